Background: an optimization exercise with open tools, aiming at small area. Do not read the settings as production practice.
RTL that was checked went through simulation tests only; none was proved equivalent to the original.
Order is by start time. A run may have started before the one above it ended, and the first run may already hold edits.
The series may have gaps, and a smaller design here may also do less where the tests do not look.
For runs 6, 11 and 12, only the layout was checked, not whether the RTL still works.
Power figures rest on the tool's default switching activity, not on a simulated workload.

==> flow/design.v <==
module bin2sevenseg #(
  parameter int W    = 27,
  parameter int NDIG = 8
) (
  input  logic [W-1:0]      value,
  input  logic              neg,
  output logic [7*NDIG-1:0] segs
);
  localparam logic [6:0] SEG_MINUS = 7'h40;
  localparam logic [6:0] SEG_BLANK = 7'h00;
  localparam int SW = 4*NDIG + W;
  function automatic logic [6:0] seg_digit(input logic [3:0] d);
    logic [6:0] s;
    case (d)
      4'd0:    s = 7'h3F;
      4'd1:    s = 7'h06;
      4'd2:    s = 7'h5B;
      4'd3:    s = 7'h4F;
      4'd4:    s = 7'h66;
      4'd5:    s = 7'h6D;
      4'd6:    s = 7'h7D;
      4'd7:    s = 7'h07;
      4'd8:    s = 7'h7F;
      4'd9:    s = 7'h6F;
      default: s = SEG_BLANK;
    endcase
    seg_digit = s;
  endfunction
  logic [SW-1:0]     sr;
  logic [4*NDIG-1:0] bcd;
  integer            msd;
  always_comb begin
    sr = {{(4*NDIG){1'b0}}, value};
    for (int i = 0; i < W; i++) begin
      for (int d = 0; d < NDIG; d++) begin
        if (sr[W + 4*d +: 4] >= 4'd5) sr[W + 4*d +: 4] = sr[W + 4*d +: 4] + 4'd3;
      end
      sr = sr << 1;
    end
    bcd = sr[W +: 4*NDIG];
  end
  always_comb begin
    msd = 0;
    for (int k = 0; k < NDIG; k++) begin
      if (bcd[4*k +: 4] != 4'd0) msd = k;
    end
    for (int k = 0; k < NDIG; k++) begin
      if (k <= msd)                 segs[7*k +: 7] = seg_digit(bcd[4*k +: 4]);
      else if (neg && k == msd + 1) segs[7*k +: 7] = SEG_MINUS;
      else                          segs[7*k +: 7] = SEG_BLANK;
    end
  end
endmodule
module calculator_top #(
  parameter int NDIG = 8,
  parameter int W    = 27
) (
  input  logic              clock,
  input  logic              reset,
  input  logic [3:0]        cmd,
  output logic [7*NDIG-1:0] displays,
  output logic [1:0]        status,
  output logic [2:0]        EA,
  output logic [2:0]        PE
);
  localparam logic [2:0] ENTER_A = 3'd0;
  localparam logic [2:0] ENTER_B = 3'd1;
  localparam logic [2:0] CALC    = 3'd2;
  localparam logic [2:0] RESULT  = 3'd3;
  localparam logic [2:0] ERROR   = 3'd4;
  localparam logic [1:0] OP_ADD = 2'd0;
  localparam logic [1:0] OP_SUB = 2'd1;
  localparam logic [1:0] OP_MUL = 2'd2;
  localparam logic [3:0] CMD_ADD  = 4'b1010;
  localparam logic [3:0] CMD_SUB  = 4'b1011;
  localparam logic [3:0] CMD_MUL  = 4'b1100;
  localparam logic [3:0] CMD_IDLE = 4'b1101;
  localparam logic [3:0] CMD_EQ   = 4'b1110;
  localparam logic [3:0] CMD_CLR  = 4'b1111;
  localparam logic [1:0] STATUS_READY = 2'b00;
  localparam logic [1:0] STATUS_BUSY  = 2'b01;
  localparam logic [1:0] STATUS_ERROR = 2'b10;
  localparam logic [6:0] SEG_E     = 7'h79;
  localparam logic [6:0] SEG_BLANK = 7'h00;
  function automatic logic [63:0] pow10(input integer n);
    logic [63:0] p;
    p = 64'd1;
    for (int i = 0; i < n; i++) p = p * 64'd10;
    pow10 = p;
  endfunction
  localparam int WP = W + 1;
  localparam int W2 = 2 * W;
  localparam int CW = $clog2(W + 1);
  localparam logic [WP-1:0] MAX_VAL   = WP'(pow10(NDIG) - 1);
  localparam logic [W2-1:0] MAX_ACC   = W2'(pow10(NDIG) - 1);
  localparam logic [W-1:0]  DIG_LIMIT = W'(pow10(NDIG - 1));
  localparam logic [CW-1:0] MUL_STEPS = CW'(W);
  logic [2:0]    state;
  logic [2:0]    next;
  logic [1:0]    op;
  logic [1:0]    key_op;
  logic [3:0]    prev_cmd;
  logic          key_ok, is_digit, is_op, is_eq, is_clr;
  logic [W-1:0]  digit_ext;
  logic [W-1:0]  a_val, b_val, result;
  logic          sign;
  logic [W2-1:0] acc, mcand;
  logic [W-1:0]  mplier;
  logic [CW-1:0] cnt;
  logic          a_ge_b, addsub_ovf, mul_done, mul_ovf;
  logic [WP-1:0] addsub;
  logic [W-1:0]  held_val, src_val;
  logic          held_neg, src_neg;
  logic [7*NDIG-1:0] num_segs;
  assign key_ok    = (cmd != prev_cmd) && (cmd != CMD_IDLE);
  assign is_digit  = key_ok && (cmd <= 4'd9);
  assign is_op     = key_ok && ((cmd == CMD_ADD) || (cmd == CMD_SUB) || (cmd == CMD_MUL));
  assign is_eq     = key_ok && (cmd == CMD_EQ);
  assign is_clr    = key_ok && (cmd == CMD_CLR);
  assign digit_ext = W'(cmd);
  always_comb begin
    case (cmd[1:0])
      2'b10:   key_op = OP_ADD;
      2'b11:   key_op = OP_SUB;
      default: key_op = OP_MUL;
    endcase
  end
  assign a_ge_b     = (a_val >= b_val);
  assign addsub     = (op == OP_ADD) ? ({1'b0, a_val} + {1'b0, b_val})
                    : (a_ge_b ? {1'b0, a_val - b_val} : {1'b0, b_val - a_val});
  assign addsub_ovf = (addsub > MAX_VAL);
  assign mul_done   = (cnt == MUL_STEPS);
  assign mul_ovf    = (acc > MAX_ACC);
  always_ff @(posedge clock or negedge reset) begin
    if (!reset) state <= ENTER_A;
    else        state <= next;
  end
  always_comb begin
    next   = state;
    status = STATUS_READY;
    case (state)
      CALC:    status = STATUS_BUSY;
      ERROR:   status = STATUS_ERROR;
      default: status = STATUS_READY;
    endcase
    if (!reset) begin
      next = ENTER_A;
    end else if (is_clr) begin
      next = ENTER_A;
    end else begin
      case (state)
        ENTER_A: if (is_op) next = ENTER_B;
        ENTER_B: if (is_eq) next = CALC;
        CALC: begin
          if (op != OP_MUL)  next = addsub_ovf ? ERROR : RESULT;
          else if (mul_done) next = mul_ovf ? ERROR : RESULT;
        end
        RESULT: begin
          if (is_digit)   next = ENTER_A;
          else if (is_op) next = ENTER_B;
        end
        ERROR:   next = ERROR;
        default: next = ENTER_A;
      endcase
    end
  end
  always_ff @(posedge clock or negedge reset) begin
    if (!reset) begin
      prev_cmd <= CMD_IDLE;
      a_val    <= '0;
      b_val    <= '0;
      result   <= '0;
      sign     <= 1'b0;
      op       <= OP_ADD;
      acc      <= '0;
      mcand    <= '0;
      mplier   <= '0;
      cnt      <= '0;
      held_val <= '0;
      held_neg <= 1'b0;
    end else begin
      prev_cmd <= cmd;
      if (state != CALC) begin
        held_val <= src_val;
        held_neg <= src_neg;
      end
      if (is_clr) begin
        a_val    <= '0;
        b_val    <= '0;
        result   <= '0;
        sign     <= 1'b0;
        op       <= OP_ADD;
        acc      <= '0;
        mcand    <= '0;
        mplier   <= '0;
        cnt      <= '0;
        held_val <= '0;
        held_neg <= 1'b0;
      end else begin
        case (state)
          ENTER_A: begin
            if (is_digit && (a_val < DIG_LIMIT)) a_val <= a_val * W'(10) + digit_ext;
            else if (is_op) begin
              op    <= key_op;
              b_val <= '0;
            end
          end
          ENTER_B: begin
            if (is_digit && (b_val < DIG_LIMIT)) b_val <= b_val * W'(10) + digit_ext;
            else if (is_op) op <= key_op;
            else if (is_eq) begin
              acc    <= '0;
              cnt    <= '0;
              mcand  <= W2'(a_val);
              mplier <= b_val;
            end
          end
          CALC: begin
            if (op != OP_MUL) begin
              result <= addsub[W-1:0];
              sign   <= (op == OP_SUB) && !a_ge_b;
            end else if (!mul_done) begin
              if (mplier[0]) acc <= acc + mcand;
              mcand  <= mcand << 1;
              mplier <= mplier >> 1;
              cnt    <= cnt + 1'b1;
            end else begin
              result <= acc[W-1:0];
              sign   <= 1'b0;
            end
          end
          RESULT: begin
            if (is_digit) begin
              a_val <= digit_ext;
              sign  <= 1'b0;
            end else if (is_op) begin
              a_val <= result;
              op    <= key_op;
              b_val <= '0;
              sign  <= 1'b0;
            end
          end
          default: ;
        endcase
      end
    end
  end
  always_comb begin
    src_val = held_val;
    src_neg = held_neg;
    case (state)
      ENTER_A: begin src_val = a_val;  src_neg = 1'b0; end
      ENTER_B: begin src_val = b_val;  src_neg = 1'b0; end
      RESULT:  begin src_val = result; src_neg = sign; end
      default: ;
    endcase
  end
  bin2sevenseg #(.W(W), .NDIG(NDIG)) u_conv (
    .value (src_val),
    .neg   (src_neg),
    .segs  (num_segs)
  );
  always_comb begin
    for (int k = 0; k < NDIG; k++) begin
      if (state == ERROR) displays[7*k +: 7] = (k == 0) ? SEG_E : SEG_BLANK;
      else                displays[7*k +: 7] = num_segs[7*k +: 7];
    end
  end
  assign EA = state;
  assign PE = next;
endmodule
==> flow/run.sh <==
#!/bin/bash
# synth_recipe.tcl (not shown) runs the flow's synth.tcl, then flattens the netlist and writes it again
# the make line also repeats each setting of config.mk as NAME=value (left out here)
make -C /OpenROAD-flow-scripts/flow DESIGN_CONFIG=/design/flow/config.mk WORK_HOME=/design/flow/orfs CLKGATE_MAP_FILE= SYNTH_SCRIPT=/design/flow/synth_recipe.tcl finish
==> flow/config.mk <==
export PLATFORM = sky130hd
export DESIGN_NAME = calculator_top
export DESIGN_NICKNAME = calculator_top
export VERILOG_FILES = /design/flow/design.v
export SDC_FILE = /design/flow/constraint.sdc
export NUM_CORES = 4
export LEC_CHECK = 0
export CAP_MARGIN = 20
export CORE_MARGIN = 2
export CORE_UTILIZATION = 40
export SLEW_MARGIN = 20
==> flow/constraint.sdc <==
create_clock -name core_clock -period 50.0 [get_ports {clock}]
set_input_delay 10.0000 -clock core_clock [delete_from_list [all_inputs] [get_ports {clock}]]
set_output_delay 10.0000 -clock core_clock [all_outputs]
set_load 0.01 [all_outputs]
==> impl_metrics.env, run 1 <==
export IMPL_postCtsHoldBufs=0
export IMPL_clk_path_buf_depth=3
export IMPL_drtIter0Drc=2713
export IMPL_crit_fanout=46
export IMPL_drv_cap=0
export IMPL_synth_edf_count=0
export IMPL_dieHeight_um=318
export IMPL_fillers=10000
export IMPL_fin_nets=5658
export IMPL_track_usage_pct=21.1
export IMPL_cts_sinks=259
export IMPL_layout_setup_ws_ns=7.44
export IMPL_io_pin_count=70
export IMPL_die_w_um=318
export IMPL_finalMaxSlewViolations=0
export IMPL_h_tree_depth=2
export IMPL_rows=115
export IMPL_cpMostUsedCell="ha_1"
export IMPL_status="complete, no violations"
export IMPL_synthToLayoutAreaGrowth_pct=7.60
export IMPL_netlist_cell_type_count=146
export IMPL_wl_per_cell_um=16.9
export IMPL_cts_root_buffer="clkbuf_16"
export IMPL_cts_tree="built"
export IMPL_crit_arrival_ns=32.56
export IMPL_setup_violations=0
export IMPL_synth_commonest_cells="nor2_1 (545), nand2_1 (540), a21oi_1 (453)"
export IMPL_place_area_mm2=0.0412
export IMPL_drc=0
export IMPL_stdcell_area_mm2=0.0424
export IMPL_yosys_area_top_type_share_pct=16.3
export IMPL_finalHoldViolCount=0
export IMPL_fin_crit_sh_pct=85.1
export IMPL_worst_slew_pin_slew_ns=1.04
export IMPL_hpwl_mm=84.4
export IMPL_vias_per_cell=5.87
export IMPL_initial_core_util_pct=40.2
export IMPL_slowest_stage="dfrtp_2"
export IMPL_crit_required_ns=40.00
export IMPL_syn_cell_area_mm2=0.0394
export IMPL_fmax_mhz=23.5
export IMPL_synthFlopType="dfrtp_1"
export IMPL_crit_buf_inv=18
export IMPL_ys_ff_latch=259
export IMPL_ys_seq_area_share_pct=16.5
export IMPL_port_buffers=69
export IMPL_cts_resized=0
export IMPL_drive_gt1_share_pct=7.47
export IMPL_die_area_mm2=0.101
export IMPL_cts_buffers=34
export IMPL_min_path_type="flop to flop"
export IMPL_grt_pass1_vias=35300
export IMPL_min_period_ns=42.56
export IMPL_grt_pass1_wl_mm=183
export IMPL_post_cts_setup_buffers=0
export IMPL_setup_tns_ns=0
export IMPL_overflow=0
export IMPL_syn_avg_cell_area_um2=7.42
export IMPL_slew_headroom_pct=30.3
export IMPL_wl_mm=110
export IMPL_synth_net_count=5730
export IMPL_rsz0062_at_grt="false"
export IMPL_cp_top_family="simple AND/OR/NAND/NOR gates"
export IMPL_core_mm2=0.0980
export IMPL_critPathKind="flop to output port"
export IMPL_startpoint_type="flop"
export IMPL_post_place_ws_ns=8.36
export IMPL_synth_most_common_cell="nor2_1"
export IMPL_clock_skew_ns=0.0175
export IMPL_insertion_delay_ns=0.55
export IMPL_first_pass_iters=7
export IMPL_cp_end_kind="output port"
export IMPL_place_gp_congestion=0.904
export IMPL_cts_clk_slew_worst_paths_ns=0.06
export IMPL_vias=38400
export IMPL_yosys_warnings=2
export IMPL_synthTopCellsByArea="dfrtp_1 (16%), ha_1 (13%), a21oi_1 (5.8%), nor2_1 (5.2%), nand2_1 (5.1%)"
export IMPL_drtAntennaViolNets=0
export IMPL_synth_top_area_cell="dfrtp_1"
export IMPL_postSynthCellCount=5308
export IMPL_grt_max_degree=84
export IMPL_async_reset_ff_share_pct=100
export IMPL_antenna_found_initial=1
export IMPL_max_stage_delay_ns=1.02
[worst min-delay path, delay by kind of cell (launching register included)]
family | cells | cell delay [ns]
AND/OR/NAND/NOR | 1 | 0.05
AO/OA/AOI/OAI | 1 | 0.05
flip-flops | 1 | 0.34
[stage by stage]
step	hold slack (ns)	cells	util [%]
after floorplan	0.443	5308	-
after global placement	0.461	6487	42.1
after detailed placement	0.467	6487	42.1
after CTS	0.481	6549	43.2
after global routing	0.504	6549	43.3
final	0.478	6551	43.3
[area by class of cell]
type                    instances  area, um^2  share of cell area, %
diodes                          2        5.00                 0.0118
clock buffers                  49        1020                   2.40
clock inverters                13         139                  0.328
inverters                     337        1270                   3.00
multi-input cells            4489       30800                   72.7
flip-flops and latches        259        6490                   15.3
well taps                    1287        1610                   3.80
repair buffers                115        1040                   2.46
[cell usage in the layout, fill, tap and decap left out, types with 71 or more instances in the layout]
| cell type | count |
|---|---|
| ha_1 | 408 |
| nand3_1 | 141 |
| nor2_1 | 544 |
| nand2_1 | 540 |
| o21ai_0 | 291 |
| nor3_1 | 106 |
| xnor2_1 | 158 |
| o31ai_1 | 107 |
| a211oi_1 | 81 |
| a21o_1 | 104 |
| o21bai_1 | 71 |
| a21oi_1 | 452 |
| inv_1 | 307 |
| mux2i_1 | 105 |
| dfrtp_1 | 254 |
[flip-flops by register name (all words and copies together), names as in the netlist]
register,cells
cnt,5
held_val,27
mplier,27
b_val,27
sign,1
acc,54
prev_cmd,4
held_neg,1
state,3
mcand,54
op,2
a_val,27
result,27
[final timing paths]
| path | to | from | cells after the start | slack [ns] |
|---|---|---|---|---|
| setup / recovery | displays[20] | state[2] | 139 | 7.44 |
| min in group asynchronous | acc[2] | reset | 1 | 9.39 |
| setup reg to reg | acc[52] | acc[0] | 47 | 39.63 |
| hold reg to reg | mplier[1] | mplier[1] | 2 | 0.48 |
| hold / removal | mplier[1] | mplier[1] | 2 | 0.48 |
| max in group asynchronous | b_val[14] | reset | 3 | 38.77 |
[per-layer routing]
metal / track usage [%] / up-vias / share of wire (%)
met5: 0 / - / 0
met4: 4.20 / 0 / 1.8
met3: 1.73 / 106 / 4.7
met2: 33.8 / 879 / 44
met1: 30.8 / 18000 / 50
li1: - / 19400 / -
[logic make-up after synthesis]
family | count (synthesis) | share of synthesized area, %
muxes | 176 | 4.86
xor gates and xnor gates | 240 | 5.75
buffers and inverters | 560 | 5.51
adders and majority gates | 420 | 13.5
DFF | 259 | 16.5
and+or+nand+nor | 1803 | 21.6
AOI/OAI and AO/OA | 1850 | 32.4
Power of run 1 is not shown: default switching activity piles up to over one toggle a cycle in this logic, so the estimate is an artifact.
==> run 2: changes to the inputs <==
==> flow/design.v (replaced) <==
module bin2sevenseg #(
  parameter int NDIG = 8
) (
  input  logic [4*NDIG-1:0] value,
  input  logic              neg,
  input  logic              err,
  output logic [7*NDIG-1:0] segs
);
  logic [NDIG:0] z;
  always_comb begin
    z[NDIG] = 1'b1;
    for (int k = NDIG - 1; k >= 0; k--)
      z[k] = z[k+1] && (value[4*k +: 4] == 4'd0);
    for (int k = 0; k < NDIG; k++) begin
      logic d3, d2, d1, d0, bl, mi;
      {d3, d2, d1, d0} = value[4*k +: 4];
      bl = (k == 0) ? 1'b0 : z[k];                            
      mi = (k == 0) ? 1'b0 : (neg && z[k] && (k == 1 || !z[k-1]));
      segs[7*k+0] = !bl && (d3 || d1 || !(d2 ^ d0));
      segs[7*k+1] = !bl && (!d2 || !(d1 ^ d0)) && !(k == 0 && err);
      segs[7*k+2] = !bl && (d2 || !d1 || d0) && !(k == 0 && err);
      segs[7*k+3] = !bl && (d3 || (!d2 && !d0) || (!d2 && d1) || (d1 && !d0) || (d2 && !d1 && d0));
      segs[7*k+4] = !bl && !d0 && (!d2 || d1);
      segs[7*k+5] = !bl && (d3 || (!d1 && !d0) || (d2 && !d1) || (d2 && !d0));
      segs[7*k+6] = (d3 || (d2 ^ d1) || (d1 && !d0)) || mi || (k == 0 && err);
    end
  end
endmodule
module bcd_add8 (
  input  logic [31:0] x,
  input  logic [31:0] y,
  input  logic        cin,
  output logic [31:0] s,
  output logic        cout
);
  always_comb begin
    logic c;
    logic [4:0] t;
    logic k10;
    c = cin;
    for (int k = 0; k < 8; k++) begin
      t   = {1'b0, x[4*k +: 4]} + {1'b0, y[4*k +: 4]} + {4'd0, c};
      k10 = t[4] || (t[3] && (t[2] || t[1]));
      s[4*k+0] = t[0];
      s[4*k+1] = t[1] ^ k10;
      s[4*k+2] = t[2] ^ (k10 && !t[1]);
      s[4*k+3] = t[3] ^ (k10 && (t[1] || t[2]));
      c = k10;
    end
    cout = c;
  end
endmodule
module calculator_top (
  input  logic        clock,
  input  logic        reset,
  input  logic [3:0]  cmd,
  output logic [55:0] displays,
  output logic [1:0]  status,
  output logic [2:0]  EA,
  output logic [2:0]  PE
);
  localparam logic [2:0] ENTER_A = 3'd0;
  localparam logic [2:0] ENTER_B = 3'd1;
  localparam logic [2:0] CALC    = 3'd2;
  localparam logic [2:0] RESULT  = 3'd3;
  localparam logic [2:0] ERROR   = 3'd4;
  logic [2:0]  state, next;
  logic [3:0]  prev_cmd;
  logic [1:0]  op;           
  logic [31:0] r_val;        
  logic [31:0] b_val;        
  logic [31:0] m_val;        
  logic        sign;
  logic        cy;           
  logic [4:0]  cnt;
  logic key_ok, is_digit, is_op, is_eq, is_clr;
  assign key_ok   = (cmd != prev_cmd) && (cmd != 4'd13);
  assign is_digit = key_ok && !(cmd[3] && (cmd[2] || cmd[1]));
  assign is_op    = key_ok && cmd[3] && (cmd[2] ? (cmd[1:0] == 2'b00) : cmd[1]);
  assign is_eq    = key_ok && (cmd == 4'd14);
  assign is_clr   = key_ok && (cmd == 4'd15);
  wire st_a    = (state == ENTER_A);
  wire st_b    = (state == ENTER_B);
  wire st_calc = (state == CALC);
  wire st_res  = (state == RESULT);
  wire st_err  = (state == ERROR);
  wire op_mul = !op[1];
  wire op_sub = op[1] && op[0];
  wire op_add = op[1] && !op[0];
  wire s0 = (cnt == 5'd0) || (cnt == 5'd3) || (cnt == 5'd6) || (cnt == 5'd9) ||
            (cnt == 5'd12) || (cnt == 5'd15) || (cnt == 5'd18) || (cnt == 5'd21);
  wire s1 = (cnt == 5'd1) || (cnt == 5'd4) || (cnt == 5'd7) || (cnt == 5'd10) ||
            (cnt == 5'd13) || (cnt == 5'd16) || (cnt == 5'd19) || (cnt == 5'd22);
  wire s2 = (cnt == 5'd2) || (cnt == 5'd5) || (cnt == 5'd8) || (cnt == 5'd11) ||
            (cnt == 5'd14) || (cnt == 5'd17) || (cnt == 5'd20) || (cnt == 5'd23);
  wire mul_done = (cnt == 5'd27);
  wire [3:0] md = m_val[31:28];
  wire md_ge5 = md[3] || (md[2] && (md[1] || md[0]));
  wire md_is1 = (md == 4'd1), md_is3 = (md == 4'd3), md_is4 = (md == 4'd4);
  wire md_is6 = (md == 4'd6), md_is7 = (md == 4'd7);
  wire md_is8 = (md == 4'd8), md_is9 = (md == 4'd9);
  wire mul1 = (s0 && md_is1) || (s1 && (md_is3 || md_is6)) || (s2 && md_is8);
  wire mul2 = (s0 && !md_ge5 && (md[2] || md[1])) ||
              (s1 && (md_is4 || md_is7 || md_is8 || md_is9)) || (s2 && md_is9);
  wire mul5 = s0 && md_ge5;
  logic [31:0] b2, b5, r9;
  always_comb begin
    for (int k = 0; k < 8; k++) begin
      logic [3:0] c, l, r;
      logic ge5, lge5, odd;
      logic [2:0] h;
      c    = b_val[4*k +: 4];
      l    = (k == 0) ? 4'd0 : b_val[4*k-4 +: 4];
      ge5  = c[3] || (c[2] && (c[1] || c[0]));
      lge5 = l[3] || (l[2] && (l[1] || l[0]));
      b2[4*k+0] = lge5;
      b2[4*k+1] = c[0] ^ ge5;
      b2[4*k+2] = (c[1] && !c[2]) || (c[2] && c[1] && c[0]) || (c[3] && !c[0]);
      b2[4*k+3] = (c[2] && !c[1] && !c[0]) || (c[3] && c[0]);
      odd = c[0];
      h   = l[3:1];
      b5[4*k+0] = h[0] ^ odd;
      b5[4*k+1] = odd ? (h[0] ^ h[1]) : h[1];
      b5[4*k+2] = odd ? !(h[2] || (h[1] && h[0])) : h[2];
      b5[4*k+3] = odd && (h[2] || (h[1] && h[0]));
      r = r_val[4*k +: 4];
      r9[4*k+0] = !r[0];
      r9[4*k+1] = r[1];
      r9[4*k+2] = r[1] ^ r[2];
      r9[4*k+3] = !(r[3] || r[2] || r[1]);
    end
  end
  wire b2_ovf = b_val[31] || (b_val[30] && (b_val[29] || b_val[28]));
  wire b5_ovf = b_val[31] || b_val[30] || b_val[29];
  wire a_room = (r_val[31:28] == 4'd0);
  wire b_room = (b_val[31:28] == 4'd0);
  logic xr, xr10, xr9, yd, yb, yb2, yb5, cin;
  always_comb begin
    xr = 1'b0; xr10 = 1'b0; xr9 = 1'b0;
    yd = 1'b0; yb = 1'b0; yb2 = 1'b0; yb5 = 1'b0; cin = 1'b0;
    if (!is_clr) begin
      case (state)
        ENTER_A: begin
          if (is_digit && a_room) begin xr10 = 1'b1; yd = 1'b1; end
          else xr = 1'b1;
        end
        ENTER_B: begin
          if (is_eq) begin
            xr = op_add; xr9 = op_sub; yb = !op_mul;
          end else xr = 1'b1;
        end
        CALC: begin
          if (op_add) xr = !cy;
          else if (op_sub) begin
            xr = cy; cin = cy; xr9 = !cy;
          end else begin
            xr10 = s0;
            xr   = !s0 && !(mul_done && cy);
            yb   = mul1; yb2 = mul2; yb5 = mul5;
          end
        end
        RESULT: begin
          if (is_digit) yd = 1'b1;
          else xr = 1'b1;
        end
        default: xr = 1'b1;    
      endcase
    end
  end
  logic [31:0] xv, yv, sum;
  logic        cout;
  assign xv = ({32{xr}} & r_val) | ({32{xr10}} & {r_val[27:0], 4'd0}) | ({32{xr9}} & r9);
  assign yv = ({32{yd}} & {28'd0, cmd}) | ({32{yb}} & b_val) | ({32{yb2}} & b2) | ({32{yb5}} & b5);
  bcd_add8 u_add (.x(xv), .y(yv), .cin(cin), .s(sum), .cout(cout));
  wire mul_ovf_step = cout || (s0 && !a_room) || (yb2 && b2_ovf) || (yb5 && b5_ovf);
  always_comb begin
    next = state;
    if (!reset || is_clr) begin
      next = ENTER_A;
    end else begin
      case (state)
        ENTER_A: if (is_op) next = ENTER_B;
        ENTER_B: if (is_eq) next = CALC;
        CALC: begin
          if (!op_mul)       next = (op_add && cy) ? ERROR : RESULT;
          else if (mul_done) next = cy ? ERROR : RESULT;
        end
        RESULT: begin
          if (is_digit)   next = ENTER_A;
          else if (is_op) next = ENTER_B;
        end
        ERROR:   next = ERROR;
        default: next = ENTER_A;
      endcase
    end
  end
  always_ff @(posedge clock or negedge reset) begin
    if (!reset) begin
      state    <= ENTER_A;
      prev_cmd <= 4'd13;
      r_val    <= '0;
    end else begin
      state    <= next;
      prev_cmd <= cmd;
      r_val    <= sum;
    end
  end
  always_ff @(posedge clock) begin
    if (st_calc && op_mul) cy <= cy || mul_ovf_step;
    else                   cy <= cout;
    if (st_calc) sign <= op_sub && cy;
    cnt <= st_calc ? cnt + 5'd1 : 5'd0;
    if (!st_calc)  m_val <= r_val;
    else if (s2)   m_val <= {m_val[27:0], 4'd0};
    if (st_b || st_calc) begin
      if (st_b && is_digit && b_room) b_val <= {b_val[27:0], cmd};
    end else begin
      b_val <= '0;
    end
    if (is_op && !st_calc) op <= cmd[1:0];
  end
  logic [55:0] num_segs;
  bin2sevenseg u_conv (
    .value ((st_b || st_calc) ? b_val : r_val),
    .neg   (st_res && sign),
    .err   (st_err),
    .segs  (displays)
  );
  assign status = st_calc ? 2'b01 : st_err ? 2'b10 : 2'b00;
  assign EA = state;
  assign PE = next;
endmodule
==> impl_metrics.env, run 2 <==
export IMPL_cts_root_buffer="clkbuf_16"
export IMPL_drv_cap=0
export IMPL_ir_drop_v=0.0000434
export IMPL_finish_utilization_pct=45.0
export IMPL_finalHoldViolCount=0
export IMPL_rows=58
export IMPL_max_stage_delay_ns=0.83
export IMPL_fin_crit_sh_pct=48.1
export IMPL_min_period_ns=24.04
export IMPL_slowest_stage="and2_1"
export IMPL_drtAntennaViolNets=0
export IMPL_rsz0062_at_grt="false"
export IMPL_synthTopCellsByArea="ha_1 (13%), edfxtp_1 (10%), dfrtp_1 (8.9%), dfxtp_1 (7.5%), nand2_1 (6.7%)"
export IMPL_dieHeight_um=163
export IMPL_syn_cell_area_mm2=0.0101
export IMPL_wl_mm=29.2
export IMPL_async_reset_ff_share_pct=34.8
export IMPL_rr_worst_depth=51
export IMPL_antenna_found_initial=0
export IMPL_worstReg2RegEnd="r_val[30]"
export IMPL_clk_path_buf_depth=2
export IMPL_cts_buffers=9
export IMPL_netlist_cell_type_count=85
export IMPL_crit_fanout=17
export IMPL_post_cts_setup_buffers=0
export IMPL_min_path_type="flop to flop"
export IMPL_num_antenna_cells=0
export IMPL_fin_nets=1387
export IMPL_vias=9010
export IMPL_hold_end="cnt[0]"
export IMPL_crit_required_ns=50.28
export IMPL_status="complete, no violations"
export IMPL_place_gp_congestion=0.842
export IMPL_finalMaxSlewViolations=0
export IMPL_port_buffers=69
export IMPL_drive_gt1_share_pct=5.70
export IMPL_final_common_cell="nand2_1"
export IMPL_cts_resized=0
export IMPL_cts_sinks=112
export IMPL_initial_core_util_pct=40.4
export IMPL_cts_tree="built"
export IMPL_power_per_cell_area_mw_per_mm2=51.9
export IMPL_setup_tns_ns=0
export IMPL_synthFlopType="dfxtp_1"
export IMPL_crit_arrival_ns=24.33
export IMPL_worst_slew_pin_slew_ns=1.02
export IMPL_die_w_um=163
export IMPL_critPathKind="input port to flop"
export IMPL_synth_most_common_cell="nand2_1"
export IMPL_regArea_mm2=0.00279
export IMPL_cp_end_kind="flop"
export IMPL_grt_pass1_vias=8592
export IMPL_insertion_delay_ns=0.37
export IMPL_track_usage_pct=22.4
export IMPL_setup_violations=0
export IMPL_synth_commonest_cells="nand2_1 (181), nor2_1 (115), ha_1 (106)"
export IMPL_slew_headroom_pct=31.9
export IMPL_rrSetupSlack_ns=35.11
export IMPL_cts_clk_slew_worst_paths_ns=0.07
export IMPL_hpwl_mm=21.0
export IMPL_cpMostUsedCell="fa_1"
export IMPL_reg_top3="b_val (32), m_val (32), r_val (32)"
export IMPL_first_pass_iters=5
export IMPL_grt_pass1_wl_mm=47.1
export IMPL_drtIter0Drc=675
export IMPL_holdPathStages=1
export IMPL_h_tree_depth=3
export IMPL_vias_per_cell=5.65
export IMPL_fmax_mhz=41.6
export IMPL_multi_input_area_mm2=0.00664
export IMPL_drc=0
export IMPL_fillers=2562
export IMPL_final_cell_mix="nand2_1 (181), nor2_1 (114), ha_1 (106)"
export IMPL_postSynthCellCount=1240
export IMPL_io_pin_count=70
export IMPL_synth_edf_count=35
export IMPL_synthToLayoutAreaGrowth_pct=11.3
export IMPL_clock_skew_ns=0.0104
export IMPL_yosys_warnings=3
export IMPL_r2r_start="state[2]"
export IMPL_postCtsHoldBufs=0
export IMPL_startpoint_type="input port"
export IMPL_yosys_area_top_type_share_pct=13.1
export IMPL_synth_top_area_cell="ha_1"
export IMPL_grt_max_degree=54
export IMPL_p_leak_nw=5.06
export IMPL_synth_net_count=1368
export IMPL_ys_seq_area_share_pct=27.6
export IMPL_die_area_mm2=0.0266
export IMPL_wl_per_cell_um=18.3
export IMPL_ys_ff_latch=112
export IMPL_overflow=0
export IMPL_syn_avg_cell_area_um2=8.16
export IMPL_core_mm2=0.0250
export IMPL_min_from="cnt[0]"
-- run 2: changes by cell type after synthesis, sizes merged, moves of 121 or more --
cell,change
dfrtp,-220
xnor2,-157
a21oi,-393
inv,-242
ha,-302
clkbuf,-129
nand3,-121
nand2,-361
nor2,-437
o21ai,-281
-- run 2: critical path, delay by kind of cell --
family,cells,cell delay (ns)
AOI/OAI and AO/OA,15,2.85
xor gates and xnor gates,5,0.95
adders and majority gates,17,6.97
buffers and inverters,5,0.92
and+or+nand+nor,10,2.64
-- run 2: metrics by stage --
| stage | instances | hold slack [ns] | instance area (um^2) | setup slack, ns | power, W |
|---|---|---|---|---|---|
| CTS | 1594 | 0.498 | 11300 | 26.03 | 0.000589 |
| detailed placement | 1578 | 0.479 | 11000 | 25.71 | 0.000510 |
| global route | 1594 | 0.527 | 11300 | 25.04 | 0.000630 |
| finish | 1594 | 0.492 | 11300 | 25.96 | 0.000585 |
| floorplan | 1240 | 0.445 | 10100 | 27.89 | 0.000342 |
| global placement | 1578 | 0.467 | 11000 | 26.01 | 0.000508 |
-- run 2: worst max path at each step --
stage / start / endpoint / slack [ns] / cells after the start
2_1_floorplan: cmd[1] / r_val[30] / 27.89 / 53
3_3_place_gp: cmd[2] / r_val[30] / 26.01 / 52
3_5_place_dp: cmd[2] / r_val[30] / 25.71 / 52
4_1_cts: cmd[2] / r_val[30] / 26.03 / 52
5_1_grt: cmd[2] / r_val[30] / 25.04 / 52
6_report: cmd[2] / r_val[30] / 25.96 / 52
-- run 2: kinds of logic after synthesis --
| logic type | synth area share (%) |
|---|---|
| adders and majority gates | 16.3 |
| buffers and inverters | 6.97 |
| xor gates and xnor gates | 3.20 |
| AOI/OAI and AO/OA | 22.4 |
| muxes | 1.78 |
| DFF | 27.6 |
| and+or+nand+nor | 21.8 |
-- run 2: layout make-up --
| cell class | count | share of cell area (%) |
|---|---|---|
| inverter | 90 | 3.00 |
| tap | 330 | 3.67 |
| timing repair buffer | 83 | 7.02 |
| clock buffer | 15 | 2.57 |
| multi-input combinational | 963 | 58.9 |
| sequential | 112 | 24.8 |
| clock inverter | 1 | 0.0777 |
-- run 2: routing by layer --
layer | GRT usage [%] | up-vias | part of all wire, %
met5 | 0 | - | 0
met4 | 7.08 | 0 | 2.7
met3 | 2.64 | 44 | 4.4
li1 | - | 4429 | -
met1 | 31.6 | 4300 | 47
met2 | 35.8 | 237 | 46
-- run 2: where the power goes --
part | internal [W] | total [W] | switching, W
Sequential | 0.000115 | 0.000139 | 0.0000239
Clock | 0.0000400 | 0.0000757 | 0.0000357
Combinational | 0.000181 | 0.000370 | 0.000189
Total | 0.000336 | 0.000585 | 0.000249
==> run 3: changes to the inputs <==
==> flow/flow/run.sh (new file) <==
#!/bin/bash
# Layout flow: the standard synthesis, then the combinational logic is re-mapped
# for area with ABC (flip-flops, their names and cell types untouched), then the
# standard layout from that netlist.
set -euo pipefail
WORK=$(pwd)
RES=orfs/results/${FLOW_PLATFORM}/calculator_top/base

# 1. standard synthesis
bash standard.sh synth > std_synth.log 2>&1
cp $RES/1_2_yosys.v synth_std.v
mv orfs orfs_std

# 2. area re-mapping of the combinational logic
LIB=$FLOW_HOME/platforms/$FLOW_PLATFORM/lib/sky130_fd_sc_hd__tt_025C_1v80.lib
DU=$(for c in $(sed -n '/DONT_USE_CELLS/,/^$/p' $FLOW_HOME/platforms/$FLOW_PLATFORM/config.mk | grep -o 'sky130_fd_sc_hd__[a-z0-9_]*'); do echo -n " -dont_use $c"; done)
cat > reopt.ys <<EOS
read_liberty -ignore_miss_func $LIB
setattr -mod -set keep_hierarchy 1 sky130_fd_sc_hd__df* sky130_fd_sc_hd__edf* sky130_fd_sc_hd__sdf* sky130_fd_sc_hd__conb_1
read_verilog synth_std.v
hierarchy -top $FLOW_TOP
flatten
opt -purge
abc -liberty $LIB $DU -script $WORK/flow/area.abc
splitnets
opt_clean -purge
hilomap -singleton -hicell sky130_fd_sc_hd__conb_1 HI -locell sky130_fd_sc_hd__conb_1 LO
insbuf -buf sky130_fd_sc_hd__buf_4 A X
opt_clean -purge
tee -o reopt_stat.txt stat -liberty $LIB
select $FLOW_TOP
write_verilog -noattr -noexpr -nohex -nodec -selected $WORK/reopt.v
EOS
yosys -s reopt.ys > reopt.log 2>&1

# 3. standard layout of the re-mapped netlist
bash standard.sh SYNTH_NETLIST_FILES=$WORK/reopt.v finish > layout.log 2>&1
==> flow/flow/area.abc (new file) <==
strash
&get -n
&deepsyn -T 30
&put
dch -f
amap
topo
==> flow/standard.sh (new file) <==
#!/bin/bash
# synth_recipe.tcl (not shown) runs the flow's synth.tcl, then flattens the netlist and writes it again
# the make line also repeats each setting of config.mk as NAME=value (left out here)
make -C /OpenROAD-flow-scripts/flow DESIGN_CONFIG=/design/flow/config.mk WORK_HOME=/design/flow/orfs CLKGATE_MAP_FILE= SYNTH_SCRIPT=/design/flow/synth_recipe.tcl "${@:-finish}"
removed: flow/run.sh
==> impl_metrics.env, run 3 <==
export IMPL_track_usage_pct=24.6
export IMPL_grt_pass1_vias=7319
export IMPL_vias=8338
export IMPL_holdPathStages=1
export IMPL_regArea_mm2=0.00279
export IMPL_status="complete, no violations"
export IMPL_wl_per_cell_um=17.5
export IMPL_overflow=0
export IMPL_drc=0
export IMPL_port_buffers=69
export IMPL_cts_clk_slew_worst_paths_ns=0.08
export IMPL_crit_fanout=18
export IMPL_drtIter0Drc=671
export IMPL_postCtsHoldBufs=0
export IMPL_min_period_ns=24.57
export IMPL_dp_cells=1403
export IMPL_fmax_mhz=40.7
export IMPL_synthToLayoutAreaGrowth_pct=18.1
export IMPL_place_area_mm2=0.00880
export IMPL_cts_sinks=112
export IMPL_postSynthCellCount=1087
export IMPL_slew_headroom_pct=29.4
export IMPL_min_path_type="flop to flop"
export IMPL_drtAntennaViolNets=0
export IMPL_cts_resized=0
export IMPL_startpoint_type="input port"
export IMPL_h_tree_depth=3
export IMPL_initial_core_util_pct=41.0
export IMPL_rows=50
export IMPL_synth_net_count=1093
export IMPL_cp_end_kind="flop"
export IMPL_vias_per_cell=5.88
export IMPL_finalMaxSlewViolations=0
export IMPL_drv_cap=0
export IMPL_multi_input_area_mm2=0.00442
export IMPL_post_place_ws_ns=25.34
export IMPL_first_pass_iters=5
export IMPL_clock_skew_ns=0.0111
export IMPL_hpwl_mm=17.7
export IMPL_reg_top3="b_val (32), m_val (32), r_val (32)"
export IMPL_fin_crit_sh_pct=49.1
export IMPL_max_stage_delay_ns=0.78
export IMPL_fillers=1893
export IMPL_critPathKind="input port to flop"
export IMPL_syn_cell_area_mm2=0.00769
export IMPL_fin_cells=1419
export IMPL_rr_worst_depth=92
export IMPL_finish_utilization_pct=48.4
export IMPL_num_antenna_cells=0
export IMPL_setup_violations=0
export IMPL_setup_tns_ns=0
export IMPL_cpMostUsedCell="nor2_1"
export IMPL_rsz0062_at_grt="false"
export IMPL_crit_arrival_ns=24.84
export IMPL_yosys_warnings=0
export IMPL_clk_path_buf_depth=2
export IMPL_dieHeight_um=143
export IMPL_stdcell_area_mm2=0.00909
export IMPL_grt_pass1_wl_mm=38.8
export IMPL_antenna_found_initial=0
export IMPL_cts_tree="built"
export IMPL_place_gp_congestion=0.872
export IMPL_finalHoldViolCount=0
export IMPL_final_common_cell="nor2_1"
export IMPL_layout_setup_ws_ns=25.43
export IMPL_slowest_stage="clkinv_1"
export IMPL_ir_drop_v=0.0000332
export IMPL_cts_buffers=9
export IMPL_die_area_mm2=0.0204
export IMPL_die_w_um=143
export IMPL_worst_slew_pin_slew_ns=1.06
export IMPL_io_pin_count=70
export IMPL_insertion_delay_ns=0.37
export IMPL_crit_required_ns=50.26
export IMPL_p_leak_nw=3.21
export IMPL_final_cell_mix="nor2_1 (223), clkinv_1 (131), nand2_1 (112)"
export IMPL_drive_gt1_share_pct=3.54
export IMPL_fin_nets=1186
export IMPL_core_mm2=0.0188
export IMPL_cts_root_buffer="clkbuf_16"
export IMPL_grt_max_degree=55
export IMPL_post_cts_setup_buffers=0
export IMPL_wl_mm=24.8
export IMPL_syn_avg_cell_area_um2=7.08
export IMPL_power_per_cell_area_mw_per_mm2=58.9
==> run 3: changes by cell type in the layout (fill, tap and decap cells not counted), moves of 16 or more <==
| cell | change |
|---|---|
| a221o_1 | -35 |
| nor2_1 | +109 |
| nand2_1 | -69 |
| nor3_1 | -21 |
| o21ai_0 | +35 |
| inv_1 | -90 |
| fa_1 | -16 |
| clkinv_1 | +131 |
| o22ai_1 | +63 |
| a21oi_1 | +20 |
| ha_1 | -106 |
| xor2_1 | -25 |
| a22o_1 | -17 |
==> run 3: area by class of cell <==
class,count,share of cell area (%)
clock inverter,7,0.730
tap,234,3.22
sequential,112,30.7
clock buffer,9,2.48
timing repair buffer,85,8.87
inverter,131,5.41
multi-input combinational,841,48.6
==> run 3: per-layer routing <==
layer  wire, um  vias up  part of all wire [%]  global-route usage (%)
met4        697        0                   2.8                    8.70
met1      11000     3853                    44                    32.2
met5          0        -                     0                       0
met2      11300      269                    46                    39.5
met3       1850       53                   7.4                    6.34
li1           -     4163                     -                       -
==> run 3: worst paths after layout <==
path                       startpoint         to  slack, ns
setup / recovery               cmd[1]         cy      25.43
hold / removal                 cnt[0]     cnt[0]       0.47
setup reg to reg               cnt[0]         cy      35.34
hold reg to reg                cnt[0]     cnt[0]       0.47
max in group asynchronous       reset  r_val[20]      39.61
min in group asynchronous       reset   state[2]       9.77
==> run 3: report_power, final <==
group	switching (W)	total (W)	internal [W]
registers	0.0000184	0.000143	0.000125
logic	0.000180	0.000317	0.000137
clock network	0.0000393	0.0000749	0.0000356
==> run 3: metrics by stage <==
step | total power [W] | hold WS [ns]
floorplan | 0.000345 | 0.426
global placement | 0.000458 | 0.446
detailed placement | 0.000460 | 0.457
CTS | 0.000537 | 0.477
global route | 0.000581 | 0.498
finish | 0.000535 | 0.474
==> run 3: critical path: cells and delay by family <==
kind	cells	cell delay (ns)
AO/OA/AOI/OAI	35	6.75
buffers and inverters	8	2.14
AND/OR/NAND/NOR	47	5.94
==> run 4: changes to the inputs <==
--- a/flow/flow/run.sh
+++ b/flow/flow/run.sh
@@ -21,7 +21,7 @@
 hierarchy -top $FLOW_TOP
 flatten
 opt -purge
-abc -liberty $LIB $DU -script $WORK/flow/area.abc
+abc -liberty $LIB $DU -script $WORK/flow/area.abc $FLOW_TOP
 splitnets
 opt_clean -purge
 hilomap -singleton -hicell sky130_fd_sc_hd__conb_1 HI -locell sky130_fd_sc_hd__conb_1 LO
==> impl_metrics.env, run 4 <==
export IMPL_clk_path_buf_depth=2
export IMPL_cts_resized=0
export IMPL_worst_slew_pin_slew_ns=1.06
export IMPL_max_stage_delay_ns=0.78
export IMPL_drtIter0Drc=671
export IMPL_drive_gt1_share_pct=3.54
export IMPL_setup_tns_ns=0
export IMPL_ir_drop_v=0.0000332
export IMPL_regArea_mm2=0.00279
export IMPL_critPathKind="input port to flop"
export IMPL_rsz0062_at_grt="false"
export IMPL_dieHeight_um=143
export IMPL_vias_per_cell=5.88
export IMPL_synth_net_count=1093
export IMPL_grt_pass1_vias=7319
export IMPL_die_area_mm2=0.0204
export IMPL_overflow=0
export IMPL_drc=0
export IMPL_fillers=1893
export IMPL_yosys_warnings=0
export IMPL_cp_end_kind="flop"
export IMPL_hpwl_mm=17.7
export IMPL_total_power_w=0.000535
export IMPL_grt_pass1_wl_mm=38.8
export IMPL_finalMaxSlewViolations=0
export IMPL_first_pass_iters=5
export IMPL_syn_avg_cell_area_um2=7.08
export IMPL_cts_buffers=9
export IMPL_cts_tree="built"
export IMPL_drtAntennaViolNets=0
export IMPL_p_leak_nw=3.21
export IMPL_fin_nets=1186
export IMPL_final_common_cell="nor2_1"
export IMPL_status="complete, no violations"
export IMPL_worstReg2RegEnd="cy"
export IMPL_power_per_cell_area_mw_per_mm2=58.9
export IMPL_vias=8338
export IMPL_num_antenna_cells=0
export IMPL_slew_headroom_pct=29.4
export IMPL_crit_path_end="cy"
export IMPL_startpoint="cmd[1]"
export IMPL_holdWs_ns=0.474
export IMPL_syn_cell_area_mm2=0.00769
export IMPL_cts_root_buffer="clkbuf_16"
export IMPL_finalHoldViolCount=0
export IMPL_cp_depth=90
export IMPL_postCtsHoldBufs=0
export IMPL_port_buffers=69
export IMPL_final_cell_mix="nor2_1 (223), clkinv_1 (131), nand2_1 (112)"
export IMPL_cts_clk_slew_worst_paths_ns=0.08
export IMPL_fmax_mhz=40.7
export IMPL_place_gp_congestion=0.872
export IMPL_rr_worst_depth=92
export IMPL_cp_top_family="compound AO/OA/AOI/OAI gates"
export IMPL_startpoint_type="input port"
export IMPL_insertion_delay_ns=0.37
export IMPL_io_pin_count=70
export IMPL_crit_arrival_ns=24.84
export IMPL_clock_skew_ns=0.0111
export IMPL_crit_buf_inv=8
export IMPL_antenna_found_initial=0
export IMPL_min_from="cnt[0]"
export IMPL_cts_sinks=112
export IMPL_postSynthCellCount=1087
export IMPL_crit_required_ns=50.26
export IMPL_rows=50
export IMPL_wl_per_cell_um=17.5
export IMPL_synthToLayoutAreaGrowth_pct=18.1
export IMPL_drv_cap=0
export IMPL_die_w_um=143
export IMPL_core_mm2=0.0188
export IMPL_multi_input_area_mm2=0.00442
export IMPL_slowest_stage="clkinv_1"
export IMPL_post_cts_setup_buffers=0
export IMPL_fin_crit_sh_pct=49.1
export IMPL_wl_mm=24.8
export IMPL_grt_max_degree=55
export IMPL_h_tree_depth=3
export IMPL_track_usage_pct=24.6
export IMPL_reg_top3="b_val (32), m_val (32), r_val (32)"
export IMPL_min_period_ns=24.57
export IMPL_crit_fanout=18
export IMPL_min_path_type="flop to flop"
export IMPL_stdcell_area_mm2=0.00909
export IMPL_cpMostUsedCell="nor2_1"
export IMPL_r2r_start="cnt[0]"
export IMPL_rrSetupSlack_ns=35.34
export IMPL_initial_core_util_pct=41.0
export IMPL_setup_violations=0
export IMPL_place_area_mm2=0.00880
-- run 4: cell counts in the layout (fill, tap and decap cells not counted) --
Identical to the previous run, type by type.
-- run 4: worst min path at each step --
stage,endpoint,slack (ns),cells past startpoint
finish,cnt[0],0.47,1
global placement,cnt[0],0.45,1
global route,cnt[0],0.50,1
detailed placement,cnt[0],0.46,1
CTS,cnt[0],0.48,1
floorplan,cnt[0],0.43,1
-- run 4: final cells by class --
| class | count | share of cell area (%) |
|---|---|---|
| Tap cell | 234 | 3.22 |
| Sequential cell | 112 | 30.7 |
| Clock buffer | 9 | 2.48 |
| Inverter | 131 | 5.41 |
| Multi-Input combinational cell | 841 | 48.6 |
| Timing Repair Buffer | 85 | 8.87 |
| Clock inverter | 7 | 0.730 |
-- run 4: per-stage QoR --
stage | util, % | setup slack, ns | instances
after floorplan | - | 27.70 | 1087
after global placement | 46.9 | 25.87 | 1403
after detailed placement | 46.9 | 25.34 | 1403
after CTS | 48.4 | 25.67 | 1419
after global routing | 48.4 | 23.52 | 1419
final | 48.4 | 25.43 | 1419
-- run 4: power breakdown --
| part | switching (W) | leakage, nW | internal, W |
|---|---|---|---|
| Sequential | 0.0000184 | 1.17 | 0.000125 |
| Clock | 0.0000393 | 0.146 | 0.0000356 |
| Combinational | 0.000180 | 1.89 | 0.000137 |
| Total | 0.000238 | 3.21 | 0.000298 |
-- run 4: per-layer routing --
layer | wire (um) | global-route usage, %
met1 | 11000 | 32.2
met2 | 11300 | 39.5
met3 | 1850 | 6.34
met4 | 697 | 8.70
met5 | 0 | 0
==> run 5: changes to the inputs <==
--- a/flow/flow/run.sh
+++ b/flow/flow/run.sh
@@ -34,4 +34,4 @@
 yosys -s reopt.ys > reopt.log 2>&1
 
 # 3. standard layout of the re-mapped netlist
-bash standard.sh SYNTH_NETLIST_FILES=$WORK/reopt.v finish > layout.log 2>&1
+bash standard.sh SYNTH_NETLIST_FILES=$WORK/reopt.v "BUFFER_PORTS_ARGS=-buffer_cell sky130_fd_sc_hd__buf_1" "CTS_ARGS=-sink_clustering_enable -repair_clock_nets -buf_list sky130_fd_sc_hd__clkbuf_8 -dont_use_dummy_load" finish > layout.log 2>&1
==> impl_metrics.env, run 5 <==
export IMPL_status="complete, no violations"
export IMPL_final_common_cell="nor2_1"
export IMPL_met1Wirelength_mm=10.6
export IMPL_setup_violations=0
export IMPL_yosys_warnings=0
export IMPL_grt_pass1_wl_mm=38.1
export IMPL_fin_cells=1413
export IMPL_drc=0
export IMPL_crit_required_ns=50.28
export IMPL_cpMostUsedCell="nor2_1"
export IMPL_ir_drop_v=0.0000258
export IMPL_min_period_ns=24.19
export IMPL_setup_tns_ns=0
export IMPL_cts_sinks=112
export IMPL_cts_buffers=9
export IMPL_track_usage_pct=23.8
export IMPL_finalMaxSlewViolations=0
export IMPL_fillers=1944
export IMPL_worstReg2RegEnd="cy"
export IMPL_drtIter0Drc=697
export IMPL_max_stage_delay_ns=0.83
export IMPL_rrSetupSlack_ns=35.33
export IMPL_wl_mm=23.5
export IMPL_post_cts_setup_buffers=0
export IMPL_rsz0062_at_grt="false"
export IMPL_cp_end_kind="flop"
export IMPL_wl_per_cell_um=16.7
export IMPL_postSynthCellCount=1087
export IMPL_crit_arrival_ns=24.47
export IMPL_syn_avg_cell_area_um2=7.08
export IMPL_critPathKind="input port to flop"
export IMPL_syn_cell_area_mm2=0.00769
export IMPL_final_cell_mix="nor2_1 (223), clkinv_1 (131), nand2_1 (112)"
export IMPL_die_area_mm2=0.0204
export IMPL_io_pin_count=70
export IMPL_initial_core_util_pct=41.0
export IMPL_num_antenna_cells=0
export IMPL_min_from="cnt[0]"
export IMPL_cts_clk_slew_worst_paths_ns=0.09
export IMPL_fmax_mhz=41.3
export IMPL_highest_layer="met4"
export IMPL_drv_cap=0
export IMPL_r2r_start="cnt[0]"
export IMPL_drive_gt1_share_pct=3.05
export IMPL_antenna_found_initial=0
export IMPL_port_buffers=69
export IMPL_insertion_delay_ns=0.39
export IMPL_grt_max_degree=55
export IMPL_wl_met2_mm=11.0
export IMPL_core_mm2=0.0188
export IMPL_cts_resized=0
export IMPL_finalHoldViolCount=0
export IMPL_overflow=0
export IMPL_wl_met3_mm=1.50
export IMPL_drtAntennaViolNets=0
export IMPL_cts_root_buffer="clkbuf_8"
export IMPL_crit_fanout=18
export IMPL_die_w_um=143
export IMPL_hold_end="cnt[0]"
export IMPL_slew_headroom_pct=31.8
export IMPL_startpoint_type="input port"
export IMPL_holdPathStages=1
export IMPL_power_per_cell_area_mw_per_mm2=54.6
export IMPL_clk_path_buf_depth=2
export IMPL_rr_worst_depth=92
export IMPL_hpwl_mm=17.4
export IMPL_first_pass_iters=5
export IMPL_stdcell_area_mm2=0.00852
export IMPL_synth_net_count=1093
export IMPL_min_path_type="flop to flop"
export IMPL_clock_skew_ns=0.0215
export IMPL_place_gp_congestion=0.875
export IMPL_vias_per_cell=5.79
export IMPL_rows=50
export IMPL_vias=8183
export IMPL_grt_pass1_vias=7334
export IMPL_slowest_stage="clkinv_1"
export IMPL_fin_crit_sh_pct=48.4
export IMPL_synthToLayoutAreaGrowth_pct=10.8
export IMPL_reg_top3="b_val (32), m_val (32), r_val (32)"
export IMPL_fin_nets=1187
export IMPL_dieHeight_um=143
export IMPL_cts_tree="built"
export IMPL_place_area_mm2=0.00840
export IMPL_dp_cells=1404
export IMPL_worst_slew_pin_slew_ns=1.02
export IMPL_h_tree_depth=3
export IMPL_postCtsHoldBufs=0
export IMPL_p_leak_nw=2.95
run 5: per-stage QoR:
step | util [%] | total power, W | hold slack [ns] | worst slack (ns)
floorplan | - | 0.000345 | 0.426 | 27.70
global placement | 44.6 | 0.000416 | 0.443 | 26.19
global route | 45.4 | 0.000511 | 0.518 | 23.92
detailed placement | 44.8 | 0.000419 | 0.453 | 25.60
CTS | 45.4 | 0.000467 | 0.476 | 25.94
finish | 45.4 | 0.000465 | 0.474 | 25.81
run 5: critical path: cells and delay by family:
family,cells,cell delay (ns)
AND/OR/NAND/NOR,46,5.60
AO/OA/AOI/OAI,36,7.07
buffers and inverters,8,1.80
run 5: how the worst max path moves through the flow:
stage / start / depth (start not counted) / slack [ns] / to
after CTS: cmd[1] / 90 / 25.94 / cy
after global placement: cmd[1] / 90 / 26.19 / cy
after floorplan: cmd[0] / 89 / 27.70 / cy
after detailed placement: cmd[1] / 90 / 25.60 / cy
after global routing: cmd[0] / 91 / 23.92 / r_val[29]
final: cmd[1] / 90 / 25.81 / cy
run 5: cell type report:
class / instances / area, um^2 / share of cell area [%]
Clock buffer: 9 / 124 / 1.45
Inverter: 131 / 492 / 5.77
Multi-Input combinational cell: 841 / 4420 / 51.8
Sequential cell: 112 / 2790 / 32.8
Tap cell: 234 / 293 / 3.44
Timing Repair Buffer: 86 / 408 / 4.79
run 5: report_power, final:
part | total [W] | leakage, nW | internal, W | switching, W
combinational | 0.000276 | 1.72 | 0.0000984 | 0.000177
clock | 0.0000461 | 0.0647 | 0.0000163 | 0.0000297
sequential | 0.000143 | 1.17 | 0.000125 | 0.0000182
run 5: per-layer routing:
metal	global-route usage [%]	vias up
li1	-	4162
met1	31.3	3713
met2	39.9	274
met3	4.86	34
met4	6.36	0
met5	0	-
==> run 6: changes to the inputs <==
--- a/flow/design.v
+++ b/flow/design.v
@@ -65,16 +65,17 @@
   localparam logic [2:0] RESULT  = 3'd3;
   localparam logic [2:0] ERROR   = 3'd4;
   logic [2:0]  state, next;
-  logic [3:0]  prev_cmd;
+  logic [3:0]  prev_x;
   logic [1:0]  op;           
   logic [31:0] r_val;        
   logic [31:0] b_val;        
   logic [31:0] m_val;        
   logic        sign;
   logic        cy;           
-  logic [4:0]  cnt;
+  logic [1:0]  ph;
+  logic        fl;
   logic key_ok, is_digit, is_op, is_eq, is_clr;
-  assign key_ok   = (cmd != prev_cmd) && (cmd != 4'd13);
+  assign key_ok   = ((cmd ^ 4'd13) != prev_x) && (cmd != 4'd13);
   assign is_digit = key_ok && !(cmd[3] && (cmd[2] || cmd[1]));
   assign is_op    = key_ok && cmd[3] && (cmd[2] ? (cmd[1:0] == 2'b00) : cmd[1]);
   assign is_eq    = key_ok && (cmd == 4'd14);
@@ -87,13 +88,11 @@
   wire op_mul = !op[1];
   wire op_sub = op[1] && op[0];
   wire op_add = op[1] && !op[0];
-  wire s0 = (cnt == 5'd0) || (cnt == 5'd3) || (cnt == 5'd6) || (cnt == 5'd9) ||
-            (cnt == 5'd12) || (cnt == 5'd15) || (cnt == 5'd18) || (cnt == 5'd21);
-  wire s1 = (cnt == 5'd1) || (cnt == 5'd4) || (cnt == 5'd7) || (cnt == 5'd10) ||
-            (cnt == 5'd13) || (cnt == 5'd16) || (cnt == 5'd19) || (cnt == 5'd22);
-  wire s2 = (cnt == 5'd2) || (cnt == 5'd5) || (cnt == 5'd8) || (cnt == 5'd11) ||
-            (cnt == 5'd14) || (cnt == 5'd17) || (cnt == 5'd20) || (cnt == 5'd23);
-  wire mul_done = (cnt == 5'd27);
+  wire mul_act  = !(m_val[31] && m_val[30]);
+  wire s0 = mul_act && (ph == 2'd0);
+  wire s1 = mul_act && (ph == 2'd1);
+  wire s2 = mul_act && (ph == 2'd2);
+  wire mul_done = fl;
   wire [3:0] md = m_val[31:28];
   wire md_ge5 = md[3] || (md[2] && (md[1] || md[0]));
   wire md_is1 = (md == 4'd1), md_is3 = (md == 4'd3), md_is4 = (md == 4'd4);
@@ -134,6 +133,9 @@
   wire b5_ovf = b_val[31] || b_val[30] || b_val[29];
   wire a_room = (r_val[31:28] == 4'd0);
   wire b_room = (b_val[31:28] == 4'd0);
+  wire b_shift = st_b && is_digit && b_room;
+  wire op_load = is_op && !st_calc;
+  wire b_hold  = (st_b || st_calc) && !b_shift;
   logic xr, xr10, xr9, yd, yb, yb2, yb5, cin;
   always_comb begin
     xr = 1'b0; xr10 = 1'b0; xr9 = 1'b0;
@@ -197,27 +199,24 @@
   always_ff @(posedge clock or negedge reset) begin
     if (!reset) begin
       state    <= ENTER_A;
-      prev_cmd <= 4'd13;
+      prev_x   <= 4'd0;
       r_val    <= '0;
     end else begin
       state    <= next;
-      prev_cmd <= cmd;
+      prev_x   <= cmd ^ 4'd13;
       r_val    <= sum;
     end
   end
   always_ff @(posedge clock) begin
     if (st_calc && op_mul) cy <= cy || mul_ovf_step;
     else                   cy <= cout;
-    if (st_calc) sign <= op_sub && cy;
-    cnt <= st_calc ? cnt + 5'd1 : 5'd0;
-    if (!st_calc)  m_val <= r_val;
-    else if (s2)   m_val <= {m_val[27:0], 4'd0};
-    if (st_b || st_calc) begin
-      if (st_b && is_digit && b_room) b_val <= {b_val[27:0], cmd};
-    end else begin
-      b_val <= '0;
-    end
-    if (is_op && !st_calc) op <= cmd[1:0];
+    sign <= (st_calc && op_sub && cy) || (!st_calc && sign);
+    ph <= (!st_calc || ph == 2'd2) ? 2'd0 : ph + 2'd1;
+    fl <= st_calc && (fl || (!mul_act && ph == 2'd2));
+    m_val <= ({32{!st_calc}} & r_val) | ({32{st_calc && s2}} & {m_val[27:0], 4'hF})
+           | ({32{st_calc && !s2}} & m_val);
+    b_val <= ({32{b_shift}} & {b_val[27:0], cmd}) | ({32{b_hold}} & b_val);
+    op <= ({2{op_load}} & cmd[1:0]) | ({2{!op_load}} & op);
   end
   logic [55:0] num_segs;
   bin2sevenseg u_conv (
==> impl_metrics.env, run 6 <==
export IMPL_status="complete, no violations"
export IMPL_wl_per_cell_um=17.8
export IMPL_cts_root_buffer="clkbuf_8"
export IMPL_yosys_warnings=0
export IMPL_cts_clk_slew_worst_paths_ns=0.12
export IMPL_cts_resized=0
export IMPL_drive_gt1_share_pct=2.65
export IMPL_reg_top3="b_val (32), m_val (32), r_val (32)"
export IMPL_rsz0062_at_grt="false"
export IMPL_crit_arrival_ns=25.33
export IMPL_grt_max_degree=53
export IMPL_cp_top_family="compound AO/OA/AOI/OAI gates"
export IMPL_finalHoldViolCount=0
export IMPL_multi_input_area_mm2=0.00449
export IMPL_finalMaxSlewViolations=0
export IMPL_worst_slew_pin_slew_ns=1.04
export IMPL_grt_pass1_vias=7565
export IMPL_fin_crit_sh_pct=50.1
export IMPL_synthToLayoutAreaGrowth_pct=10.6
export IMPL_crit_required_ns=50.27
export IMPL_initial_core_util_pct=40.5
export IMPL_busiest_layer="met2"
export IMPL_postSynthCellCount=1116
export IMPL_total_power_w=0.000513
export IMPL_p_leak_nw=2.96
export IMPL_max_stage_delay_ns=0.77
export IMPL_grt_use_met1_pct=35.3
export IMPL_synth_net_count=1122
export IMPL_vias_per_cell=5.92
export IMPL_clk_path_buf_depth=2
export IMPL_fmax_mhz=39.9
export IMPL_post_cts_setup_buffers=0
export IMPL_insertion_delay_ns=0.41
export IMPL_cp_end_kind="flop"
export IMPL_rows=50
export IMPL_power_per_cell_area_mw_per_mm2=61.6
export IMPL_vias=8519
export IMPL_core_mm2=0.0186
export IMPL_final_cell_mix="nor2_1 (229), clkinv_1 (170), o21ai_0 (113)"
export IMPL_wl_mm=25.7
export IMPL_overflow=0
export IMPL_drtAntennaViolNets=0
export IMPL_fillers=1992
export IMPL_setup_tns_ns=0
export IMPL_setup_violations=0
export IMPL_fin_nets=1214
export IMPL_post_place_ws_ns=24.80
export IMPL_cts_tree="built"
export IMPL_antenna_found_initial=0
export IMPL_first_pass_iters=6
export IMPL_port_buffers=69
export IMPL_min_period_ns=25.06
export IMPL_io_pin_count=70
export IMPL_ir_drop_v=0.0000314
export IMPL_cts_sinks=110
export IMPL_rrSetupSlack_ns=34.37
export IMPL_slowest_stage="nor2_1"
export IMPL_syn_cell_area_mm2=0.00753
export IMPL_cts_buffers=9
export IMPL_die_w_um=141
export IMPL_hpwl_mm=18.7
export IMPL_grt_met2_usage_pct=41.4
export IMPL_dieHeight_um=141
export IMPL_regArea_mm2=0.00242
export IMPL_drtIter0Drc=828
export IMPL_place_gp_congestion=0.935
export IMPL_slew_headroom_pct=30.4
export IMPL_grt_pass1_wl_mm=40.8
export IMPL_layout_setup_ws_ns=24.94
export IMPL_final_common_cell="nor2_1"
export IMPL_track_usage_pct=26.0
export IMPL_startpoint_type="input port"
export IMPL_clock_skew_ns=0.0344
export IMPL_num_antenna_cells=0
export IMPL_postCtsHoldBufs=0
export IMPL_crit_buf_inv=14
export IMPL_critPathKind="input port to flop"
export IMPL_cpMostUsedCell="nor2_1"
export IMPL_min_path_type="flop to flop"
export IMPL_die_area_mm2=0.0199
export IMPL_drc=0
export IMPL_h_tree_depth=3
export IMPL_crit_fanout=18
export IMPL_grt_use_met3_pct=4.76
export IMPL_drv_cap=0
export IMPL_syn_avg_cell_area_um2=6.75
run 6: cell count changes in the layout (fill, tap and decap cells not counted), moves of 16 or more:
cell      previous run  this run
nand2_1            112        95
a222oi_1             9        30
edfxtp_1            35         2
dfxtp_1             38        69
clkinv_1           131       170
o22ai_1             66        50
run 6: path summary, 6_finish.rpt:
check | startpoint | endpoint | depth (start not counted)
max in group asynchronous | reset | r_val[27] | 2
hold / removal | m_val[12] | m_val[16] | 2
min in group asynchronous | reset | r_val[4] | 2
setup / recovery | cmd[1] | cy | 86
hold reg to reg | m_val[12] | m_val[16] | 2
setup reg to reg | state[1] | cy | 83
run 6: worst min-delay path, cell delays in order, from the launching register on:
cell and delay [ns]:
dfxtp_1 0.31, clkinv_1 0.05, a222oi_1 0.05
run 6: stage by stage:
stage	hold WS (ns)	instance area [um^2]	utilization, %	std cells
after floorplan	0.425	7530	-	1116
after global placement	0.439	8210	44.2	1431
after detailed placement	0.442	8210	44.2	1431
after CTS	0.435	8340	44.9	1440
after global routing	0.461	8340	44.9	1440
final	0.437	8340	44.9	1440
run 6: where the power goes:
group | total [W] | internal, W | leakage [nW] | switching, W
clock network | 0.0000467 | 0.0000163 | 0.0647 | 0.0000304
registers | 0.000138 | 0.000119 | 1.07 | 0.0000188
logic | 0.000329 | 0.000114 | 1.83 | 0.000215
run 6: layout make-up:
class                           instances  area share, %
Tap cell                              234           3.51
Sequential cell                       110           29.0
Inverter                              170           7.66
Clock buffer                            9           1.49
Timing Repair Buffer                   84           4.47
Multi-Input combinational cell        833           53.9
run 6: metal layers:
metal  part of all wire, %  wire length (um)
met3                   7.4              1900
met2                    45             11400
met1                    45             11500
met5                     0                 0
met4                   3.1               803
==> run 7: changes to the inputs <==
--- a/flow/design.v
+++ b/flow/design.v
@@ -34,12 +34,17 @@
   output logic        cout
 );
   always_comb begin
-    logic c;
+    logic c, cb;
     logic [4:0] t;
     logic k10;
     c = cin;
     for (int k = 0; k < 8; k++) begin
-      t   = {1'b0, x[4*k +: 4]} + {1'b0, y[4*k +: 4]} + {4'd0, c};
+      cb = c;
+      for (int i = 0; i < 4; i++) begin
+        t[i] = x[4*k+i] ^ y[4*k+i] ^ cb;
+        cb   = (x[4*k+i] & y[4*k+i]) | (cb & (x[4*k+i] ^ y[4*k+i]));
+      end
+      t[4] = cb;
       k10 = t[4] || (t[3] && (t[2] || t[1]));
       s[4*k+0] = t[0];
       s[4*k+1] = t[1] ^ k10;
@@ -216,7 +221,7 @@
     m_val <= ({32{!st_calc}} & r_val) | ({32{st_calc && s2}} & {m_val[27:0], 4'hF})
            | ({32{st_calc && !s2}} & m_val);
     b_val <= ({32{b_shift}} & {b_val[27:0], cmd}) | ({32{b_hold}} & b_val);
-    op <= ({2{op_load}} & cmd[1:0]) | ({2{!op_load}} & op);
+    op <= op_load ? cmd[1:0] : (st_err ? 2'b00 : op);
   end
   logic [55:0] num_segs;
   bin2sevenseg u_conv (
==> flow/flow/run.sh (replaced) <==
#!/bin/bash
# Layout flow: ORFS synthesis with an area-oriented ABC mapping (flow/area_synth.tcl,
# flow/area.abc), checked to leave the same registers (names and cell types) as the
# standard synthesis; then the standard layout with the smallest buffer on each port and
# a clock tree without dummy loads. Tool output: *.log here and orfs*/logs/.
set -euo pipefail
WORK=$(pwd)
RES=orfs/results/${FLOW_PLATFORM}/calculator_top/base
regs() { grep -E '^\s+sky130_fd_sc_hd__\S+ ' "$1" | awk '$1 ~ /__(df|edf|sdf|dl)/ {print $1, $2}' | sort; }

# 1. the standard synthesis, for its register list
bash standard.sh synth > std_synth.log 2>&1
regs $RES/1_2_yosys.v > regs_std.txt
mv orfs orfs_std

# 2. area-oriented synthesis
export AREA_ABC_SCRIPT=$WORK/flow/area.abc
bash standard.sh SYNTH_SCRIPT=$WORK/flow/area_synth.tcl ADDER_MAP_FILE= synth > area_synth.log 2>&1
regs $RES/1_2_yosys.v > regs_area.txt
if ! cmp -s regs_std.txt regs_area.txt || [ ! -s regs_std.txt ]; then
  echo "registers differ from the standard synthesis: using the standard netlist" | tee -a area_synth.log
  rm -rf orfs
  mv orfs_std orfs
fi

# 3. layout
bash standard.sh SYNTH_SCRIPT=$WORK/flow/area_synth.tcl ADDER_MAP_FILE= \
  "BUFFER_PORTS_ARGS=-buffer_cell sky130_fd_sc_hd__buf_1" \
  "CTS_ARGS=-sink_clustering_enable -repair_clock_nets -buf_list sky130_fd_sc_hd__clkbuf_8 -sink_clustering_size 10 -sink_clustering_max_diameter 40 -dont_use_dummy_load" \
  CAP_MARGIN=0 SLEW_MARGIN=0 finish > layout.log 2>&1
==> flow/flow/area_synth.tcl (new file) <==
proc synth {args} { yosys synth -nofsm -noshare {*}$args }
# Area mapping: the standard synthesis script with ABC given flow/area.abc.
# Technology mapping with an area-oriented ABC script in place of the standard one.
proc abc {args} {
  set i [lsearch -exact $args -script]
  if { $i >= 0 } { lset args [expr { $i + 1 }] $::env(AREA_ABC_SCRIPT) }
  set j [lsearch -exact $args -D]
  if { $j >= 0 } { set args [lreplace $args $j [expr { $j + 1 }]] }
  yosys abc {*}$args
}
source $::env(SCRIPTS_DIR)/synth.tcl
# left out here: clear keep_hierarchy, flatten, clean up, hide names made inside functions, write 1_2_yosys.v
==> impl_metrics.env, run 7 <==
export IMPL_die_w_um=140
export IMPL_synth_most_common_cell="nor2_1"
export IMPL_postSynthCellCount=1081
export IMPL_ys_ff_latch=110
export IMPL_cts_buffers=9
export IMPL_port_buffers=69
export IMPL_crit_fanout=24
export IMPL_critPathKind="input port to flop"
export IMPL_power_per_cell_area_mw_per_mm2=53.6
export IMPL_switching_share_pct=49.5
export IMPL_synth_edf_count=2
export IMPL_drc=0
export IMPL_track_usage_pct=23.7
export IMPL_power_frac_seq_pct=31.3
export IMPL_overflow=0
export IMPL_p_int_w=0.000221
export IMPL_crit_arrival_ns=25.15
export IMPL_regArea_mm2=0.00242
export IMPL_cpMostUsedCell="nor2_1"
export IMPL_synth_net_count=1087
export IMPL_fmax_mhz=40.2
export IMPL_max_stage_delay_ns=0.91
export IMPL_synthToLayoutAreaGrowth_pct=10.2
export IMPL_num_antenna_cells=0
export IMPL_grt_pass1_vias=7212
export IMPL_vias=8203
export IMPL_setup_tns_ns=0
export IMPL_p_clk_share_pct=10.2
export IMPL_die_area_mm2=0.0196
export IMPL_synth_top_area_cell="dfxtp_1"
export IMPL_post_cts_setup_buffers=0
export IMPL_slowest_stage="nor2_1"
export IMPL_dp_cells=1387
export IMPL_rows=49
export IMPL_hpwl_mm=17.5
export IMPL_switchingPower_w=0.000216
export IMPL_finalHoldViolCount=0
export IMPL_finalMaxSlewViolations=0
export IMPL_synthFlopType="dfxtp_1"
export IMPL_antenna_found_initial=0
export IMPL_first_pass_iters=22
export IMPL_clock_skew_ns=0.0280
export IMPL_grt_max_degree=61
export IMPL_drtIter0Drc=703
export IMPL_synthTopCellsByArea="dfxtp_1 (19%), dfrtp_1 (13%), nor2_1 (11%), o21ai_0 (8.4%), clkinv_1 (6.6%)"
export IMPL_cts_sinks=110
export IMPL_reg_top3="b_val (32), m_val (32), r_val (32)"
export IMPL_cts_root_buffer="clkbuf_8"
export IMPL_drive_gt1_share_pct=1.97
export IMPL_netlist_cell_type_count=46
export IMPL_cp_end_kind="flop"
export IMPL_ys_seq_area_share_pct=32.6
export IMPL_multi_input_area_mm2=0.00452
export IMPL_h_tree_depth=3
export IMPL_initial_core_util_pct=41.0
export IMPL_min_period_ns=24.88
export IMPL_postCtsHoldBufs=0
export IMPL_final_cell_mix="nor2_1 (210), clkinv_1 (130), o21ai_0 (124)"
export IMPL_io_pin_count=70
export IMPL_wl_mm=23.5
export IMPL_crit_required_ns=50.27
export IMPL_yosys_area_top_type_share_pct=18.6
export IMPL_fillers=1883
export IMPL_fin_nets=1175
export IMPL_drv_cap=0
export IMPL_clk_path_buf_depth=2
export IMPL_wl_per_cell_um=16.9
export IMPL_p_leak_nw=2.72
export IMPL_cts_tree="built"
export IMPL_synth_commonest_cells="nor2_1 (210), clkinv_1 (130), o21ai_0 (124)"
export IMPL_insertion_delay_ns=0.39
export IMPL_startpoint_type="input port"
export IMPL_setup_violations=0
export IMPL_syn_avg_cell_area_um2=6.85
export IMPL_fin_crit_sh_pct=49.8
export IMPL_worst_slew_pin_slew_ns=1.13
export IMPL_p_comb_share_pct=58.6
export IMPL_slew_headroom_pct=24.2
export IMPL_core_mm2=0.0181
export IMPL_finish_utilization_pct=45.1
export IMPL_yosys_warnings=3
export IMPL_ir_drop_v=0.0000222
export IMPL_min_path_type="flop to flop"
export IMPL_cts_clk_slew_worst_paths_ns=0.11
export IMPL_grt_pass1_wl_mm=37.3
export IMPL_vias_per_cell=5.88
export IMPL_total_power_w=0.000437
export IMPL_cts_resized=0
export IMPL_dieHeight_um=140
export IMPL_fin_cells=1396
export IMPL_status="complete, no violations"
export IMPL_final_common_cell="nor2_1"
export IMPL_async_reset_ff_share_pct=35.5
export IMPL_rsz0062_at_grt="false"
export IMPL_drtAntennaViolNets=0
export IMPL_place_gp_congestion=0.897
export IMPL_syn_cell_area_mm2=0.00741
-- run 7: logic make-up after synthesis --
group	synth area share, %
AOI/OAI and AO/OA	35.8
buffers and inverters	6.69
DFF	32.6
and+or+nand+nor	24.9
-- run 7: metal layers --
| metal | track usage [%] | routed length (um) |
|---|---|---|
| met4 | 7.12 | 458 |
| met2 | 37.5 | 10400 |
| met3 | 3.76 | 1600 |
| met1 | 33.4 | 11100 |
| met5 | 0 | 0 |
-- run 7: path summary, 6_finish.rpt --
path                       startpoint   endpoint  slack [ns]  cells past startpoint
max                            cmd[1]  r_val[30]       25.12                     90
min                         m_val[21]  m_val[25]        0.48                      2
max reg2reg                  state[1]  r_val[30]       33.75                     89
min reg2reg                 m_val[21]  m_val[25]        0.48                      2
max in group asynchronous       reset  r_val[24]       39.91                      2
min in group asynchronous       reset   r_val[0]        9.68                      2
-- run 7: area by class of cell --
| cell class | count | share of cell area (%) |
|---|---|---|
| clock buffer | 9 | 1.52 |
| inverter | 130 | 5.98 |
| multi-input combinational | 840 | 55.4 |
| sequential | 110 | 29.6 |
| tap | 229 | 3.51 |
| timing repair buffer | 78 | 4.02 |
-- run 7: worst max-delay path, delay by kind of cell --
family	cells	cell delay, ns
buffers and inverters	11	2.06
and+or+nand+nor	45	6.50
AOI/OAI and AO/OA	34	6.60
-- run 7: through the flow --
step           setup slack [ns]  hold WS (ns)  cell area (um^2)
3_3_place_gp              25.55         0.450              8040
2_1_floorplan             27.28         0.433              7410
6_report                  25.12         0.481              8160
4_1_cts                   25.37         0.482              8160
3_5_place_dp              24.99         0.465              8040
5_1_grt                   23.15         0.491              8160
-- run 7: power by group through the flow --
stage	Sequential, W	Clock (W)	Combinational [W]
detailed placement	0.000137	0	0.000254
floorplan	0.000131	0	0.000189
global route	0.000139	0.0000487	0.000290
global placement	0.000137	0	0.000252
CTS	0.000136	0.0000462	0.000255
finish	0.000137	0.0000445	0.000256
==> run 8: changes to the inputs <==
--- a/flow/flow/run.sh
+++ b/flow/flow/run.sh
@@ -27,4 +27,4 @@
 bash standard.sh SYNTH_SCRIPT=$WORK/flow/area_synth.tcl ADDER_MAP_FILE= \
   "BUFFER_PORTS_ARGS=-buffer_cell sky130_fd_sc_hd__buf_1" \
   "CTS_ARGS=-sink_clustering_enable -repair_clock_nets -buf_list sky130_fd_sc_hd__clkbuf_8 -sink_clustering_size 10 -sink_clustering_max_diameter 40 -dont_use_dummy_load" \
-  CAP_MARGIN=0 SLEW_MARGIN=0 finish > layout.log 2>&1
+  finish > layout.log 2>&1
==> impl_metrics.env, run 8 <==
export IMPL_setup_tns_ns=0
export IMPL_finalHoldViolCount=0
export IMPL_worst_slew_pin_slew_ns=1.06
export IMPL_startpoint_type="input port"
export IMPL_crit_fanout=24
export IMPL_reg_top3="b_val (32), m_val (32), r_val (32)"
export IMPL_drive_gt1_share_pct=1.97
export IMPL_synth_most_common_cell="nor2_1"
export IMPL_grt_max_degree=61
export IMPL_clk_path_buf_depth=2
export IMPL_vias_per_cell=5.87
export IMPL_slew_headroom_pct=28.8
export IMPL_async_reset_ff_share_pct=35.5
export IMPL_p_leak_nw=2.73
export IMPL_cts_root_buffer="clkbuf_8"
export IMPL_rows=49
export IMPL_cp_end_kind="flop"
export IMPL_clock_skew_ns=0.0281
export IMPL_synthToLayoutAreaGrowth_pct=10.3
export IMPL_drv_cap=0
export IMPL_first_pass_iters=22
export IMPL_setup_violations=0
export IMPL_fin_crit_sh_pct=49.8
export IMPL_postSynthCellCount=1081
export IMPL_ir_drop_v=0.0000222
export IMPL_post_cts_setup_buffers=0
export IMPL_synthTopCellsByArea="dfxtp_1 (19%), dfrtp_1 (13%), nor2_1 (11%), o21ai_0 (8.4%), clkinv_1 (6.6%)"
export IMPL_dieHeight_um=140
export IMPL_stdcell_area_mm2=0.00817
export IMPL_antenna_found_initial=0
export IMPL_place_area_mm2=0.00804
export IMPL_synthFlopType="dfxtp_1"
export IMPL_io_pin_count=70
export IMPL_fmax_mhz=40.2
export IMPL_rsz0062_at_grt="false"
export IMPL_syn_cell_area_mm2=0.00741
export IMPL_cts_tree="built"
export IMPL_yosys_warnings=3
export IMPL_max_stage_delay_ns=0.91
export IMPL_finalMaxSlewViolations=0
export IMPL_cts_buffers=9
export IMPL_netlist_cell_type_count=46
export IMPL_total_power_w=0.000438
export IMPL_wl_mm=23.6
export IMPL_final_common_cell="nor2_1"
export IMPL_hpwl_mm=17.5
export IMPL_track_usage_pct=23.7
export IMPL_cts_sinks=110
export IMPL_status="complete, no violations"
export IMPL_crit_required_ns=50.27
export IMPL_die_w_um=140
export IMPL_vias=8192
export IMPL_min_path_type="flop to flop"
export IMPL_fillers=1883
export IMPL_yosys_area_top_type_share_pct=18.6
export IMPL_die_area_mm2=0.0196
export IMPL_grt_pass1_vias=7212
export IMPL_syn_avg_cell_area_um2=6.85
export IMPL_postCtsHoldBufs=0
export IMPL_cts_resized=0
export IMPL_place_gp_congestion=0.897
export IMPL_ys_seq_area_share_pct=32.6
export IMPL_power_per_cell_area_mw_per_mm2=53.6
export IMPL_dp_cells=1387
export IMPL_fin_nets=1175
export IMPL_cpMostUsedCell="nor2_1"
export IMPL_slowest_stage="nor2_1"
export IMPL_final_cell_mix="nor2_1 (210), clkinv_1 (130), o21ai_0 (124)"
export IMPL_core_mm2=0.0181
export IMPL_synth_edf_count=2
export IMPL_num_antenna_cells=0
export IMPL_h_tree_depth=3
export IMPL_cts_clk_slew_worst_paths_ns=0.11
export IMPL_min_period_ns=24.88
export IMPL_drc=0
export IMPL_initial_core_util_pct=41.0
export IMPL_grt_pass1_wl_mm=37.3
export IMPL_drtIter0Drc=712
export IMPL_wl_per_cell_um=16.9
export IMPL_drtAntennaViolNets=0
export IMPL_synth_commonest_cells="nor2_1 (210), clkinv_1 (130), o21ai_0 (124)"
export IMPL_synth_net_count=1087
export IMPL_insertion_delay_ns=0.39
export IMPL_overflow=0
export IMPL_crit_arrival_ns=25.15
export IMPL_critPathKind="input port to flop"
export IMPL_fin_cells=1396
export IMPL_ys_ff_latch=110
export IMPL_synth_top_area_cell="dfxtp_1"
export IMPL_port_buffers=69
-- run 8: layout make-up --
cell class	instances	area (um^2)	share of cell area (%)
Timing Repair Buffer	78	328	4.01
Sequential cell	110	2420	29.6
Multi-Input combinational cell	840	4520	55.4
Tap cell	229	287	3.51
Inverter	130	488	5.97
Clock buffer	9	124	1.52
-- run 8: worst paths after layout --
kind / startpoint / endpoint / slack (ns) / cells after the start
setup / recovery: cmd[1] / r_val[30] / 25.12 / 90
hold / removal: m_val[21] / m_val[25] / 0.48 / 2
setup reg to reg: state[1] / r_val[30] / 33.75 / 89
hold reg to reg: m_val[21] / m_val[25] / 0.48 / 2
max in group asynchronous: reset / r_val[24] / 39.90 / 2
min in group asynchronous: reset / r_val[0] / 9.68 / 2
-- run 8: layer usage --
metal  up-vias  GRT usage [%]  part of all wire, %
li1       4127              -                    -
met1      3750           33.4                   47
met2       270           37.5                   44
met3        45           3.76                  6.5
met4         0           7.12                  2.1
met5         -              0                    0
-- run 8: cells by family (layout without fill, tap and decap cells) --
| family | after synthesis | count (layout) | share of synthesized area, % |
|---|---|---|---|
| and+or+nand+nor | 425 | 425 | 24.9 |
| AOI/OAI and AO/OA | 415 | 415 | 35.8 |
| buffers and inverters | 131 | 217 | 6.69 |
| DFF | 110 | 110 | 32.6 |
-- run 8: metrics by stage --
stage | hold slack (ns) | utilization, % | worst slack, ns
6_report | 0.484 | 45.2 | 25.12
5_1_grt | 0.491 | 45.2 | 23.15
4_1_cts | 0.482 | 45.1 | 25.37
3_5_place_dp | 0.465 | 44.4 | 24.99
3_3_place_gp | 0.450 | 44.4 | 25.55
2_1_floorplan | 0.433 | - | 27.28
-- run 8: report_power, final --
group          internal (W)   total, W  switching, W
Sequential         0.000115   0.000137     0.0000218
Combinational     0.0000898   0.000256      0.000167
Clock             0.0000163  0.0000446     0.0000284
Total              0.000221   0.000438      0.000217
-- run 8: worst max-delay path, delay by kind of cell --
family                 cells  cell delay, ns
AOI/OAI and AO/OA         34            6.62
and+or+nand+nor           45            6.49
buffers and inverters     11            2.05
==> run 9: changes to the inputs <==
--- a/flow/flow/run.sh
+++ b/flow/flow/run.sh
@@ -27,4 +27,4 @@
 bash standard.sh SYNTH_SCRIPT=$WORK/flow/area_synth.tcl ADDER_MAP_FILE= \
   "BUFFER_PORTS_ARGS=-buffer_cell sky130_fd_sc_hd__buf_1" \
   "CTS_ARGS=-sink_clustering_enable -repair_clock_nets -buf_list sky130_fd_sc_hd__clkbuf_8 -sink_clustering_size 10 -sink_clustering_max_diameter 40 -dont_use_dummy_load" \
-  finish > layout.log 2>&1
+  "PLACE_PINS_ARGS=-exclude left:* -exclude right:*" finish > layout.log 2>&1
==> impl_metrics.env, run 9 <==
export IMPL_grt_pass1_wl_mm=38.7
export IMPL_fin_cells=1400
export IMPL_rrSetupSlack_ns=34.07
export IMPL_crit_required_ns=50.25
export IMPL_initial_core_util_pct=41.0
export IMPL_drv_cap=0
export IMPL_num_antenna_cells=0
export IMPL_drc=0
export IMPL_final_cell_mix="nor2_1 (210), clkinv_1 (130), o21ai_0 (124)"
export IMPL_post_cts_setup_buffers=0
export IMPL_hpwl_mm=18.1
export IMPL_final_common_cell="nor2_1"
export IMPL_async_reset_ff_share_pct=35.5
export IMPL_place_area_mm2=0.00807
export IMPL_syn_cell_area_mm2=0.00741
export IMPL_max_stage_delay_ns=0.70
export IMPL_antenna_found_initial=0
export IMPL_track_usage_pct=24.8
export IMPL_synth_commonest_cells="nor2_1 (210), clkinv_1 (130), o21ai_0 (124)"
export IMPL_stdcell_area_mm2=0.00819
export IMPL_worstReg2RegEnd="r_val[30]"
export IMPL_rsz0062_at_grt="false"
export IMPL_finish_utilization_pct=45.3
export IMPL_io_pin_count=70
export IMPL_dp_cells=1391
export IMPL_fmax_mhz=40.5
export IMPL_min_path_type="flop to flop"
export IMPL_setup_tns_ns=0
export IMPL_slowest_stage="o41ai_1"
export IMPL_crit_arrival_ns=24.93
export IMPL_clk_path_buf_depth=2
export IMPL_wl_per_cell_um=17.7
export IMPL_ir_drop_v=0.0000312
export IMPL_crit_buf_inv=13
export IMPL_startpoint="cmd[1]"
export IMPL_synth_top_area_cell="dfxtp_1"
export IMPL_grt_pass1_vias=7347
export IMPL_grt_max_degree=47
export IMPL_startpoint_type="input port"
export IMPL_cts_sinks=110
export IMPL_power_per_cell_area_mw_per_mm2=54.2
export IMPL_cp_top_family="compound AO/OA/AOI/OAI gates"
export IMPL_cts_buffers=9
export IMPL_drtAntennaViolNets=0
export IMPL_ys_ff_latch=110
export IMPL_yosys_warnings=3
export IMPL_fin_crit_sh_pct=49.4
export IMPL_holdWs_ns=0.485
export IMPL_die_area_mm2=0.0196
export IMPL_min_period_ns=24.68
export IMPL_finalMaxSlewViolations=0
export IMPL_first_pass_iters=8
export IMPL_drive_gt1_share_pct=2.31
export IMPL_wl_mm=24.8
export IMPL_finalHoldViolCount=0
export IMPL_yosys_area_top_type_share_pct=18.6
export IMPL_p_leak_nw=2.74
export IMPL_r2r_start="state[1]"
export IMPL_core_mm2=0.0181
export IMPL_slew_headroom_pct=34.5
export IMPL_die_w_um=140
export IMPL_synth_edf_count=2
export IMPL_holdPathStages=2
export IMPL_crit_fanout=18
export IMPL_drtIter0Drc=733
export IMPL_dieHeight_um=140
export IMPL_syn_avg_cell_area_um2=6.85
export IMPL_netlist_cell_type_count=46
export IMPL_postCtsHoldBufs=0
export IMPL_ys_seq_area_share_pct=32.6
export IMPL_place_gp_congestion=0.931
export IMPL_fin_nets=1179
export IMPL_hold_end="m_val[10]"
export IMPL_cpMostUsedCell="nor2_1"
export IMPL_overflow=0
export IMPL_synthTopCellsByArea="dfxtp_1 (19%), dfrtp_1 (13%), nor2_1 (11%), o21ai_0 (8.4%), clkinv_1 (6.6%)"
export IMPL_setup_violations=0
export IMPL_cp_end_kind="flop"
export IMPL_h_tree_depth=3
export IMPL_clock_skew_ns=0.0309
export IMPL_cts_clk_slew_worst_paths_ns=0.10
export IMPL_rr_worst_depth=90
export IMPL_reg_top3="b_val (32), m_val (32), r_val (32)"
export IMPL_min_from="m_val[6]"
export IMPL_port_buffers=69
export IMPL_synthFlopType="dfxtp_1"
export IMPL_vias=8269
export IMPL_critPathKind="input port to flop"
export IMPL_status="complete, no violations"
export IMPL_rows=49
export IMPL_postSynthCellCount=1081
export IMPL_synth_net_count=1087
export IMPL_worst_slew_pin_slew_ns=0.976
export IMPL_cts_resized=0
export IMPL_insertion_delay_ns=0.40
export IMPL_vias_per_cell=5.91
export IMPL_cts_root_buffer="clkbuf_8"
export IMPL_cts_tree="built"
export IMPL_synthToLayoutAreaGrowth_pct=10.6
export IMPL_synth_most_common_cell="nor2_1"
[run 9: cell counts after synthesis]
Identical to the previous run, type by type.
[run 9: layout make-up]
type	count	area, um^2
multi-input cells	840	4520
inverters	130	488
well taps	229	287
clock buffers	9	124
repair buffers	82	358
flip-flops and latches	110	2420
fillers	1862	9890
[run 9: cells by family after synthesis]
family,after synthesis,synth area share (%)
AOI/OAI and AO/OA,415,35.8
buffers and inverters,131,6.69
DFF,110,32.6
and+or+nand+nor,425,24.9
[run 9: where the power goes]
part	switching (W)	total, W	internal [W]
combinational	0.000169	0.000260	0.0000905
sequential	0.0000235	0.000138	0.000115
clock	0.0000294	0.0000457	0.0000163
[run 9: worst reg2reg max path: cells and delay by family (launching register included)]
| family | cells | cell delay (ns) |
|---|---|---|
| AO/OA/AOI/OAI | 32 | 6.36 |
| buffers and inverters | 12 | 2.24 |
| flip-flops | 1 | 0.38 |
| AND/OR/NAND/NOR | 46 | 6.88 |
[run 9: worst max-delay path by stage]
stage	slack, ns	end	depth (start not counted)
final	25.32	r_val[30]	95
after global routing	22.92	r_val[30]	95
after CTS	25.50	r_val[30]	95
after detailed placement	25.17	r_val[30]	95
after global placement	25.80	r_val[30]	95
after floorplan	27.28	r_val[30]	87
[run 9: per-layer routing]
metal / track usage (%) / vias to the layer above / share of wire, %
met5: 0 / - / 0
met4: 9.57 / 0 / 3.4
met3: 4.10 / 39 / 6.2
met2: 40.8 / 261 / 47
met1: 32.8 / 3833 / 44
li1: - / 4136 / -
[run 9: stage by stage]
stage / power (W) / setup slack, ns
after floorplan: 0.000319 / 27.28
after global placement: 0.000395 / 25.80
after detailed placement: 0.000397 / 25.17
after CTS: 0.000444 / 25.50
after global routing: 0.000483 / 22.92
final: 0.000444 / 25.32
==> run 10: changes to the inputs <==
--- a/flow/flow/run.sh
+++ b/flow/flow/run.sh
@@ -27,4 +27,4 @@
 bash standard.sh SYNTH_SCRIPT=$WORK/flow/area_synth.tcl ADDER_MAP_FILE= \
   "BUFFER_PORTS_ARGS=-buffer_cell sky130_fd_sc_hd__buf_1" \
   "CTS_ARGS=-sink_clustering_enable -repair_clock_nets -buf_list sky130_fd_sc_hd__clkbuf_8 -sink_clustering_size 10 -sink_clustering_max_diameter 40 -dont_use_dummy_load" \
-  "PLACE_PINS_ARGS=-exclude left:* -exclude right:*" finish > layout.log 2>&1
+  "PLACE_PINS_ARGS=-exclude left:* -exclude right:*" CORE_UTILIZATION=60 finish > layout.log 2>&1
==> impl_metrics.env, run 10 <==
export IMPL_cpMostUsedCell="nor2_1"
export IMPL_drv_cap=0
export IMPL_min_path_type="flop to flop"
export IMPL_drtIter0Drc=810
export IMPL_slowest_stage="nor2_1"
export IMPL_synth_most_common_cell="nor2_1"
export IMPL_synth_top_area_cell="dfxtp_1"
export IMPL_yosys_warnings=3
export IMPL_worstReg2RegEnd="r_val[30]"
export IMPL_switchingPower_w=0.000221
export IMPL_yosys_area_top_type_share_pct=18.6
export IMPL_switching_share_pct=50.0
export IMPL_cp_end_kind="flop"
export IMPL_crit_fanout=24
export IMPL_postCtsHoldBufs=0
export IMPL_startpoint="cmd[1]"
export IMPL_final_cell_mix="nor2_1 (210), clkinv_1 (130), o21ai_0 (124)"
export IMPL_synthToLayoutAreaGrowth_pct=8.92
export IMPL_rrSetupSlack_ns=33.44
export IMPL_status="complete, no violations"
export IMPL_crit_required_ns=50.28
export IMPL_setup_violations=0
export IMPL_ir_drop_v=0.0000393
export IMPL_finalMaxSlewViolations=0
export IMPL_synthTopCellsByArea="dfxtp_1 (19%), dfrtp_1 (13%), nor2_1 (11%), o21ai_0 (8.4%), clkinv_1 (6.6%)"
export IMPL_io_pin_count=70
export IMPL_initial_core_util_pct=61.7
export IMPL_cts_tree="built"
export IMPL_ys_seq_area_share_pct=32.6
export IMPL_dieHeight_um=115
export IMPL_die_area_mm2=0.0133
export IMPL_startpoint_type="input port"
export IMPL_dp_cells=1306
export IMPL_die_w_um=115
export IMPL_port_buffers=69
export IMPL_fin_cells=1315
export IMPL_num_antenna_cells=0
export IMPL_synth_commonest_cells="nor2_1 (210), clkinv_1 (130), o21ai_0 (124)"
export IMPL_h_tree_depth=3
export IMPL_grt_max_degree=41
export IMPL_netlist_cell_type_count=46
export IMPL_finish_utilization_pct=67.2
export IMPL_drive_gt1_share_pct=2.05
export IMPL_power_per_cell_area_mw_per_mm2=54.8
export IMPL_overflow=0
export IMPL_synth_edf_count=2
export IMPL_p_int_w=0.000221
export IMPL_fillers=1094
export IMPL_drtAntennaViolNets=0
export IMPL_synth_net_count=1087
export IMPL_vias=8325
export IMPL_rsz0062_at_grt="false"
export IMPL_cts_buffers=9
export IMPL_place_gp_congestion=0.997
export IMPL_wl_per_cell_um=17.5
export IMPL_post_cts_setup_buffers=0
export IMPL_async_reset_ff_share_pct=35.5
export IMPL_cts_clk_slew_worst_paths_ns=0.09
export IMPL_total_power_w=0.000442
export IMPL_p_comb_share_pct=58.4
export IMPL_crit_arrival_ns=25.43
export IMPL_syn_cell_area_mm2=0.00741
export IMPL_max_stage_delay_ns=0.86
export IMPL_critPathKind="input port to flop"
export IMPL_insertion_delay_ns=0.41
export IMPL_core_mm2=0.0120
export IMPL_finalHoldViolCount=0
export IMPL_synthFlopType="dfxtp_1"
export IMPL_slew_headroom_pct=36.5
export IMPL_fin_nets=1176
export IMPL_hpwl_mm=17.0
export IMPL_grt_pass1_vias=7262
export IMPL_rr_worst_depth=89
export IMPL_holdPathStages=2
export IMPL_antenna_found_initial=0
export IMPL_track_usage_pct=34.9
export IMPL_min_period_ns=25.15
export IMPL_cts_root_buffer="clkbuf_8"
export IMPL_fmax_mhz=39.8
export IMPL_p_leak_nw=2.73
export IMPL_cts_sinks=110
export IMPL_vias_per_cell=6.33
export IMPL_rows=40
export IMPL_fin_crit_sh_pct=50.3
export IMPL_postSynthCellCount=1081
export IMPL_clock_skew_ns=0.0330
export IMPL_p_clk_share_pct=10.2
export IMPL_clk_path_buf_depth=2
export IMPL_worst_slew_pin_slew_ns=0.928
export IMPL_syn_avg_cell_area_um2=6.85
export IMPL_final_common_cell="nor2_1"
export IMPL_setup_tns_ns=0
export IMPL_crit_path_end="r_val[30]"
export IMPL_power_frac_seq_pct=31.4
export IMPL_cts_resized=0
export IMPL_drc=0
export IMPL_r2r_start="state[1]"
export IMPL_grt_pass1_wl_mm=36.5
export IMPL_reg_top3="b_val (32), m_val (32), r_val (32)"
export IMPL_ys_ff_latch=110
export IMPL_wl_mm=23.0
export IMPL_first_pass_iters=6
[run 10: cell counts after synthesis]
No cell type changed its count.
[run 10: per-layer routing]
layer / GRT usage (%) / routed length [um] / up-vias
li1: - / - / 4118
met2: 53.8 / 10400 / 358
met4: 16.5 / 909 / 0
met1: 46.5 / 9790 / 3789
met3: 8.28 / 1920 / 60
met5: 0 / 0 / -
[run 10: how the worst min path moves through the flow]
stage	start	to	slack, ns
3_3_place_gp	m_val[25]	m_val[29]	0.45
5_1_grt	m_val[4]	m_val[8]	0.51
3_5_place_dp	m_val[25]	m_val[29]	0.45
4_1_cts	m_val[25]	m_val[29]	0.47
2_1_floorplan	m_val[24]	m_val[28]	0.43
6_report	m_val[25]	m_val[29]	0.47
[run 10: layout make-up]
cell class                 instances  area, um^2  share of cell area [%]
multi-input combinational        840        4520                    56.0
timing repair buffer              79         335                    4.16
clock buffer                       9         124                    1.54
sequential                       110        2420                    30.0
inverter                         130         488                    6.05
tap                              147         184                    2.28
[run 10: through the flow]
| stage | hold slack [ns] | worst slack, ns | area [um^2] |
|---|---|---|---|
| after CTS | 0.475 | 25.15 | 8070 |
| after floorplan | 0.433 | 27.28 | 7410 |
| after global routing | 0.514 | 22.59 | 8070 |
| after global placement | 0.453 | 25.69 | 7940 |
| after detailed placement | 0.454 | 24.77 | 7940 |
| final | 0.473 | 24.85 | 8070 |
[run 10: logic make-up after synthesis]
kind of cell,share of synthesized area [%]
and+or+nand+nor,24.9
AOI/OAI and AO/OA,35.8
DFF,32.6
buffers and inverters,6.69
[run 10: critical path, delay by kind of cell]
kind                   cells  cell delay [ns]
AOI/OAI and AO/OA         34             6.72
and+or+nand+nor           45             6.59
buffers and inverters     11             2.17
[run 10: power groups by stage]
stage               registers (W)  clock network [W]  logic (W)
floorplan                0.000131                  0   0.000189
global placement         0.000139                  0   0.000250
detailed placement       0.000139                  0   0.000254
CTS                      0.000137          0.0000446   0.000255
global route             0.000140          0.0000485   0.000290
finish                   0.000139          0.0000451   0.000258
==> run 11: changes to the inputs <==
--- a/flow/design.v
+++ b/flow/design.v
@@ -100,12 +100,12 @@
   wire mul_done = fl;
   wire [3:0] md = m_val[31:28];
   wire md_ge5 = md[3] || (md[2] && (md[1] || md[0]));
-  wire md_is1 = (md == 4'd1), md_is3 = (md == 4'd3), md_is4 = (md == 4'd4);
-  wire md_is6 = (md == 4'd6), md_is7 = (md == 4'd7);
-  wire md_is8 = (md == 4'd8), md_is9 = (md == 4'd9);
-  wire mul1 = (s0 && md_is1) || (s1 && (md_is3 || md_is6)) || (s2 && md_is8);
-  wire mul2 = (s0 && !md_ge5 && (md[2] || md[1])) ||
-              (s1 && (md_is4 || md_is7 || md_is8 || md_is9)) || (s2 && md_is9);
+  wire r1 = (md == 4'd1) || (md == 4'd6);
+  wire r2 = (md == 4'd2) || (md == 4'd7);
+  wire r3 = (md == 4'd3) || (md == 4'd8);
+  wire r4 = (md == 4'd4) || (md == 4'd9);
+  wire mul1 = (s1 && r1) || (s2 && r3);
+  wire mul2 = (s1 && (r2 || r3 || r4)) || (s2 && r4);
   wire mul5 = s0 && md_ge5;
   logic [31:0] b2, b5, r9;
   always_comb begin
--- a/flow/flow/run.sh
+++ b/flow/flow/run.sh
@@ -27,4 +27,4 @@
 bash standard.sh SYNTH_SCRIPT=$WORK/flow/area_synth.tcl ADDER_MAP_FILE= \
   "BUFFER_PORTS_ARGS=-buffer_cell sky130_fd_sc_hd__buf_1" \
   "CTS_ARGS=-sink_clustering_enable -repair_clock_nets -buf_list sky130_fd_sc_hd__clkbuf_8 -sink_clustering_size 10 -sink_clustering_max_diameter 40 -dont_use_dummy_load" \
-  "PLACE_PINS_ARGS=-exclude left:* -exclude right:*" CORE_UTILIZATION=60 finish > layout.log 2>&1
+  finish > layout.log 2>&1
==> impl_metrics.env, run 11 <==
export IMPL_fmax_mhz=41.4
export IMPL_ys_seq_area_share_pct=32.5
export IMPL_wl_met2_mm=10.9
export IMPL_cts_buffers=9
export IMPL_multi_input_area_mm2=0.00446
export IMPL_post_cts_setup_buffers=0
export IMPL_regArea_mm2=0.00242
export IMPL_synthToLayoutAreaGrowth_pct=10.9
export IMPL_postCtsHoldBufs=0
export IMPL_r2r_start="state[2]"
export IMPL_synthTopCellsByArea="dfxtp_1 (19%), dfrtp_1 (13%), nor2_1 (12%), o21ai_0 (10%), clkinv_1 (7.8%)"
export IMPL_fin_crit_sh_pct=48.3
export IMPL_num_antenna_cells=0
export IMPL_final_cell_mix="nor2_1 (240), clkinv_1 (154), o21ai_0 (149)"
export IMPL_cts_tree="built"
export IMPL_place_gp_congestion=0.904
export IMPL_setup_tns_ns=0
export IMPL_yosys_area_top_type_share_pct=18.6
export IMPL_first_pass_iters=9
export IMPL_reg_top3="b_val (32), m_val (32), r_val (32)"
export IMPL_power_frac_seq_pct=27.8
export IMPL_drtIter0Drc=618
export IMPL_finalMaxSlewViolations=0
export IMPL_crit_required_ns=50.27
export IMPL_p_leak_nw=2.76
export IMPL_core_mm2=0.0181
export IMPL_track_usage_pct=24.4
export IMPL_h_tree_depth=3
export IMPL_setup_violations=0
export IMPL_rsz0062_at_grt="false"
export IMPL_postSynthCellCount=1131
export IMPL_holdWs_ns=0.462
export IMPL_cts_sinks=110
export IMPL_startpoint_type="input port"
export IMPL_ys_ff_latch=110
export IMPL_wl_mm=23.8
export IMPL_min_path_type="flop to flop"
export IMPL_fillers=1909
export IMPL_rr_worst_depth=74
export IMPL_io_pin_count=70
export IMPL_power_per_cell_area_mw_per_mm2=60.6
export IMPL_holdPathStages=1
export IMPL_grt_max_degree=59
export IMPL_rrSetupSlack_ns=34.57
export IMPL_dieHeight_um=140
export IMPL_p_int_w=0.000243
export IMPL_drv_cap=0
export IMPL_hpwl_mm=17.2
export IMPL_rows=49
export IMPL_worst_slew_pin_slew_ns=1.11
export IMPL_max_stage_delay_ns=0.81
export IMPL_switchingPower_w=0.000257
export IMPL_synth_top_area_cell="dfxtp_1"
export IMPL_clk_path_buf_depth=2
export IMPL_wl_met3_mm=1.40
export IMPL_stdcell_area_mm2=0.00824
export IMPL_switching_share_pct=51.4
export IMPL_cts_root_buffer="clkbuf_8"
export IMPL_hold_end="ph[0]"
export IMPL_met1Wirelength_mm=11.0
export IMPL_min_from="ph[0]"
export IMPL_grt_pass1_wl_mm=38.8
export IMPL_vias_per_cell=5.78
export IMPL_critPathKind="input port to flop"
export IMPL_highest_layer="met4"
export IMPL_netlist_cell_type_count=36
export IMPL_worstReg2RegEnd="r_val[30]"
export IMPL_overflow=0
export IMPL_slew_headroom_pct=25.8
export IMPL_final_common_cell="nor2_1"
export IMPL_synth_edf_count=2
export IMPL_place_area_mm2=0.00811
export IMPL_cp_end_kind="flop"
export IMPL_cpMostUsedCell="clkinv_1"
export IMPL_async_reset_ff_share_pct=35.5
export IMPL_crit_arrival_ns=24.45
export IMPL_yosys_warnings=3
export IMPL_status="complete, no violations"
export IMPL_finalHoldViolCount=0
export IMPL_syn_avg_cell_area_um2=6.57
export IMPL_cts_resized=0
export IMPL_synth_commonest_cells="nor2_1 (240), clkinv_1 (154), o21ai_0 (151)"
export IMPL_synthFlopType="dfxtp_1"
export IMPL_antenna_found_initial=0
export IMPL_wl_per_cell_um=16.4
export IMPL_slowest_stage="clkinv_1"
export IMPL_die_w_um=140
export IMPL_initial_core_util_pct=41.1
export IMPL_p_clk_share_pct=9.2
export IMPL_drc=0
export IMPL_synth_net_count=1137
export IMPL_port_buffers=69
export IMPL_crit_fanout=18
export IMPL_syn_cell_area_mm2=0.00744
export IMPL_cts_clk_slew_worst_paths_ns=0.09
export IMPL_grt_pass1_vias=7650
export IMPL_die_area_mm2=0.0197
export IMPL_synth_most_common_cell="nor2_1"
export IMPL_min_period_ns=24.17
export IMPL_fin_nets=1231
export IMPL_p_comb_share_pct=63.0
export IMPL_insertion_delay_ns=0.40
export IMPL_ir_drop_v=0.0000403
export IMPL_clock_skew_ns=0.0232
export IMPL_vias=8391
export IMPL_drtAntennaViolNets=0
export IMPL_drive_gt1_share_pct=2.45
run 11: changes by cell type after synthesis, sizes merged, moves of 13 or more:
cell    delta
a21oi     +20
a222oi    -15
clkinv    +24
nor2      +30
o21ai     +27
o22a      +13
o22ai     +13
or2       -17
run 11: stage by stage:
| step | power [W] | utilization (%) | setup slack [ns] | cells |
|---|---|---|---|---|
| 3_5_place_dp | 0.000455 | 44.8 | 25.64 | 1442 |
| 2_1_floorplan | 0.000372 | - | 27.67 | 1131 |
| 3_3_place_gp | 0.000451 | 44.8 | 26.20 | 1442 |
| 5_1_grt | 0.000553 | 45.6 | 23.70 | 1452 |
| 6_report | 0.000500 | 45.6 | 25.83 | 1452 |
| 4_1_cts | 0.000501 | 45.5 | 25.99 | 1451 |
run 11: logic make-up (layout without fill, tap and decap cells):
| kind of cell | count (synthesis) | in the layout | share of synthesized area (%) |
|---|---|---|---|
| buf+inv | 155 | 247 | 7.87 |
| compound gates | 459 | 459 | 37.7 |
| flops | 110 | 110 | 32.5 |
| simple gates | 407 | 407 | 21.9 |
run 11: metal layers:
| layer | GRT usage, % | vias up |
|---|---|---|
| met1 | 32.3 | 3874 |
| met5 | 0 | - |
| met3 | 4.85 | 34 |
| met2 | 39.9 | 225 |
| li1 | - | 4258 |
| met4 | 8.03 | 0 |
run 11: worst max path at each step:
stage | slack, ns | endpoint | from
floorplan | 27.67 | r_val[30] | cmd[1]
global placement | 26.20 | r_val[30] | cmd[1]
detailed placement | 25.64 | r_val[30] | cmd[1]
CTS | 25.99 | r_val[30] | cmd[1]
global route | 23.70 | r_val[30] | cmd[1]
finish | 25.83 | r_val[30] | cmd[1]
run 11: cell type report:
class	count	area share [%]
Timing Repair Buffer	84	4.61
Tap cell	229	3.48
Clock buffer	9	1.50
Inverter	154	7.01
Sequential cell	110	29.3
Multi-Input combinational cell	866	54.1
run 11: critical path, delay by kind of cell:
| family | cells | cell delay [ns] |
|---|---|---|
| compound gates | 33 | 6.68 |
| simple gates | 26 | 4.62 |
| buf+inv | 16 | 3.13 |
run 11: power groups by stage:
stage          Sequential [W]  Combinational, W  Clock (W)
2_1_floorplan        0.000135          0.000237          0
3_3_place_gp         0.000141          0.000310          0
3_5_place_dp         0.000140          0.000314          0
4_1_cts              0.000139          0.000315  0.0000471
5_1_grt              0.000143          0.000360  0.0000497
6_report             0.000139          0.000315  0.0000459
==> run 12: changes to the inputs <==
--- a/flow/flow/run.sh
+++ b/flow/flow/run.sh
@@ -27,4 +27,4 @@
 bash standard.sh SYNTH_SCRIPT=$WORK/flow/area_synth.tcl ADDER_MAP_FILE= \
   "BUFFER_PORTS_ARGS=-buffer_cell sky130_fd_sc_hd__buf_1" \
   "CTS_ARGS=-sink_clustering_enable -repair_clock_nets -buf_list sky130_fd_sc_hd__clkbuf_8 -sink_clustering_size 10 -sink_clustering_max_diameter 40 -dont_use_dummy_load" \
-  finish > layout.log 2>&1
+  "PLACE_PINS_ARGS=-exclude left:* -exclude right:*" finish > layout.log 2>&1
==> impl_metrics.env, run 12 <==
export IMPL_status="complete, no violations"
export IMPL_ys_seq_area_share_pct=32.5
export IMPL_syn_cell_area_mm2=0.00744
export IMPL_place_gp_congestion=0.916
export IMPL_die_area_mm2=0.0197
export IMPL_slowest_stage="clkinv_1"
export IMPL_grt_max_degree=41
export IMPL_async_reset_ff_share_pct=35.5
export IMPL_max_stage_delay_ns=0.83
export IMPL_ys_ff_latch=110
export IMPL_grt_pass1_wl_mm=38.4
export IMPL_synth_commonest_cells="nor2_1 (240), clkinv_1 (154), o21ai_0 (151)"
export IMPL_syn_avg_cell_area_um2=6.57
export IMPL_layout_setup_ws_ns=25.85
export IMPL_drtAntennaViolNets=0
export IMPL_clock_skew_ns=0.0183
export IMPL_clk_path_buf_depth=2
export IMPL_overflow=0
export IMPL_worst_slew_pin_slew_ns=1.06
export IMPL_vias_per_cell=5.80
export IMPL_h_tree_depth=3
export IMPL_synthTopCellsByArea="dfxtp_1 (19%), dfrtp_1 (13%), nor2_1 (12%), o21ai_0 (10%), clkinv_1 (7.8%)"
export IMPL_dp_cells=1440
export IMPL_netlist_cell_type_count=36
export IMPL_rows=49
export IMPL_finalHoldViolCount=0
export IMPL_startpoint_type="input port"
export IMPL_synth_edf_count=2
export IMPL_cpMostUsedCell="clkinv_1"
export IMPL_critPathKind="input port to flop"
export IMPL_p_int_w=0.000243
export IMPL_wl_mm=23.8
export IMPL_min_period_ns=24.15
export IMPL_drive_gt1_share_pct=2.21
export IMPL_p_leak_nw=2.74
export IMPL_ir_drop_v=0.0000279
export IMPL_fin_crit_sh_pct=48.3
export IMPL_setup_tns_ns=0
export IMPL_cts_sinks=110
export IMPL_postCtsHoldBufs=0
export IMPL_die_w_um=140
export IMPL_dieHeight_um=140
export IMPL_cts_clk_slew_worst_paths_ns=0.10
export IMPL_vias=8406
export IMPL_io_pin_count=70
export IMPL_postSynthCellCount=1131
export IMPL_yosys_area_top_type_share_pct=18.6
export IMPL_power_per_cell_area_mw_per_mm2=61.0
export IMPL_num_antenna_cells=0
export IMPL_fmax_mhz=41.4
export IMPL_synth_net_count=1137
export IMPL_post_cts_setup_buffers=0
export IMPL_drv_cap=0
export IMPL_first_pass_iters=5
export IMPL_wl_per_cell_um=16.4
export IMPL_stdcell_area_mm2=0.00821
export IMPL_fillers=1898
export IMPL_synth_most_common_cell="nor2_1"
export IMPL_grt_pass1_vias=7493
export IMPL_drtIter0Drc=678
export IMPL_initial_core_util_pct=41.1
export IMPL_crit_fanout=18
export IMPL_holdPathStages=1
export IMPL_slew_headroom_pct=28.6
export IMPL_cts_root_buffer="clkbuf_8"
export IMPL_final_common_cell="nor2_1"
export IMPL_p_clk_share_pct=9.2
export IMPL_switchingPower_w=0.000259
export IMPL_power_frac_seq_pct=27.8
export IMPL_crit_arrival_ns=24.44
export IMPL_track_usage_pct=24.2
export IMPL_p_comb_share_pct=63.0
export IMPL_core_mm2=0.0181
export IMPL_antenna_found_initial=0
export IMPL_cts_buffers=9
export IMPL_hpwl_mm=17.4
export IMPL_final_cell_mix="nor2_1 (240), clkinv_1 (154), o21ai_0 (149)"
export IMPL_reg_top3="b_val (32), m_val (32), r_val (32)"
export IMPL_post_place_ws_ns=25.70
export IMPL_place_area_mm2=0.00809
export IMPL_synth_top_area_cell="dfxtp_1"
export IMPL_cts_tree="built"
export IMPL_fin_cells=1449
export IMPL_port_buffers=69
export IMPL_rsz0062_at_grt="false"
export IMPL_cp_end_kind="flop"
export IMPL_min_path_type="flop to flop"
export IMPL_switching_share_pct=51.6
export IMPL_setup_violations=0
export IMPL_drc=0
export IMPL_cts_resized=0
export IMPL_fin_nets=1228
export IMPL_yosys_warnings=3
export IMPL_crit_required_ns=50.29
export IMPL_rr_worst_depth=73
export IMPL_synthToLayoutAreaGrowth_pct=10.5
export IMPL_finalMaxSlewViolations=0
export IMPL_synthFlopType="dfxtp_1"
export IMPL_insertion_delay_ns=0.39
## run 12: final timing paths
path / from / end / slack [ns]
worst max-delay path: cmd[1] / r_val[30] / 25.85
worst min-delay path: ph[0] / ph[0] / 0.47
worst max register to register: state[2] / r_val[30] / 34.73
worst min register to register: ph[0] / ph[0] / 0.47
max in group asynchronous: reset / r_val[21] / 39.90
min in group asynchronous: reset / r_val[5] / 9.69
## run 12: cell type report
| type | instances | area, um^2 | area share, % |
|---|---|---|---|
| Tap cell | 229 | 287 | 3.49 |
| Sequential cell | 110 | 2420 | 29.4 |
| Multi-Input combinational cell | 866 | 4460 | 54.3 |
| Timing Repair Buffer | 81 | 350 | 4.27 |
| Inverter | 154 | 578 | 7.04 |
| Clock buffer | 9 | 124 | 1.51 |
## run 12: critical path, delay by kind of cell
family,cells,cell delay (ns)
compound gates,32,6.32
simple gates,28,4.88
buf+inv,17,3.24
## run 12: routing by layer
metal	vias up	GRT usage (%)	share of wire (%)
li1	4277	-	-
met1	3839	32.2	46
met2	248	40.5	47
met3	42	3.11	4.7
met4	0	8.56	2.7
met5	-	0	0
## run 12: through the flow
step / hold slack, ns / util (%) / power, W
3_3_place_gp: 0.453 / 44.7 / 0.000452
6_report: 0.473 / 45.4 / 0.000501
3_5_place_dp: 0.451 / 44.7 / 0.000456
2_1_floorplan: 0.427 / - / 0.000372
5_1_grt: 0.505 / 45.4 / 0.000553
4_1_cts: 0.474 / 45.4 / 0.000502
## run 12: cell families (layout without fill, tap and decap cells)
logic type | count (synthesis) | count (layout) | share of synthesized area, %
buffers and inverters | 155 | 244 | 7.87
DFF | 110 | 110 | 32.5
and+or+nand+nor | 407 | 407 | 21.9
AOI/OAI and AO/OA | 459 | 459 | 37.7
## run 12: power by group through the flow
stage | logic [W] | clock network (W) | registers (W)
after floorplan | 0.000237 | 0 | 0.000135
final | 0.000316 | 0.0000460 | 0.000139
after CTS | 0.000316 | 0.0000476 | 0.000139
after global routing | 0.000360 | 0.0000501 | 0.000143
after global placement | 0.000311 | 0 | 0.000141
after detailed placement | 0.000315 | 0 | 0.000141
==> run 13: changes to the inputs <==
--- a/flow/design.v
+++ b/flow/design.v
@@ -100,12 +100,12 @@
   wire mul_done = fl;
   wire [3:0] md = m_val[31:28];
   wire md_ge5 = md[3] || (md[2] && (md[1] || md[0]));
-  wire r1 = (md == 4'd1) || (md == 4'd6);
-  wire r2 = (md == 4'd2) || (md == 4'd7);
-  wire r3 = (md == 4'd3) || (md == 4'd8);
-  wire r4 = (md == 4'd4) || (md == 4'd9);
-  wire mul1 = (s1 && r1) || (s2 && r3);
-  wire mul2 = (s1 && (r2 || r3 || r4)) || (s2 && r4);
+  wire md_is1 = (md == 4'd1), md_is3 = (md == 4'd3), md_is4 = (md == 4'd4);
+  wire md_is6 = (md == 4'd6), md_is7 = (md == 4'd7);
+  wire md_is8 = (md == 4'd8), md_is9 = (md == 4'd9);
+  wire mul1 = (s0 && md_is1) || (s1 && (md_is3 || md_is6)) || (s2 && md_is8);
+  wire mul2 = (s0 && !md_ge5 && (md[2] || md[1])) ||
+              (s1 && (md_is4 || md_is7 || md_is8 || md_is9)) || (s2 && md_is9);
   wire mul5 = s0 && md_ge5;
   logic [31:0] b2, b5, r9;
   always_comb begin
--- a/flow/flow/run.sh
+++ b/flow/flow/run.sh
@@ -27,4 +27,4 @@
 bash standard.sh SYNTH_SCRIPT=$WORK/flow/area_synth.tcl ADDER_MAP_FILE= \
   "BUFFER_PORTS_ARGS=-buffer_cell sky130_fd_sc_hd__buf_1" \
   "CTS_ARGS=-sink_clustering_enable -repair_clock_nets -buf_list sky130_fd_sc_hd__clkbuf_8 -sink_clustering_size 10 -sink_clustering_max_diameter 40 -dont_use_dummy_load" \
-  "PLACE_PINS_ARGS=-exclude left:* -exclude right:*" finish > layout.log 2>&1
+  finish > layout.log 2>&1
==> flow/flow/area_synth.tcl (replaced) <==
proc synth {args} { yosys synth -nofsm -noshare {*}$args }
# Area mapping: the standard synthesis script, with ABC run on an area-oriented
# script (flow/area.abc) under a few random seeds, keeping the smallest result.
proc abc {args} {
  set i [lsearch -exact $args -script]
  set j [lsearch -exact $args -D]
  if { $j >= 0 } { set args [lreplace $args $j [expr { $j + 1 }]] }
  set i [lsearch -exact $args -script]
  set lib [lindex $args [expr { [lsearch -exact $args -liberty] + 1 }]]
  set base [read [open $::env(AREA_ABC_SCRIPT)]]
  yosys design -save abc_in
  set best_area 1e30
  foreach seed {0 1 2 3} {
    yosys design -load abc_in
    set f $::env(RESULTS_DIR)/area_seed$seed.abc
    set fh [open $f w]
    puts -nonewline $fh [string map [list "&deepsyn -T 30" "&deepsyn -T 30 -S $seed"] $base]
    close $fh
    lset args [expr { $i + 1 }] $f
    yosys abc {*}$args
    set st [tee -q -s result.string stat -liberty $lib]
    set area 1e30
    regexp {Chip area for module '[^']+': ([0-9.]+)} $st -> area
    puts "area mapping with seed $seed: $area"
    if { $area < $best_area } {
      set best_area $area
      yosys design -save abc_best
    }
  }
  yosys design -load abc_best
  puts "area mapping kept: $best_area"
}
source $::env(SCRIPTS_DIR)/synth.tcl
# left out here: clear keep_hierarchy, flatten, clean up, hide names made inside functions, write 1_2_yosys.v
==> impl_metrics.env, run 13 <==
export IMPL_status="complete, no violations"
export IMPL_drtIter0Drc=877
export IMPL_drive_gt1_share_pct=2.26
export IMPL_vias_per_cell=5.88
export IMPL_io_pin_count=70
export IMPL_cp_end_kind="flop"
export IMPL_dp_cells=1416
export IMPL_setup_violations=0
export IMPL_h_tree_depth=3
export IMPL_wl_mm=24.3
export IMPL_cts_resized=0
export IMPL_slowest_stage="clkinv_1"
export IMPL_synthFlopType="dfxtp_1"
export IMPL_synthToLayoutAreaGrowth_pct=10.7
export IMPL_synth_edf_count=2
export IMPL_yosys_warnings=3
export IMPL_synth_commonest_cells="nor2_1 (212), clkinv_1 (155), o21ai_0 (120)"
export IMPL_cts_root_buffer="clkbuf_8"
export IMPL_track_usage_pct=24.9
export IMPL_fillers=1950
export IMPL_netlist_cell_type_count=41
export IMPL_hold_end="m_val[25]"
export IMPL_postCtsHoldBufs=0
export IMPL_core_mm2=0.0180
export IMPL_ir_drop_v=0.0000295
export IMPL_hpwl_mm=17.6
export IMPL_drc=0
export IMPL_grt_pass1_vias=7545
export IMPL_holdPathStages=2
export IMPL_rows=49
export IMPL_ys_ff_latch=110
export IMPL_yosys_area_top_type_share_pct=18.7
export IMPL_min_from="m_val[21]"
export IMPL_fin_crit_sh_pct=48.6
export IMPL_synth_net_count=1110
export IMPL_busiest_layer="met2"
export IMPL_clk_path_buf_depth=2
export IMPL_syn_avg_cell_area_um2=6.69
export IMPL_grt_pass1_wl_mm=39.3
export IMPL_cts_tree="built"
export IMPL_worstReg2RegEnd="r_val[30]"
export IMPL_fmax_mhz=41.2
export IMPL_async_reset_ff_share_pct=35.5
export IMPL_cts_buffers=9
export IMPL_final_common_cell="nor2_1"
export IMPL_dieHeight_um=140
export IMPL_cpMostUsedCell="nor2_1"
export IMPL_insertion_delay_ns=0.41
export IMPL_p_leak_nw=2.87
export IMPL_post_cts_setup_buffers=0
export IMPL_setup_tns_ns=0
export IMPL_rr_worst_depth=96
export IMPL_synthTopCellsByArea="dfxtp_1 (19%), dfrtp_1 (13%), nor2_1 (11%), o21ai_0 (8.1%), clkinv_1 (7.9%)"
export IMPL_synth_most_common_cell="nor2_1"
export IMPL_synth_top_area_cell="dfxtp_1"
export IMPL_min_period_ns=24.30
export IMPL_fin_cells=1425
export IMPL_crit_required_ns=50.32
export IMPL_grt_met2_usage_pct=39.6
export IMPL_finalMaxSlewViolations=0
export IMPL_power_per_cell_area_mw_per_mm2=50.3
export IMPL_initial_core_util_pct=41.0
export IMPL_syn_cell_area_mm2=0.00738
export IMPL_grt_max_degree=42
export IMPL_cts_sinks=110
export IMPL_total_power_w=0.000411
export IMPL_startpoint_type="input port"
export IMPL_grt_use_met1_pct=34.7
export IMPL_final_cell_mix="nor2_1 (212), clkinv_1 (155), o21ai_0 (120)"
export IMPL_finish_utilization_pct=45.3
export IMPL_die_area_mm2=0.0196
export IMPL_die_w_um=140
export IMPL_num_antenna_cells=0
export IMPL_reg_top3="b_val (32), m_val (32), r_val (32)"
export IMPL_crit_arrival_ns=24.62
export IMPL_drv_cap=0
export IMPL_layout_setup_ws_ns=25.70
export IMPL_finalHoldViolCount=0
export IMPL_ys_seq_area_share_pct=32.7
export IMPL_rsz0062_at_grt="false"
export IMPL_min_path_type="flop to flop"
export IMPL_post_place_ws_ns=25.51
export IMPL_worst_slew_pin_slew_ns=0.963
export IMPL_fin_nets=1204
export IMPL_antenna_found_initial=0
export IMPL_first_pass_iters=7
export IMPL_overflow=0
export IMPL_place_gp_congestion=0.912
export IMPL_critPathKind="input port to flop"
export IMPL_cts_clk_slew_worst_paths_ns=0.10
export IMPL_crit_fanout=18
export IMPL_port_buffers=69
export IMPL_postSynthCellCount=1104
export IMPL_slew_headroom_pct=35.4
export IMPL_rrSetupSlack_ns=34.99
export IMPL_r2r_start="state[1]"
export IMPL_max_stage_delay_ns=0.50
export IMPL_clock_skew_ns=0.0325
export IMPL_wl_per_cell_um=17.0
export IMPL_vias=8375
export IMPL_drtAntennaViolNets=0
export IMPL_grt_use_met3_pct=4.37
-- run 13: cells by family (layout without fill, tap and decap cells) --
logic type / count (synthesis) / after routing / synth area share [%]
AOI/OAI and AO/OA: 417 / 417 / 35.2
buffers and inverters: 156 / 248 / 7.98
DFF: 110 / 110 / 32.7
and+or+nand+nor: 421 / 421 / 24.1
-- run 13: stage by stage --
step	area, um^2	hold slack, ns
global route	8170	0.481
floorplan	7380	0.435
global placement	8050	0.446
detailed placement	8050	0.452
CTS	8170	0.468
finish	8170	0.465
-- run 13: worst max-delay path by stage --
stage	slack, ns	from	cells after the start	to
floorplan	26.69	cmd[1]	98	r_val[30]
global placement	26.09	cmd[1]	100	r_val[30]
detailed placement	25.51	cmd[1]	98	r_val[30]
CTS	25.87	cmd[1]	98	r_val[30]
global route	23.45	cmd[1]	100	r_val[30]
finish	25.70	cmd[1]	98	r_val[30]
-- run 13: critical path: cells and delay by family --
kind                   cells  cell delay [ns]
AND/OR/NAND/NOR           51             6.39
AO/OA/AOI/OAI             37             6.37
buffers and inverters     10             1.84
-- run 13: area by class of cell --
type / instances / area, um^2 / area share (%)
tap: 229 / 287 / 3.51
sequential: 110 / 2420 / 29.6
clock buffer: 9 / 124 / 1.52
inverter: 155 / 582 / 7.12
multi-input combinational: 838 / 4390 / 53.7
timing repair buffer: 84 / 373 / 4.56
-- run 13: power by group --
part           internal (W)  total (W)  leakage, nW  switching [W]
logic             0.0000801   0.000235         1.72       0.000155
registers          0.000111   0.000129         1.08      0.0000179
clock network     0.0000163  0.0000467       0.0647      0.0000304
total              0.000208   0.000411         2.87       0.000203
-- run 13: per-layer routing --
layer	wire length (um)	vias up	part of all wire (%)
li1	-	4180	-
met1	11400	3855	47
met2	11100	303	46
met3	1430	37	5.9
met4	407	0	1.7
met5	0	-	0

==> what the ideal ports hide <==
No port has a modelled driver above. Below, the same layouts with a new extraction and two added sets of constraints.
Step 1 (the two cells are an assumption about what drives the block):
set clk [get_ports {clock}]
set_driving_cell -lib_cell sky130_fd_sc_hd__clkbuf_16 $clk
set_driving_cell -lib_cell sky130_fd_sc_hd__buf_2 [delete_from_list [all_inputs] $clk]
Step 2, shift: input delay + t, output delay - t, t = (earliest + latest rising clock arrival at the registers) / 2. This alone moves slack from input paths to output paths.
Slacks: ideal ports / drivers / drivers and shift; pairs: ideal ports / drivers.
run	t (ns)	slack for setup (ns)	worst setup path after step 2	worst slew at a driven data input, ns	pins driven straight from the clock port
run 1	0.597	7.439 / 7.386 / 7.983	register to output	0.05	1
run 2	0.406	25.959 / 25.975 / 25.568	input to register	0.03	1
run 3	0.410	25.428 / 25.438 / 25.028	input to register	0.04	1
run 4	0.410	25.428 / 25.438 / 25.028	input to register	0.04	1
run 5	0.422	25.805 / 25.811 / 25.389	input to register	0.04	1
run 6	0.431	24.942 / 24.959 / 24.528	input to register	0.03	1
run 7	0.416	25.124 / 25.138 / 24.722	input to register	0.03	1
run 8	0.417	25.124 / 25.138 / 24.721	input to register	0.03	1
run 9	0.418	25.323 / 25.335 / 24.916	input to register	0.03	1
run 10	0.422	24.855 / 24.865 / 24.443	input to register	0.03	1
run 11	0.429	25.826 / 25.845 / 25.415	input to register	0.03	1
run 12	0.421	25.854 / 25.866 / 25.445	input to register	0.03	1
run 13	0.426	25.701 / 25.709 / 25.282	input to register	0.03	1
After both steps every run listed still meets setup and hold. The setup slack of run 13, which loses most, moves by +0.008 ns with the drivers and by -0.419 ns with both steps.
